What follows belongs to an exercise in optimizing a design on an open flow for small area, a short achievable clock period and few clock cycles per item; a production flow would make more cautious choices.
The RTL was checked by simulation tests, not by an equivalence proof against the original design.
Runs are listed by start time; runs that overlapped did not see each other's results, and the first one shown may already differ from the original design.
Some runs may be left out. An edit can pass the tests and still lose a function that they never use.
Power is estimated from default activity; no workload was simulated.

<file path="run.sh">
#!/bin/bash
# synth_recipe.tcl (not shown) runs the flow's synth.tcl, then flattens the netlist and writes it again
# the make line also repeats each setting of config.mk as NAME=value (left out here)
make -C /OpenROAD-flow-scripts/flow DESIGN_CONFIG=/design/flow/config.mk WORK_HOME=/design/flow/orfs CLKGATE_MAP_FILE= SYNTH_SCRIPT=/design/flow/synth_recipe.tcl finish
</file>
<file path="config.mk">
export PLATFORM = sky130hd
export DESIGN_NAME = rc4_decrypt
export DESIGN_NICKNAME = rc4_decrypt
export VERILOG_FILES = /design/flow/design.v
export SDC_FILE = /design/flow/constraint.sdc
export NUM_CORES = 4
export LEC_CHECK = 0
export CAP_MARGIN = 20
export CORE_MARGIN = 2
export CORE_UTILIZATION = 40
export SLEW_MARGIN = 20
</file>
<file path="constraint.sdc">
create_clock -name core_clock -period 8.0 [get_ports {clk}]
set_input_delay 1.6000 -clock core_clock [delete_from_list [all_inputs] [get_ports {clk}]]
set_output_delay 1.6000 -clock core_clock [all_outputs]
set_load 0.01 [all_outputs]
</file>
<file path="design.v">
package rc4_pkg;
    typedef logic [8-1:0]  byte_t;
    typedef logic [8-1:0] sbox_addr_t;
    typedef logic [5-1:0]  msg_addr_t;
    typedef logic [24-1:0]   key_t;
    typedef struct packed {
        logic       en;
        logic       we;      
        sbox_addr_t addr;
        byte_t      wdata;
    } sbox_req_t;
    typedef struct packed {
        logic       start;
        sbox_addr_t addr_i;
        sbox_addr_t addr_j;
    } swap_cmd_t;
    typedef struct packed {
        logic  done;
        byte_t si;
        byte_t sj;
    } swap_rsp_t;
    typedef struct packed {
        logic      valid;
        msg_addr_t addr;
        byte_t     data;
    } result_wr_t;
    typedef enum logic [1:0] {
        PH_IDLE,
        PH_INIT,
        PH_KEYSCHED,
        PH_DECRYPT
    } phase_t;
    typedef enum logic [2:0] {
        SW_IDLE,
        SW_RD_I,
        SW_RD_J,
        SW_CAP_J,
        SW_WR_I,
        SW_WR_J,
        SW_DONE
    } swap_state_t;
    typedef enum logic [2:0] {
        KS_IDLE,
        KS_READ,
        KS_ADD,
        KS_SWAP,
        KS_WAIT_SWAP,
        KS_DONE
    } ksa_state_t;
    typedef enum logic [3:0] {
        DC_IDLE,
        DC_READ_I,
        DC_ADD_J,
        DC_SWAP,
        DC_WAIT_SWAP,
        DC_READ_K,
        DC_WAIT_K,
        DC_WRITE,
        DC_DONE
    } dec_state_t;
endpackage
`timescale 1ns/10ps
module sbox_mem (
    input  logic              clk,
    input  rc4_pkg::sbox_req_t req,
    output rc4_pkg::byte_t    rdata
);
    rc4_pkg::byte_t mem [0:(1 << 8) - 1];
    always_ff @(posedge clk) begin
        if (req.en) begin
            if (req.we) begin
                mem[req.addr] <= req.wdata;
            end else begin
                rdata <= mem[req.addr];
            end
        end
    end
endmodule
`timescale 1ns/10ps
module sbox_swap (
    input  logic               clk,
    input  logic               reset,
    input  rc4_pkg::swap_cmd_t cmd,
    input  rc4_pkg::byte_t     rdata,
    output rc4_pkg::sbox_req_t req,
    output logic               busy,
    output rc4_pkg::swap_rsp_t rsp
);
    rc4_pkg::swap_state_t state;
    rc4_pkg::sbox_addr_t  addr_i;
    rc4_pkg::sbox_addr_t  addr_j;
    rc4_pkg::byte_t       si_reg;
    rc4_pkg::byte_t       sj_reg;
    always_ff @(posedge clk or posedge reset) begin
        if (reset) begin
            state <= rc4_pkg::SW_IDLE;
        end else begin
            case (state)
                rc4_pkg::SW_IDLE: begin
                    if (cmd.start) begin
                        state <= rc4_pkg::SW_RD_I;
                    end
                end
                rc4_pkg::SW_RD_I:  state <= rc4_pkg::SW_RD_J;
                rc4_pkg::SW_RD_J:  state <= rc4_pkg::SW_CAP_J;     
                rc4_pkg::SW_CAP_J: state <= rc4_pkg::SW_WR_I;      
                rc4_pkg::SW_WR_I:  state <= rc4_pkg::SW_WR_J;
                rc4_pkg::SW_WR_J:  state <= rc4_pkg::SW_DONE;
                default:           state <= rc4_pkg::SW_IDLE;
            endcase
        end
    end
    always_ff @(posedge clk) begin
        if (state == rc4_pkg::SW_IDLE && cmd.start) begin
            addr_i <= cmd.addr_i;
            addr_j <= cmd.addr_j;
        end
        if (state == rc4_pkg::SW_RD_J) begin
            si_reg <= rdata;
        end
        if (state == rc4_pkg::SW_CAP_J) begin
            sj_reg <= rdata;
        end
    end
    always_comb begin
        req = '0;
        case (state)
            rc4_pkg::SW_RD_I: begin
                req.en   = 1'b1;
                req.addr = addr_i;
            end
            rc4_pkg::SW_RD_J: begin
                req.en   = 1'b1;
                req.addr = addr_j;
            end
            rc4_pkg::SW_WR_I: begin     
                req.en    = 1'b1;
                req.we    = 1'b1;
                req.addr  = addr_i;
                req.wdata = sj_reg;
            end
            rc4_pkg::SW_WR_J: begin
                req.en    = 1'b1;
                req.we    = 1'b1;
                req.addr  = addr_j;
                req.wdata = si_reg;
            end
            default: req = '0;
        endcase
    end
    assign busy     = (state != rc4_pkg::SW_IDLE);
    assign rsp.done = (state == rc4_pkg::SW_DONE);
    assign rsp.si   = si_reg;
    assign rsp.sj   = sj_reg;
endmodule
`timescale 1ns/10ps
module sbox_init (
    input  logic               clk,
    input  logic               reset,
    input  logic               start,
    output rc4_pkg::sbox_req_t req,
    output logic               finished
);
    rc4_pkg::sbox_addr_t cnt;
    logic                active;
    always_ff @(posedge clk or posedge reset) begin
        if (reset) begin
            cnt      <= '0;
            active   <= 1'b0;
            finished <= 1'b0;
        end else begin
            finished <= 1'b0;
            if (active) begin
                cnt <= cnt + 1'b1;
                if (cnt == {8{1'b1}}) begin
                    active   <= 1'b0;
                    finished <= 1'b1;
                end
            end else if (start) begin
                cnt    <= '0;
                active <= 1'b1;
            end
        end
    end
    assign req.en    = active;
    assign req.we    = active;
    assign req.addr  = cnt;
    assign req.wdata = cnt;
endmodule
`timescale 1ns/10ps
module key_schedule (
    input  logic               clk,
    input  logic               reset,
    input  logic               start,
    input  rc4_pkg::key_t      secret_key,
    input  rc4_pkg::byte_t     rdata,
    input  rc4_pkg::swap_rsp_t swap,
    output rc4_pkg::sbox_req_t req,
    output rc4_pkg::swap_cmd_t swap_cmd,
    output logic               finished
);
    rc4_pkg::ksa_state_t state;
    rc4_pkg::sbox_addr_t i;
    rc4_pkg::sbox_addr_t j;
    logic [1:0]          kidx;       
    rc4_pkg::byte_t      key_byte;
    assign key_byte = secret_key[(3 - 1 - kidx) * 8 +: 8];
    always_ff @(posedge clk or posedge reset) begin
        if (reset) begin
            state <= rc4_pkg::KS_IDLE;
            i     <= '0;
            j     <= '0;
            kidx  <= '0;
        end else begin
            case (state)
                rc4_pkg::KS_IDLE: begin
                    if (start) begin
                        i     <= '0;
                        j     <= '0;
                        kidx  <= '0;
                        state <= rc4_pkg::KS_READ;
                    end
                end
                rc4_pkg::KS_READ: state <= rc4_pkg::KS_ADD;
                rc4_pkg::KS_ADD: begin
                    j     <= j + rdata + key_byte;      
                    state <= rc4_pkg::KS_SWAP;
                end
                rc4_pkg::KS_SWAP: state <= rc4_pkg::KS_WAIT_SWAP;
                rc4_pkg::KS_WAIT_SWAP: begin
                    if (swap.done) begin
                        if (i == {8{1'b1}}) begin
                            state <= rc4_pkg::KS_DONE;
                        end else begin
                            i     <= i + 1'b1;
                            kidx  <= (kidx == 3 - 1) ? 2'd0 : kidx + 2'd1;
                            state <= rc4_pkg::KS_READ;
                        end
                    end
                end
                default: state <= rc4_pkg::KS_IDLE;
            endcase
        end
    end
    assign req.en    = (state == rc4_pkg::KS_READ);
    assign req.we    = 1'b0;
    assign req.addr  = i;
    assign req.wdata = '0;
    assign swap_cmd.start  = (state == rc4_pkg::KS_SWAP);
    assign swap_cmd.addr_i = i;
    assign swap_cmd.addr_j = j;
    assign finished = (state == rc4_pkg::KS_DONE);
endmodule
`timescale 1ns/10ps
module message_decrypt (
    input  logic                clk,
    input  logic                reset,
    input  logic                start,
    input  rc4_pkg::byte_t      rdata,
    input  rc4_pkg::swap_rsp_t  swap,
    input  rc4_pkg::byte_t      rom_data,
    output rc4_pkg::sbox_req_t  req,
    output rc4_pkg::swap_cmd_t  swap_cmd,
    output rc4_pkg::msg_addr_t  rom_addr,
    output rc4_pkg::result_wr_t result,
    output logic                data_invalid,
    output logic                finished
);
    rc4_pkg::dec_state_t state;
    rc4_pkg::sbox_addr_t i;
    rc4_pkg::sbox_addr_t j;
    rc4_pkg::msg_addr_t  k;
    rc4_pkg::byte_t      plain;
    logic                bad_char;
    assign bad_char = (plain > 122) ||
                      ((plain < 97) && (plain != 32));
    always_ff @(posedge clk or posedge reset) begin
        if (reset) begin
            state        <= rc4_pkg::DC_IDLE;
            i            <= '0;
            j            <= '0;
            k            <= '0;
            data_invalid <= 1'b0;
        end else begin
            case (state)
                rc4_pkg::DC_IDLE: begin
                    if (start) begin
                        i            <= 8'd1;     
                        j            <= '0;
                        k            <= '0;
                        data_invalid <= 1'b0;
                        state        <= rc4_pkg::DC_READ_I;
                    end
                end
                rc4_pkg::DC_READ_I: state <= rc4_pkg::DC_ADD_J;
                rc4_pkg::DC_ADD_J: begin
                    j     <= j + rdata;
                    state <= rc4_pkg::DC_SWAP;
                end
                rc4_pkg::DC_SWAP: state <= rc4_pkg::DC_WAIT_SWAP;
                rc4_pkg::DC_WAIT_SWAP: begin
                    if (swap.done) begin
                        state <= rc4_pkg::DC_READ_K;
                    end
                end
                rc4_pkg::DC_READ_K: state <= rc4_pkg::DC_WAIT_K;
                rc4_pkg::DC_WAIT_K: state <= rc4_pkg::DC_WRITE;
                rc4_pkg::DC_WRITE: begin
                    data_invalid <= data_invalid | bad_char;
                    if (k == 32 - 1) begin
                        state <= rc4_pkg::DC_DONE;
                    end else begin
                        k     <= k + 1'b1;
                        i     <= i + 1'b1;
                        state <= rc4_pkg::DC_READ_I;
                    end
                end
                default: state <= rc4_pkg::DC_IDLE;
            endcase
        end
    end
    always_ff @(posedge clk) begin
        if (state == rc4_pkg::DC_WAIT_K) begin
            plain <= rom_data ^ rdata;
        end
    end
    always_comb begin
        req = '0;
        if (state == rc4_pkg::DC_READ_I) begin
            req.en   = 1'b1;
            req.addr = i;
        end else if (state == rc4_pkg::DC_READ_K) begin
            req.en   = 1'b1;
            req.addr = swap.si + swap.sj;
        end
    end
    assign swap_cmd.start  = (state == rc4_pkg::DC_SWAP);
    assign swap_cmd.addr_i = i;
    assign swap_cmd.addr_j = j;
    assign rom_addr = k;     
    assign result.valid = (state == rc4_pkg::DC_WRITE);
    assign result.addr  = k;
    assign result.data  = plain;
    assign finished = (state == rc4_pkg::DC_DONE);
endmodule
`timescale 1ns/10ps
module rc4_decrypt (
    input  logic                clk,
    input  logic                reset,
    input  logic                start,
    input  logic [23:0]         secret_key,
    input  logic [7:0]          rom_data,
    output logic [4:0]          rom_addr,
    output logic                result_valid,
    output logic [4:0]          result_addr,
    output logic [7:0]          result_data,
    output logic                data_invalid,
    output logic                done
);
    rc4_pkg::phase_t    phase;
    logic               init_start, ks_start, dec_start;
    logic               init_finished, ks_finished, dec_finished;
    rc4_pkg::sbox_req_t mem_req, init_req, ks_req, dec_req, swap_req;
    rc4_pkg::byte_t     sbox_rdata;
    rc4_pkg::swap_cmd_t swap_cmd, ks_cmd, dec_cmd;
    rc4_pkg::swap_rsp_t swap_rsp;
    logic               swap_busy;
    rc4_pkg::result_wr_t result;
    assign result_valid = result.valid;
    assign result_addr  = result.addr;
    assign result_data  = result.data;
    always_ff @(posedge clk or posedge reset) begin
        if (reset) begin
            phase      <= rc4_pkg::PH_IDLE;
            init_start <= 1'b0;
            ks_start   <= 1'b0;
            dec_start  <= 1'b0;
            done       <= 1'b0;
        end else begin
            init_start <= 1'b0;
            ks_start   <= 1'b0;
            dec_start  <= 1'b0;
            done       <= 1'b0;
            case (phase)
                rc4_pkg::PH_IDLE: begin
                    if (start) begin
                        phase      <= rc4_pkg::PH_INIT;
                        init_start <= 1'b1;
                    end
                end
                rc4_pkg::PH_INIT: begin
                    if (init_finished) begin
                        phase    <= rc4_pkg::PH_KEYSCHED;
                        ks_start <= 1'b1;
                    end
                end
                rc4_pkg::PH_KEYSCHED: begin
                    if (ks_finished) begin
                        phase     <= rc4_pkg::PH_DECRYPT;
                        dec_start <= 1'b1;
                    end
                end
                default: begin
                    if (dec_finished) begin
                        phase <= rc4_pkg::PH_IDLE;
                        done  <= 1'b1;
                    end
                end
            endcase
        end
    end
    always_comb begin
        if (swap_busy) begin
            mem_req = swap_req;
        end else begin
            case (phase)
                rc4_pkg::PH_INIT:     mem_req = init_req;
                rc4_pkg::PH_KEYSCHED: mem_req = ks_req;
                rc4_pkg::PH_DECRYPT:  mem_req = dec_req;
                default:              mem_req = '0;
            endcase
        end
    end
    assign swap_cmd = (phase == rc4_pkg::PH_DECRYPT) ? dec_cmd : ks_cmd;
    sbox_mem i_sbox_mem (
        .clk   (clk),
        .req   (mem_req),
        .rdata (sbox_rdata)
    );
    sbox_swap i_sbox_swap (
        .clk   (clk),
        .reset (reset),
        .cmd   (swap_cmd),
        .rdata (sbox_rdata),
        .req   (swap_req),
        .busy  (swap_busy),
        .rsp   (swap_rsp)
    );
    sbox_init i_sbox_init (
        .clk      (clk),
        .reset    (reset),
        .start    (init_start),
        .req      (init_req),
        .finished (init_finished)
    );
    key_schedule i_key_schedule (
        .clk        (clk),
        .reset      (reset),
        .start      (ks_start),
        .secret_key (secret_key),
        .rdata      (sbox_rdata),
        .swap       (swap_rsp),
        .req        (ks_req),
        .swap_cmd   (ks_cmd),
        .finished   (ks_finished)
    );
    message_decrypt i_message_decrypt (
        .clk          (clk),
        .reset        (reset),
        .start        (dec_start),
        .rdata        (sbox_rdata),
        .swap         (swap_rsp),
        .rom_data     (rom_data),
        .req          (dec_req),
        .swap_cmd     (dec_cmd),
        .rom_addr     (rom_addr),
        .result       (result),
        .data_invalid (data_invalid),
        .finished     (dec_finished)
    );
endmodule
</file>
==> results of run 1 <==
## report_power, final
group / leakage [nW] / internal [mW] / switching (mW)
clock: 3.39 / 5.68 / 4.38
sequential: 19.6 / 13.1 / 0.0969
combinational: 11.6 / 1.29 / 3.76
## synthesized netlist by cell type, drive strengths merged, types with 9 or more instances
cell type,n
o22ai,128
nand2,1372
inv,28
nand2b,12
nor4b,9
a2111oi,10
o221ai,11
a311oi,34
nand4,40
mux2,21
nand3,686
nor2,376
a211oi,9
mux2i,385
xnor2,22
o41ai,9
a21o,13
o211ai,25
buf,272
o2111ai,17
a32oi,41
or3,15
clkbuf,150
dfrtp,66
edfxtp,2096
xor2,23
and2,9
nor4,15
ha,32
o21ai,73
o31ai,12
nor3,52
and3,68
a21oi,153
a221oi,19
fa,10
a22oi,33
a31oi,43
a22o,10
## placed cells by master, fill, tap and decap left out, types with 55 or more instances in the layout
cell type        instances
dfrtp_1                 66
buf_4                  100
o21ai_0                 68
a21oi_1                151
nor2_1                 361
clkbuf_16              212
o22ai_1                128
nand3_1                680
clkdlybuf4s50_1         55
nand2_1               1360
and3_1                  68
edfxtp_1              2096
mux2i_1                385
## layout make-up
type                    count  area share [%]
clock buffers             259            5.60
well taps                2871            3.64
flip-flops and latches   2162            65.5
diodes                      5          0.0127
clock inverters           139            1.50
inverters                  29           0.110
repair buffers            168            1.58
multi-input cells        3877            22.1
## layer usage
layer | track usage [%] | vias up
li1 | - | 24100
met5 | 0 | -
met3 | 4.08 | 446
met1 | 30.6 | 27700
met2 | 33.8 | 2504
met4 | 7.94 | 6
## metrics by stage
step | cells | utilization, %
detailed placement | 9107 | 41.7
global route | 9506 | 44.9
finish | 9510 | 44.9
global placement | 9107 | 41.7
floorplan | 6490 | -
CTS | 9505 | 44.9
## worst max-delay path: stages, from the launching register on
cell and delay [ns]:
dfrtp_1 0.93, mux2_2 0.42, a211oi_2 0.37, o21a_4 0.70, buf_4 0.53, buf_4 0.73
mux2i_1 0.30, o22ai_1 0.14, o41ai_1 0.97, nand4_1 0.37, a221oi_1 0.37, nand4b_1 0.15
## kinds of logic after synthesis
group / Yosys count
compound gates: 684
xor+xnor: 45
fa+ha+maj: 42
buf+inv: 451
flops: 2162
mux: 406
simple gates: 2700
## worst paths after layout
path | to | cells after the start | slack [ns] | startpoint
hold reg to reg | i_message_decrypt.data_invalid | 2 | 0.48 | i_message_decrypt.data_invalid
max in group asynchronous | i_key_schedule.kidx[0] | 3 | 6.11 | reset
setup reg to reg | i_sbox_mem.rdata[1] | 11 | 1.64 | i_sbox_swap.state[2]
setup / recovery | i_sbox_mem.rdata[1] | 11 | 1.64 | i_sbox_swap.state[2]
min in group asynchronous | i_key_schedule.state[1] | 3 | 1.32 | reset
hold / removal | i_message_decrypt.data_invalid | 2 | 0.48 | i_message_decrypt.data_invalid
==> metrics.yaml, run 1 <==
cells_and_area:
  multi_input_area_um2: 21800
  area_delta_synth_final_pct: 11.7
  top_register: "i_sbox_mem.mem"
  layout-drive-gt1-share_pct: 7.90
  fillerInstances: 19300
  largest_reg_flops: 2048
  regArea_um2: 64600
  fin_area_um2: 98700
  nets: 6527
synthesis:
  synth_top_area_share_pct: 71.3
  synth-simple-area-share_pct: 13.3
  yosysTopAreaCell: "edfxtp_1"
  yosysUniqueCellTypes: 83
  ys_warn_count: 6
  ys_top_cells_by_area: "edfxtp_1, nand2_1, mux2i_1"
  synth_edf_count: 2096
  synth_fa_ha_area_share_pct: 0.680
  synth-compound-area-share_pct: 5.29
  yosysSeqAreaShare_pct: 73.1
  synth_area_um2: 88300
  ys_async_sr_fraction_pct: 3.05
  synth_comb_area_leader: "simple AND/OR/NAND/NOR gates"
  synth_mux_area_share_pct: 4.63
  avgSynthCellArea_um2: 13.6
  ys_seq_elements: 2162
  ys_dominant_reg_cell: "edfxtp_1"
  synthCells: 6490
  synthXorXnorAreaFrac_pct: 0.446
sta:
  slew_viol_final: 0
  rsz0062_at_grt: "no"
  setup_viol: 0
  hold_violations: 0
  skew_ns: 0.0589
  timing.hold.ws_ns: 0.485
  max_freq_ghz: 0.157
  worstMarginPinSlew_ns: 1.16
  slew-limit-headroom_pct: 22.7
  period_minus_slack_ns: 6.36
  fin_setup_tns_ns: 0
  period_share_pct: 79.5
  setup_ws_ns: 1.64
clocking:
  cts.sink_count: 2162
  cts_resized: 0
  cts-root-buf: "clkbuf_16"
  numCtsBuffers: 212
  clkTransAtPathRegs_ns: 0.06
  cts_hold_buffers: 0
  cts_max_level: 4
  cts_tree: "built"
  postCtsSetupBuffers: 0
  clkLatencyLatePin_ns: 0.88
  clockBufferDepth: 3
routing:
  drtPass1Iterations: 6
  drc_errors: 0
  wl_met1_mm: 104
  totalWireLength_mm: 250
  wl_met2_mm: 115
  drtAntennaViolNets: 0
  top_layer: "met5"
  drt-initial-drc-count: 7041
  via_per_inst: 5.76
  wl_met3_mm: 21.4
  post_drt_wl_per_cell_um: 26.2
  num_vias: 54700
global_route:
  grt_pass1_vias: 51700
  antenna_found_initial: 7
  grt_pass1_wl_mm: 362
  overflow: 0
  grt.total_usage_pct: 21.8
  grt_max_degree: 191
flow_run:
  maxCapViolCount: 0
place:
  finalWeightedCongestion: 0.906
  io_buffers: 55
  dp_hpwl_mm: 149
  dpl_worst_slack_ns: 1.60
  placed_cell_area_um2: 91600
min_path:
  hold_path.class: "reg -> reg"
critical_path:
  worstPathRequired_ns: 8.59
  end_kind: "flip-flop"
  worstSetupStartpointType: "flip-flop"
  critPathArrivalTime_ns: 6.95
  path_class: "reg -> reg"
  path_max_fanout: 60
pwr:
  p_leak_nw: 34.6
  ir_drop_uv: 190
  p_per_area_nw_per_um2: 287
  power_mw: 28.3
floorplanning:
  io_pins: 56
  dieArea_um2: 225000
  core_area_um2: 220000
  start_util_pct: 40.2
  rows: 172
  fp.dieW_um: 474
  die_h_um: 474
status:
  status: "timing/DRC/antenna clean"
Testbench counts, summed over its fixed seeds: cycles 188,864, messages 64.
==> inputs of run 2 (changes only) <==
==> design.v (replaced) <==
package rc4_pkg;
    typedef logic [8-1:0]  byte_t;
    typedef logic [8-1:0] sbox_addr_t;
    typedef logic [5-1:0]  msg_addr_t;
    typedef logic [24-1:0]   key_t;
    typedef struct packed {
        logic       en;
        logic       we;      
        sbox_addr_t addr;
        byte_t      wdata;
    } sbox_req_t;
    typedef struct packed {
        logic       start;
        sbox_addr_t addr_i;
        sbox_addr_t addr_j;
    } swap_cmd_t;
    typedef struct packed {
        logic  done;
        byte_t si;
        byte_t sj;
    } swap_rsp_t;
    typedef struct packed {
        logic      valid;
        msg_addr_t addr;
        byte_t     data;
    } result_wr_t;
    typedef enum logic [1:0] {
        PH_IDLE,
        PH_INIT,
        PH_KEYSCHED,
        PH_DECRYPT
    } phase_t;
    typedef enum logic [2:0] {
        SW_IDLE,
        SW_RD_I,
        SW_RD_J,
        SW_CAP_J,
        SW_WR_I,
        SW_WR_J,
        SW_DONE
    } swap_state_t;
    typedef enum logic [2:0] {
        KS_IDLE,
        KS_READ,
        KS_ADD,
        KS_SWAP,
        KS_WAIT_SWAP,
        KS_DONE
    } ksa_state_t;
    typedef enum logic [3:0] {
        DC_IDLE,
        DC_READ_I,
        DC_ADD_J,
        DC_SWAP,
        DC_WAIT_SWAP,
        DC_READ_K,
        DC_WAIT_K,
        DC_WRITE,
        DC_DONE
    } dec_state_t;
endpackage
`timescale 1ns/10ps
module rc4_decrypt (
    input  logic                clk,
    input  logic                reset,
    input  logic                start,
    input  logic [23:0]         secret_key,
    input  logic [7:0]          rom_data,
    output logic [4:0]          rom_addr,
    output logic                result_valid,
    output logic [4:0]          result_addr,
    output logic [7:0]          result_data,
    output logic                data_invalid,
    output logic                done
);
    localparam int LAST = 294;
    logic        busy;
    logic [8:0]  cnt;
    logic        init;       
    logic        z;          
    logic        go;         
    logic        res_en;     
    assign go = (!busy || done) ? start : 1'b1;
    always_ff @(posedge clk or posedge reset) begin
        if (reset) begin
            busy   <= 1'b0;
            cnt    <= '0;
            init   <= 1'b1;
            z      <= 1'b1;
            done   <= 1'b0;
            res_en <= 1'b0;
        end else begin
            busy   <= go;
            cnt    <= (!busy || done) ? {8'd0, start} : cnt + 9'd1;
            init   <= !go || (busy && !done && cnt == LAST - 1);
            z      <= !go || (busy && !done && (cnt == 256 || cnt == LAST - 1));
            done   <= busy && !done && cnt == LAST - 1;
            res_en <= busy && !done && cnt >= 261 && cnt <= 292;
        end
    end
    logic [23:0] kr;
    logic [7:0]  kop;
    logic [7:0]  mneg;       
    always_ff @(posedge clk) begin
        if (init) begin
            kr   <= secret_key;
            kop  <= secret_key[23:16];
            mneg <= 8'hff;
        end else begin
            kr   <= {kr[15:0], kr[23:16]};
            kop  <= (cnt >= 9'd256) ? 8'hff : kr[15:8] - 8'd1;
            mneg <= mneg - 8'd1;
        end
    end
    logic [2047:0] P;
    logic [7:0]    d;
    logic [15:0]   plo, phi;
    logic [255:0]  sel;
    logic [7:0] s_fwd, dsum;
    logic       dz;
    assign dz    = (d == 8'd0);
    assign s_fwd = z ? 8'd0 : (dz ? P[7:0] : P[15:8]);
    assign dsum  = (z ? 8'd0 : d) + s_fwd + (kop | {8{z}});
    always_ff @(posedge clk) begin
        d <= dsum;
        for (int k = 0; k < 16; k++) begin
            plo[k] <= (dsum[3:0] == k[3:0]);
            phi[k] <= (dsum[7:4] == k[3:0]);
        end
    end
    genvar p;
    generate
        for (p = 0; p < 256; p++) begin : g_sel
            assign sel[p] = phi[p >> 4] & plo[p & 15];
        end
    endgenerate
    logic [7:0] rd;
    always_comb begin
        rd = '0;
        for (int q = 0; q < 256; q++) begin
            rd = rd | ({8{sel[q]}} & P[8*((q + 1) & 255) +: 8]);
        end
    end
    generate
        for (p = 0; p < 255; p++) begin : g_ent
            always_ff @(posedge clk) begin
                if (init)        P[8*p +: 8] <= (p + 255) & 255;
                else if (sel[p]) P[8*p +: 8] <= P[7:0];
                else             P[8*p +: 8] <= P[8*(p+1) +: 8];
            end
        end
    endgenerate
    always_ff @(posedge clk) begin
        if (init) P[2047:2040] <= 8'd254;
        else      P[2047:2040] <= rd;
    end
    logic [7:0] a_reg, b_reg, tp, tp_next, ks;
    logic       fi, fj;
    assign tp_next = a_reg + P[2047:2040];
    always_ff @(posedge clk) begin
        a_reg <= P[7:0] + mneg;
        b_reg <= P[7:0];
        tp    <= tp_next;
        fi    <= (tp_next == 8'hff);
        fj    <= (tp_next == d);
        if (fi)      ks <= b_reg;
        else if (fj) ks <= P[2047:2040];
        else         ks <= P[8*tp +: 8];
    end
    logic [7:0] rom_q, plain;
    logic       bad;
    assign plain = rom_q ^ ks;
    assign bad   = !((plain == 8'd32) || (plain >= 8'd97 && plain <= 8'd122));
    always_ff @(posedge clk) begin
        rom_q <= rom_data;
    end
    always_ff @(posedge clk or posedge reset) begin
        if (reset) begin
            rom_addr     <= '0;
            result_valid <= 1'b0;
            result_addr  <= '0;
            result_data  <= '0;
            data_invalid <= 1'b0;
        end else begin
            rom_addr     <= init ? 5'd29 : rom_addr + 5'd1;
            result_valid <= res_en;
            result_addr  <= rom_addr - 5'd2;
            result_data  <= plain;
            if (res_en)    data_invalid <= data_invalid | bad;
            else if (init) data_invalid <= 1'b0;
        end
    end
endmodule
==> metrics.yaml, run 2 <==
place:
  dpl_worst_slack_ns: 3.18  # +1.58 ns
  dp_cells: 15700  # +72%
  dp_hpwl_mm: 757  # +410%
  finalWeightedCongestion: 1.64  # +81%
  io_buffers: 55  # unchanged
status:
  status: "aborted with a tool error"
  lastStage: "global routing"
  firstError: "[ERROR GRT-0116] Global routing finished with congestion. Check the congestion regions in the DRC Viewer."
synthesis:
  ys_top_cells_by_area: "dfxtp_1, nand2_1, mux4_2"
  ys_async_sr_fraction_pct: 1.54  # -1.5 points
  synth.most_common_cell: "nand2_1"
  yosysSeqAreaShare_pct: 41.9  # -31 points
  yosysUniqueCellTypes: 81  # -2.4%
  synth_common_cells: "nand2_1, dfxtp_1, a21oi_1"
  ys_warn_count: 1  # -5
  yosysTopAreaCell: "dfxtp_1"
  synthCells: 12700  # +96%
  ys_dominant_reg_cell: "dfxtp_1"
  synth_edf_count: 0  # -100%
  synth_top_area_share_pct: 41.1  # -30 points
  ys_seq_elements: 2204  # +1.9%
  synth_area_um2: 106000  # +20%
  avgSynthCellArea_um2: 8.30  # -39%
global_route:
  grt_pass1_wl_mm: 1550
  grt_max_degree: 177
  overflow: 2385
  grt.total_usage_pct: 84.2
  grt_pass1_vias: 139000
clocking:
  numCtsBuffers: 249  # +17%
  cts_hold_buffers: 0  # unchanged
  cts_max_level: 4  # unchanged
  cts.sink_count: 2204  # +1.9%
  clockBufferDepth: 4  # +1
  cts-root-buf: "clkbuf_16"
  postCtsSetupBuffers: 0  # unchanged
  cts_resized: 0  # unchanged
floorplanning:
  fp.dieW_um: 518  # +9.3%
  rows: 188  # +9.3%
  start_util_pct: 40.2  # about the same
  die_h_um: 518  # +9.3%
  io_pins: 56  # unchanged
==> run 2: changes by cell type after synthesis, sizes merged, moves of 196 or more <==
cell / change
nor2: -231
edfxtp: -2096
and2: +200
a22o: +312
dfxtp: +2170
a221oi: +196
mux2i: -273
nand2: +2943
a21oi: +954
mux4: +484
clkbuf: +766
a22oi: +538
nand3: +271
==> run 2: cell families after synthesis <==
group	after synthesis	share of synthesized area, %
muxes	621	11.6
adders and majority gates	38	0.521
DFF	2204	41.9
and+or+nand+nor	5923	23.4
AOI/OAI and AO/OA	2690	17.2
xor gates and xnor gates	59	0.503
buffers and inverters	1208	4.84
==> run 2: routing by layer <==
| metal | global-route usage (%) | overflow |
|---|---|---|
| met5 | 64.6 | 32 |
| met4 | 75.9 | 611 |
| met3 | 78.9 | 323 |
| met2 | 92.2 | 1142 |
| met1 | 85.7 | 277 |
==> run 2: power groups by stage <==
stage | Combinational (mW) | Clock (mW) | Sequential, mW
detailed placement | 18.3 | 0 | 25.2
global placement | 18.1 | 0 | 25.2
floorplan | 11.7 | 0 | 17.0
CTS | 18.4 | 12.1 | 25.0
==> run 2: worst max path at each step <==
stage	start	to	cells after the start
after CTS	tp[0]	ks[2]	7
after detailed placement	tp[0]	ks[2]	7
after global placement	tp[0]	ks[5]	7
after floorplan	d[4]	phi[3]	15
==> run 2: through the flow <==
| stage | power (mW) | utilization [%] | area [um2] | hold WS, ns |
|---|---|---|---|---|
| floorplan | 28.8 | - | 106000 | 0.329 |
| global placement | 43.3 | 41.9 | 110000 | 0.398 |
| detailed placement | 43.5 | 42.0 | 110000 | 0.417 |
| CTS | 55.5 | 45.2 | 119000 | 0.431 |
Testbench counts for the RTL of run 2, summed over its fixed seeds: cycles 18,816, messages 64.
==> inputs of run 3 (changes only) <==
--- a/config.mk
+++ b/config.mk
@@ -5,7 +5,9 @@
 export SDC_FILE = /design/flow/constraint.sdc
 export NUM_CORES = 4
 export LEC_CHECK = 0
+export ABC_CLOCK_PERIOD_IN_PS = 3000
 export CAP_MARGIN = 20
 export CORE_MARGIN = 2
-export CORE_UTILIZATION = 40
+export CORE_UTILIZATION = 30
+export SETUP_SLACK_MARGIN = 5
 export SLEW_MARGIN = 20
==> metrics.yaml, run 3 <==
floorplanning:
  start_util_pct: 30.1  # -10 points
  fp.dieW_um: 598  # +15%
  io_pins: 56  # unchanged
  die_h_um: 598  # +15%
  rows: 218  # +16%
synthesis:
  synth_edf_count: 0  # unchanged
  ys_async_sr_fraction_pct: 1.54  # unchanged
  yosysUniqueCellTypes: 81  # unchanged
  ys_dominant_reg_cell: "dfxtp_1"
  ys_seq_elements: 2204  # unchanged
  ys_top_cells_by_area: "dfxtp_1, nand2_1, mux4_2"
  synth_top_area_share_pct: 41.1  # unchanged
  synthCells: 12700  # unchanged
  synth_common_cells: "nand2_1, dfxtp_1, a21oi_1"
  avgSynthCellArea_um2: 8.30  # unchanged
  synth_area_um2: 106000  # unchanged
  synth.most_common_cell: "nand2_1"
  yosysSeqAreaShare_pct: 41.9  # unchanged
  yosysTopAreaCell: "dfxtp_1"
  ys_warn_count: 1  # unchanged
place:
  dp_hpwl_mm: 1020  # +35%
  io_buffers: 55  # unchanged
  dpl_worst_slack_ns: 2.68  # -0.500 ns
  finalWeightedCongestion: 1.34  # -18%
status:
  lastStage: "global routing"
  status: "aborted with a tool error"
  firstError: "[ERROR GRT-0116] Global routing finished with congestion. Check the congestion regions in the DRC Viewer."
clocking:
  cts.sink_count: 2204  # unchanged
  numCtsBuffers: 277  # +11%
  clockBufferDepth: 4  # unchanged
  cts-root-buf: "clkbuf_16"
  cts_max_level: 5  # +1
global_route:
  overflow: 2
  grt.total_usage_pct: 75.4
  grt_pass1_vias: 131000
  grt_pass1_wl_mm: 1710
  grt_max_degree: 159
==> run 3: cell counts after synthesis <==
No cell type changed its count.
==> run 3: what timing repair did <==
item | in CTS
setup endpoints to repair | 1121
gates resized for setup | 941
cloned | 31
setup buffers | 184
pin swaps | 140
hold buffers | 0
==> run 3: worst max-delay path by stage <==
stage,endpoint,startpoint,slack (ns),cells after the start
after floorplan,phi[0],d[6],4.48,15
after global placement,ks[7],tp[0],2.56,10
after detailed placement,ks[7],tp[0],2.68,11
after CTS,P[2043],plo[9],3.93,10
==> run 3: metal layers <==
| layer | overflow | track usage [%] |
|---|---|---|
| met1 | 0 | 77.3 |
| met5 | 0 | 47.5 |
| met4 | 0 | 71.0 |
| met3 | 0 | 65.6 |
| met2 | 2 | 85.6 |
==> run 3: power by group through the flow <==
stage / Sequential [mW] / Combinational, mW / Clock [mW]
2_1_floorplan: 17.0 / 11.7 / 0
3_3_place_gp: 27.3 / 21.3 / 0
3_5_place_dp: 27.2 / 21.4 / 0
4_1_cts: 26.9 / 24.7 / 13.2
==> run 3: kinds of logic after synthesis <==
group	Yosys count	share of synthesized area (%)
DFF	2204	41.9
muxes	621	11.6
AOI/OAI and AO/OA	2690	17.2
adders and majority gates	38	0.521
xor gates and xnor gates	59	0.503
and+or+nand+nor	5923	23.4
buffers and inverters	1208	4.84
==> run 3: metrics by stage <==
step / instances / power (mW) / hold slack [ns] / instance area (um2) / utilization [%]
after floorplan: 12700 / 28.8 / 0.329 / 106000 / -
after global placement: 17000 / 48.6 / 0.409 / 114000 / 32.3
after detailed placement: 17000 / 48.5 / 0.415 / 114000 / 32.4
after CTS: 17700 / 64.8 / 0.428 / 130000 / 36.9
==> inputs of run 4 (changes only) <==
--- a/design.v
+++ b/design.v
@@ -60,6 +60,90 @@
     } dec_state_t;
 endpackage
 `timescale 1ns/10ps
+module rc4_bc0 (
+    input  logic s1,
+    input  logic s0,
+    input  logic a,
+    input  logic b,
+    output logic y
+);
+    assign y = (s1 & a) | (s0 & b);
+endmodule
+module rc4_bc1 (
+    input  logic init,
+    input  logic s1,
+    input  logic s0,
+    input  logic a,
+    input  logic b,
+    output logic y
+);
+    assign y = init | (s1 & a) | (s0 & b);
+endmodule
+module rc4_rd8 (
+    input  logic [7:0] s,
+    input  logic [7:0] d,
+    output logic       y
+);
+    assign y = |(s & d);
+endmodule
+module rc4_nand2 (
+    input  logic a,
+    input  logic b,
+    output logic y
+);
+    assign y = !(a & b);
+endmodule
+module rc4_nor2 (
+    input  logic a,
+    input  logic b,
+    output logic y
+);
+    assign y = !(a | b);
+endmodule
+module rc4_add8 (
+    input  logic [7:0] a,
+    input  logic [7:0] b,
+    output logic [7:0] y
+);
+    assign y = a + b;
+endmodule
+module rc4_rdtree (
+    input  logic [255:0]  sel,
+    input  logic [2047:0] d,
+    input  logic [7:0]    orin,
+    output logic [7:0]    y
+);
+    genvar b, k;
+    generate
+        for (b = 0; b < 8; b++) begin : g_bit
+            logic [31:0] l1;     
+            logic [15:0] l2;     
+            logic [7:0]  l3;     
+            logic [3:0]  l4;     
+            logic [1:0]  l5;     
+            for (k = 0; k < 32; k++) begin : g_l1
+                rc4_rd8 u (.s(sel[8*k +: 8]),
+                           .d({d[8*(8*k+7) + b], d[8*(8*k+6) + b], d[8*(8*k+5) + b], d[8*(8*k+4) + b],
+                               d[8*(8*k+3) + b], d[8*(8*k+2) + b], d[8*(8*k+1) + b], d[8*(8*k) + b]}),
+                           .y(l1[k]));
+            end
+            for (k = 0; k < 16; k++) begin : g_l2
+                rc4_nor2 u (.a(l1[2*k]), .b(l1[2*k+1]), .y(l2[k]));
+            end
+            for (k = 0; k < 8; k++) begin : g_l3
+                rc4_nand2 u (.a(l2[2*k]), .b(l2[2*k+1]), .y(l3[k]));
+            end
+            for (k = 0; k < 4; k++) begin : g_l4
+                rc4_nor2 u (.a(l3[2*k]), .b(l3[2*k+1]), .y(l4[k]));
+            end
+            for (k = 0; k < 2; k++) begin : g_l5
+                rc4_nand2 u (.a(l4[2*k]), .b(l4[2*k+1]), .y(l5[k]));
+            end
+            assign y[b] = l5[0] | l5[1] | orin[b];
+        end
+    endgenerate
+endmodule
+`timescale 1ns/10ps
 module rc4_decrypt (
     input  logic                clk,
     input  logic                reset,
@@ -80,7 +164,9 @@
     logic        z;          
     logic        go;         
     logic        res_en;     
+    logic        init_next;
     assign go = (!busy || done) ? start : 1'b1;
+    assign init_next = !go || (busy && !done && cnt == LAST - 1);
     always_ff @(posedge clk or posedge reset) begin
         if (reset) begin
             busy   <= 1'b0;
@@ -92,7 +178,7 @@
         end else begin
             busy   <= go;
             cnt    <= (!busy || done) ? {8'd0, start} : cnt + 9'd1;
-            init   <= !go || (busy && !done && cnt == LAST - 1);
+            init   <= init_next;
             z      <= !go || (busy && !done && (cnt == 256 || cnt == LAST - 1));
             done   <= busy && !done && cnt == LAST - 1;
             res_en <= busy && !done && cnt >= 261 && cnt <= 292;
@@ -114,58 +200,87 @@
     end
     logic [2047:0] P;
     logic [7:0]    d;
-    logic [15:0]   plo, phi;
-    logic [255:0]  sel;
-    logic [7:0] s_fwd, dsum;
-    logic       dz;
-    assign dz    = (d == 8'd0);
-    assign s_fwd = z ? 8'd0 : (dz ? P[7:0] : P[15:8]);
-    assign dsum  = (z ? 8'd0 : d) + s_fwd + (kop | {8{z}});
+    logic [15:0]   plo, phi;     
+    logic [255:0]  sel;          
+    logic [255:0]  shf;          
+    logic [7:0] s_fwd, xo, ko, cs_s, cs_c, dsum;
+    logic       dz, m0, m1;
+    assign dz    = plo[0] & phi[0];
+    assign m0    = dz & !z;
+    assign m1    = !dz & !z;
+    assign s_fwd = ({8{m0}} & P[7:0]) | ({8{m1}} & P[15:8]);
+    assign xo    = z ? 8'd0 : d;
+    assign ko    = kop | {8{z}};
+    assign cs_s  = xo ^ ko ^ s_fwd;
+    assign cs_c  = {(xo[6:0] & ko[6:0]) | (xo[6:0] & s_fwd[6:0]) | (ko[6:0] & s_fwd[6:0]), 1'b0};
+    rc4_add8 u_add (.a(cs_s), .b(cs_c), .y(dsum));
     always_ff @(posedge clk) begin
         d <= dsum;
         for (int k = 0; k < 16; k++) begin
-            plo[k] <= (dsum[3:0] == k[3:0]);
+            plo[k] <= (dsum[3:0] == k[3:0]) && !init_next;
             phi[k] <= (dsum[7:4] == k[3:0]);
         end
     end
-    genvar p;
+    genvar p, b;
     generate
         for (p = 0; p < 256; p++) begin : g_sel
             assign sel[p] = phi[p >> 4] & plo[p & 15];
+            assign shf[p] = !(sel[p] | init);
         end
     endgenerate
-    logic [7:0] rd;
-    always_comb begin
-        rd = '0;
-        for (int q = 0; q < 256; q++) begin
-            rd = rd | ({8{sel[q]}} & P[8*((q + 1) & 255) +: 8]);
-        end
-    end
+    logic [7:0]    rd;
+    logic [2047:0] rd_in;
+    assign rd_in = {P[7:0], P[2047:8]};      
+    rc4_rdtree u_rd (.sel(sel), .d(rd_in), .orin({{7{init}}, 1'b0}), .y(rd));
+    logic [7:0] pa;
+    always_ff @(posedge clk) begin
+        if (init)        pa <= 8'hff;
+        else if (sel[0]) pa <= P[7:0];
+        else             pa <= P[15:8];
+    end
+    logic [2039:0] P_next;
     generate
         for (p = 0; p < 255; p++) begin : g_ent
-            always_ff @(posedge clk) begin
-                if (init)        P[8*p +: 8] <= (p + 255) & 255;
-                else if (sel[p]) P[8*p +: 8] <= P[7:0];
-                else             P[8*p +: 8] <= P[8*(p+1) +: 8];
+            for (b = 0; b < 8; b++) begin : g_bit
+                if ((((p + 255) & 255) >> b) & 1) begin : g_one
+                    rc4_bc1 u (.init(init), .s1(sel[p]), .s0(shf[p]), .a(pa[b]),
+                               .b(P[8*(p+1) + b]), .y(P_next[8*p + b]));
+                end else begin : g_zero
+                    rc4_bc0 u (.s1(sel[p]), .s0(shf[p]), .a(pa[b]),
+                               .b(P[8*(p+1) + b]), .y(P_next[8*p + b]));
+                end
             end
         end
     endgenerate
     always_ff @(posedge clk) begin
-        if (init) P[2047:2040] <= 8'd254;
-        else      P[2047:2040] <= rd;
-    end
-    logic [7:0] a_reg, b_reg, tp, tp_next, ks;
-    logic       fi, fj;
+        P[2039:0]    <= P_next;
+        P[2047:2040] <= rd;
+    end
+    logic [7:0]   a_reg, b_reg, tp_next, ks, ks_rd;
+    logic [15:0]  tlo, thi;
+    logic [255:0] sel2;
+    logic         fi, fj;
     assign tp_next = a_reg + P[2047:2040];
     always_ff @(posedge clk) begin
         a_reg <= P[7:0] + mneg;
         b_reg <= P[7:0];
-        tp    <= tp_next;
+        for (int k = 0; k < 16; k++) begin
+            tlo[k] <= (tp_next[3:0] == k[3:0]);
+            thi[k] <= (tp_next[7:4] == k[3:0]);
+        end
         fi    <= (tp_next == 8'hff);
         fj    <= (tp_next == d);
+    end
+    generate
+        for (p = 0; p < 256; p++) begin : g_sel2
+            assign sel2[p] = thi[p >> 4] & tlo[p & 15];
+        end
+    endgenerate
+    rc4_rdtree u_ks (.sel(sel2), .d(P), .orin(8'd0), .y(ks_rd));
+    always_ff @(posedge clk) begin
         if (fi)      ks <= b_reg;
         else if (fj) ks <= P[2047:2040];
-        else         ks <= P[8*tp +: 8];
+        else         ks <= ks_rd;
     end
     logic [7:0] rom_q, plain;
     logic       bad;
==> flow/run.sh (new file) <==
#!/bin/bash
# Standard ORFS flow, except that the S-box flip-flops are pre-placed in a
# snake of rows before global placement (fixed during global placement, then
# released for resizing and detailed placement).
set -euo pipefail
R=orfs/results/sky130hd/rc4_decrypt/base
NC=${NCOLS:-2}
export BUFFER_PORTS_ARGS="-buffer_cell sky130_fd_sc_hd__buf_4"
bash standard.sh synth floorplan > flow_synth_floorplan.log 2>&1
cp $R/2_floorplan.odb $R/2_floorplan_std.odb
ODB_IN=$R/2_floorplan_std.odb ODB_OUT=$R/2_floorplan.odb MODE=fix NCOLS=$NC \
  openroad -no_init -exit flow/place_sbox.tcl > place_sbox_fix.log 2>&1
bash standard.sh $PWD/$R/3_3_place_gp.odb > flow_place_gp.log 2>&1
cp $R/3_3_place_gp.odb $R/3_3_place_gp_fixed.odb
ODB_IN=$R/3_3_place_gp_fixed.odb ODB_OUT=$R/3_3_place_gp.odb MODE=unfix \
  openroad -no_init -exit flow/place_sbox.tcl > place_sbox_unfix.log 2>&1
bash standard.sh > flow_finish.log 2>&1
==> flow/place_sbox.tcl (new file) <==
# Pre-place the S-box flip-flops P[8p+b] (entry p, bit b).
# Entries run in a snake down and up NC columns, one entry per row, so that
# entry p+1 (which shifts into entry p) sits in the next row and bit b of
# every entry of a column lines up at the same x.
# Environment: ODB_IN, ODB_OUT, MODE (fix | unfix), NCOLS
read_db $::env(ODB_IN)
set block [ord::get_db_block]

proc inst_bit {name} {
  if {[regexp {^P\\\[([0-9]+)\\\]} $name -> n]} { return $n }
  return -1
}

set flops [dict create]
foreach inst [$block getInsts] {
  set n [inst_bit [$inst getName]]
  if {$n >= 0} { dict set flops $n $inst }
}
puts "S-box flops found: [dict size $flops]"

if {$::env(MODE) == "unfix"} {
  dict for {n inst} $flops { $inst setPlacementStatus "PLACED" }
  write_db $::env(ODB_OUT)
  exit
}

set rowl {}
foreach r [$block getRows] { lappend rowl [list [[$r getBBox] yMin] $r] }
set rowl [lsort -integer -index 0 $rowl]
set nrows [llength $rowl]
set r0 [lindex $rowl 0 1]
set sw [[$r0 getSite] getWidth]
set core_x0 [[$r0 getBBox] xMin]
set core_x1 [[$r0 getBBox] xMax]

# occupied intervals per row (tap cells)
set occ [dict create]
foreach inst [$block getInsts] {
  set st [$inst getPlacementStatus]
  if {$st == "NONE" || $st == "UNPLACED"} continue
  if {[inst_bit [$inst getName]] >= 0} continue
  set bb [$inst getBBox]
  dict lappend occ [$bb yMin] [list [$bb xMin] [$bb xMax]]
}

set NC $::env(NCOLS)
set EPC [expr {(256 + $NC - 1) / $NC}]
set roff [expr {($nrows - $EPC) / 2}]
set cw [expr {(($core_x1 - $core_x0) / $NC / $sw) * $sw}]
set bp [expr {(($cw / 8) / $sw) * $sw}]
puts "rows $nrows columns $NC entries/column $EPC first row $roff column [expr {$cw/1000.0}] um bit pitch [expr {$bp/1000.0}] um"
if {$roff < 0} { error "not enough rows" }

foreach n [lsort -integer [dict keys $flops]] {
  set inst [dict get $flops $n]
  set p [expr {$n / 8}]
  set b [expr {$n % 8}]
  set c [expr {$p / $EPC}]
  set m [expr {$p % $EPC}]
  if {$c % 2} { set m [expr {$EPC - 1 - $m}] }
  set row [lindex $rowl [expr {$roff + $m}] 1]
  set y [[$row getBBox] yMin]
  set w [[$inst getMaster] getWidth]
  set x [expr {$core_x0 + $c * $cw + $b * $bp + (($bp - $w) / 2 / $sw) * $sw}]
  set moved 1
  while {$moved} {
    set moved 0
    if {[dict exists $occ $y]} {
      foreach iv [dict get $occ $y] {
        lassign $iv a e
        if {$x < $e && $x + $w > $a} {
          set x [expr {$e + (($e - $core_x0) % $sw == 0 ? 0 : $sw - ($e - $core_x0) % $sw)}]
          set moved 1
        }
      }
    }
  }
  $inst setOrient [$row getOrient]
  $inst setLocation $x $y
  $inst setPlacementStatus "FIRM"
  dict lappend occ $y [list $x [expr {$x + $w}]]
}
write_db $::env(ODB_OUT)
==> standard.sh (new file) <==
#!/bin/bash
# synth_recipe.tcl (not shown) runs the flow's synth.tcl, then flattens the netlist and writes it again
# the make line also repeats each setting of config.mk as NAME=value (left out here)
make -C /OpenROAD-flow-scripts/flow DESIGN_CONFIG=/design/flow/config.mk WORK_HOME=/design/flow/orfs CLKGATE_MAP_FILE= SYNTH_SCRIPT=/design/flow/synth_recipe.tcl "${@:-finish}"
--- a/config.mk
+++ b/config.mk
@@ -5,9 +5,10 @@
 export SDC_FILE = /design/flow/constraint.sdc
 export NUM_CORES = 4
 export LEC_CHECK = 0
-export ABC_CLOCK_PERIOD_IN_PS = 3000
 export CAP_MARGIN = 20
 export CORE_MARGIN = 2
-export CORE_UTILIZATION = 30
+export CORE_UTILIZATION = 40
 export SETUP_SLACK_MARGIN = 5
 export SLEW_MARGIN = 20
+export SYNTH_HIERARCHICAL = 1
+export SYNTH_MINIMUM_KEEP_SIZE = 0
removed: run.sh
==> metrics.yaml, run 4 <==
global_route:
  grt_max_degree: 224
  antenna_found_initial: 4
  grt_pass1_wl_mm: 528
  grt_pass1_vias: 77300
  grt.total_usage_pct: 29.4
  overflow: 0
cells_and_area:
  top_register: "P"
  largest_reg_flops: 2048
  mostFrequentLayoutCells: "dfxtp_1, a22oi_1, a22o_1"
  layout-drive-gt1-share_pct: 8.11
  largest_registers: "P: 2048 flops, kr: 24 flops"
  nets: 9040
  area_delta_synth_final_pct: 13.9
  layout_commonest_cell: "dfxtp_1"
  fin_area_um2: 105000
place:
  dpl_worst_slack_ns: 3.96  # +1.28 ns
  finalWeightedCongestion: 1.02  # -24%
  io_buffers: 55  # unchanged
  dp_hpwl_mm: 276  # -73%
  placed_cell_area_um2: 96800  # -15%
min_path:
  hold_depth: 0
  hold_path.class: "reg -> reg"
  hold_end: "result_valid"
  hold_path_startpoint: "res_en"
critical_path:
  worstSetupStartpointType: "flip-flop"
  max_stage_delay_ns: 0.59
  critPathArrivalTime_ns: 3.84
  timing.rr.start: "plo[1]"
  critPathLaunch: "plo[1]"
  r2r_end: "P[2042]"
  end_kind: "flip-flop"
  worst-path-buf-inv: 1
  crit_chain: "buf_4, and2_2, a22oi_1, nand4_1, nor2_1, nand2_1, nor2_1, nand2_1, or3_1"
  crit_family: "simple AND/OR/NAND/NOR gates"
  path_max_fanout: 17
  reg2reg_depth: 9
  path_class: "reg -> reg"
  crit_slowest_cell: "dfxtp_1"
  worstPathRequired_ns: 8.71
  rrSetupSlack_ns: 4.87
clocking:
  cts-root-buf: "clkbuf_16"
  cts_max_level: 4  # -1
  cts_tree: "built"
  cts.sink_count: 2236  # +1.5%
  clockBufferDepth: 3  # -1
  clkTransAtPathRegs_ns: 0.06
  numCtsBuffers: 218  # -21%
  clkLatencyLatePin_ns: 0.88
synthesis:
  ys_dominant_reg_cell: "dfxtp_1"
  synth.most_common_cell: "dfxtp_1"
  yosysUniqueCellTypes: 57  # -30%
  synth_edf_count: 0  # unchanged
  synthCells: 8698  # -32%
  ys_seq_elements: 2236  # +1.5%
  synth_top_area_share_pct: 47.7  # +6.6 points
  yosysSeqAreaShare_pct: 48.7  # +6.8 points
  ys_top_cells_by_area: "dfxtp_1, a22oi_1, a221o_1"
  synth_common_cells: "dfxtp_1, a22oi_1, a22o_1"
  ys_async_sr_fraction_pct: 1.52  # -0.022 points
  avgSynthCellArea_um2: 10.6  # +28%
  yosysTopAreaCell: "dfxtp_1"
  ys_warn_count: 7  # +6
  synth_area_um2: 92400  # -13%
sta:
  slew-limit-headroom_pct: 15.3
  skew_ns: 0.0268
  setup_ws_ns: 4.87
  hold_violations: 0
  period_share_pct: 39.1
  slew_viol_final: 0
  worstMarginPinSlew_ns: 1.27
  fin_setup_tns_ns: 0
  period_minus_slack_ns: 3.13
  rsz0062_at_grt: "yes"
  setup_viol: 0
  max_freq_ghz: 0.320
pwr:
  clock_power_share_pct: 27.0
  internal_power_mw: 25.6
  comb_power_share_pct: 23.2
  p_sw_mw: 13.5
  power_frac_seq_pct: 49.8
  p_per_area_nw_per_um2: 372
  switching_share_pct: 34.6
  power_mw: 39.1
  p_leak_nw: 41.3
  ir_drop_uv: 266
routing:
  drtPass1Iterations: 12
  post_drt_wl_per_cell_um: 30.2
  totalWireLength_mm: 368
  drtAntennaViolNets: 0
  wl_met1_mm: 157
  wl_met3_mm: 79.9
  num_vias: 90000
  wl_met2_mm: 116
  via_per_inst: 7.39
  top_layer: "met5"
  drc_errors: 0
  drt-initial-drc-count: 18900
floorplanning:
  io_pins: 56  # unchanged
  core_area_um2: 230000
  die_h_um: 485  # -19%
  dieArea_um2: 235000
  fp.dieW_um: 485  # -19%
  rows: 176  # -19%
  start_util_pct: 40.2  # +10 points
flow_run:
  maxCapViolCount: 0
status:
  status: "timing/DRC/antenna clean"
-- run 4: how the worst max path moves through the flow --
stage,end,slack [ns],cells after the start
3_3_place_gp,phi[4],4.13,10
2_1_floorplan,P[256],1.52,5
6_report,P[2042],4.87,9
5_1_grt,phi[8],4.89,13
4_1_cts,phi[12],4.94,8
3_5_place_dp,phi[12],3.96,10
-- run 4: metal layers --
layer,vias up,GRT usage (%)
met4,12,9.44
met5,-,0.837
met3,924,15.9
met1,42200,46.6
li1,37500,-
met2,9331,30.9
-- run 4: cell families after synthesis --
family          synth area share [%]
compound gates                  38.0
xor+xnor                       0.569
fa+ha+maj                      0.610
buf+inv                        0.570
flops                           48.7
mux                            0.381
other cells                  0.00406
simple gates                    11.2
-- run 4: Yosys stat by module, one instance, submodules excluded --
module | area [um2] | times used | flops+latches | cells
rc4_add8 | 332 | 1 | 0 | 42
rc4_bc0 | 8.76 | 1023 | 0 | 1
rc4_bc1 | 10.0 | 1017 | 0 | 1
rc4_decrypt | 52400 | 1 | 2236 | 3560
rc4_nand2 | 3.75 | 160 | 0 | 1
rc4_nor2 | 3.75 | 320 | 0 | 1
rc4_rd8 | 36.3 | 512 | 0 | 5
rc4_rdtree | 50.0 | 2 | 0 | 8
-- run 4: area by class of cell --
cell class	count	area (um2)
clock buffer	326	6510
antenna	9	22.5
fill	20600	125000
multi-input combinational	6331	47500
clock inverter	75	903
sequential	2236	45000
inverter	28	105
tap	3026	3790
timing repair buffer	151	1310
-- run 4: power by group through the flow --
stage / Sequential, mW / Combinational (mW) / Clock [mW]
6_report: 19.5 / 9.06 / 10.6
5_1_grt: 19.8 / 9.60 / 11.0
4_1_cts: 19.2 / 8.31 / 10.6
3_5_place_dp: 19.3 / 7.94 / 0
3_3_place_gp: 19.5 / 8.02 / 0
2_1_floorplan: 18.1 / 5.29 / 0
-- run 4: stage by stage --
| stage | util, % | instances | hold slack, ns |
|---|---|---|---|
| 6_report | 45.8 | 12200 | 0.407 |
| 5_1_grt | 45.8 | 12200 | 0.421 |
| 4_1_cts | 45.5 | 12200 | 0.407 |
| 3_5_place_dp | 42.1 | 11700 | 0.392 |
| 3_3_place_gp | 42.1 | 11700 | 0.372 |
| 2_1_floorplan | - | 8707 | 0.354 |
-- run 4: timing repair --
action | CTS | global route
endpoints found under the setup margin | 69 | 663
resized for setup | 124 | 137
setup buffers | 12 | 16
hold buffers | 0 | 0
pin swaps | 4 | 15
Testbench counts for the RTL of run 4, summed over its fixed seeds: cycles 18,816, messages 64.
==> inputs of run 5 (changes only) <==
--- a/design.v
+++ b/design.v
@@ -173,14 +173,12 @@
             cnt    <= '0;
             init   <= 1'b1;
             z      <= 1'b1;
-            done   <= 1'b0;
             res_en <= 1'b0;
         end else begin
             busy   <= go;
             cnt    <= (!busy || done) ? {8'd0, start} : cnt + 9'd1;
             init   <= init_next;
             z      <= !go || (busy && !done && (cnt == 256 || cnt == LAST - 1));
-            done   <= busy && !done && cnt == LAST - 1;
             res_en <= busy && !done && cnt >= 261 && cnt <= 292;
         end
     end
@@ -289,20 +287,12 @@
     always_ff @(posedge clk) begin
         rom_q <= rom_data;
     end
-    always_ff @(posedge clk or posedge reset) begin
-        if (reset) begin
-            rom_addr     <= '0;
-            result_valid <= 1'b0;
-            result_addr  <= '0;
-            result_data  <= '0;
-            data_invalid <= 1'b0;
-        end else begin
-            rom_addr     <= init ? 5'd29 : rom_addr + 5'd1;
-            result_valid <= res_en;
-            result_addr  <= rom_addr - 5'd2;
-            result_data  <= plain;
-            if (res_en)    data_invalid <= data_invalid | bad;
-            else if (init) data_invalid <= 1'b0;
-        end
+    always_ff @(posedge clk) begin
+        rom_addr     <= init ? 5'd29 : rom_addr + 5'd1;
+        result_valid <= res_en;
+        result_addr  <= rom_addr - 5'd2;
+        result_data  <= plain;
+        done         <= busy && !done && cnt == LAST - 1;
+        data_invalid <= (data_invalid & !init) | (res_en & bad);
     end
 endmodule
--- a/config.mk
+++ b/config.mk
@@ -8,6 +8,8 @@
 export CAP_MARGIN = 20
 export CORE_MARGIN = 2
 export CORE_UTILIZATION = 40
+export CTS_CLUSTER_DIAMETER = 80
+export CTS_CLUSTER_SIZE = 30
 export SETUP_SLACK_MARGIN = 5
 export SLEW_MARGIN = 20
 export SYNTH_HIERARCHICAL = 1
==> metrics.yaml, run 5 <==
synthesis:
  synthCells: 8698  # unchanged
  avgSynthCellArea_um2: 10.6  # about the same
  ys_dominant_reg_cell: "dfxtp_1"
  synth_area_um2: 92300  # about the same
  synth.most_common_cell: "dfxtp_1"
  ys_top_cells_by_area: "dfxtp_1, a22oi_1, a221o_1"
  synth_common_cells: "dfxtp_1, a22oi_1, a22o_1"
  ys_seq_elements: 2236  # unchanged
  yosysUniqueCellTypes: 60  # +5.3%
  ys_async_sr_fraction_pct: 0.581  # -0.94 points
  yosysTopAreaCell: "dfxtp_1"
  synth_edf_count: 0  # unchanged
  yosysSeqAreaShare_pct: 48.6  # -0.10 points
  synth_top_area_share_pct: 48.2  # +0.47 points
  ys_warn_count: 7  # unchanged
clocking:
  cts.sink_count: 2236  # unchanged
  clockBufferDepth: 3  # unchanged
  cts_max_level: 3  # -1
  cts_tree: "built"
  cts_hold_buffers: 0  # unchanged
  cts-root-buf: "clkbuf_16"
  clkTransAtPathRegs_ns: 0.11  # +0.05 ns
  numCtsBuffers: 107  # -51%
  clkLatencyLatePin_ns: 0.83  # -0.05 ns
global_route:
  antenna_found_initial: 12  # +8
  overflow: 0  # unchanged
  grt_max_degree: 240  # +7.1%
  grt_pass1_wl_mm: 519  # -1.8%
  grt.total_usage_pct: 28.9  # -0.50 points
  grt_pass1_vias: 75700  # -2.1%
cells_and_area:
  layout-drive-gt1-share_pct: 6.81  # -1.3 points
  post-route-util_pct: 44.2  # -1.6 points
  fin_area_um2: 102000  # -3.5%
  top_register: "P"
  fillerInstances: 20900  # +1.5%
  area_delta_synth_final_pct: 9.95
  largest_registers: "P: 2048 flops, kr: 24 flops"
  mostFrequentLayoutCells: "dfxtp_1, a22oi_1, a22o_1"
  largest_reg_flops: 2048  # unchanged
  nets: 8921  # -1.3%
  regArea_um2: 44900  # -0.21%
  multi_input_area_um2: 47600  # +0.15%
  layout_commonest_cell: "dfxtp_1"
sta:
  fin_setup_tns_ns: 0  # unchanged
  setup_viol: 0  # unchanged
  period_minus_slack_ns: 3.13  # +0.00557 ns
  skew_ns: 0.0315  # +0.00478 ns
  max_freq_ghz: 0.319  # -0.18%
  slew_viol_final: 0  # unchanged
  period_share_pct: 39.1  # +0.070 points
  hold_violations: 0  # unchanged
  worstMarginPinSlew_ns: 1.20  # -0.0691 ns
  rsz0062_at_grt: "yes"
  slew-limit-headroom_pct: 20.0  # +4.6 points
  setup_ws_ns: 4.87  # -0.00557 ns
routing:
  num_vias: 88400  # -1.7%
  totalWireLength_mm: 363  # -1.2%
  drc_errors: 0  # unchanged
  drt-initial-drc-count: 19200  # +1.4%
  via_per_inst: 7.39  # about the same
  post_drt_wl_per_cell_um: 30.4  # +0.60%
  drtAntennaViolNets: 0  # unchanged
  drtPass1Iterations: 9  # -3
pwr:
  ir_drop_uv: 235  # -12%
  comb_power_share_pct: 25.2  # +2.0 points
  switching_share_pct: 36.8  # +2.1 points
  power_mw: 36.2  # -7.4%
  internal_power_mw: 22.9  # -10%
  p_sw_mw: 13.3  # -1.7%
  power_frac_seq_pct: 55.5  # +5.7 points
  p_leak_nw: 38.1  # -7.6%
  clock_power_share_pct: 19.3  # -7.7 points
  p_per_area_nw_per_um2: 357  # -4.1%
critical_path:
  path_max_fanout: 9  # -8
  crit_chain: "buf_4, and2_1, a22oi_1, nand4_1, nor2_1, nand2_1, nor2_2, nand2_2, or3_4, mux2i_1, o21ai_0"
  worstSetupStartpointType: "flip-flop"
  end_kind: "flip-flop"
  crit_slowest_cell: "or3_4"
  max_stage_delay_ns: 0.45  # -0.14 ns
  critPathArrivalTime_ns: 3.80  # -0.04 ns
  worst-path-buf-inv: 1  # unchanged
  crit_family: "simple AND/OR/NAND/NOR gates"
  path_class: "reg -> reg"
  worstPathRequired_ns: 8.67  # -0.04 ns
place:
  dpl_worst_slack_ns: 4.01  # +0.0412 ns
  finalWeightedCongestion: 1.01  # -0.72%
  io_buffers: 55  # unchanged
  placed_cell_area_um2: 96700  # about the same
  dp_hpwl_mm: 276  # about the same
floorplanning:
  core_area_um2: 230000  # unchanged
  die_h_um: 484  # about the same
  io_pins: 56  # unchanged
  dieArea_um2: 235000  # about the same
  start_util_pct: 40.2  # about the same
  fp.dieW_um: 484  # about the same
  rows: 176  # unchanged
min_path:
  hold_path.class: "reg -> reg"
flow_run:
  maxCapViolCount: 0  # unchanged
status:
  status: "timing/DRC/antenna clean"
## run 5: changes by cell type after synthesis, moves of 7 or more
cell and change:
nand2_1 -18, nor2_1 -11, inv_1 +8, nor3_1 +7, dfrtp_1 -21, dfxtp_1 +21, nand2b_1 +19
## run 5: power by group through the flow
| stage | Clock (mW) | Combinational [mW] | Sequential, mW |
|---|---|---|---|
| floorplan | 0 | 5.61 | 18.8 |
| global placement | 0 | 8.29 | 20.2 |
| detailed placement | 0 | 8.20 | 20.0 |
| CTS | 7.01 | 8.58 | 19.8 |
| global route | 7.38 | 9.75 | 20.5 |
| finish | 6.98 | 9.12 | 20.1 |
## run 5: layer usage
metal / track usage [%] / routed length, um / vias up / share of wire [%]
met2: 30.3 / 115000 / 9252 / 32
met4: 8.50 / 13200 / 4 / 3.6
met5: 0.714 / 217 / - / 0.060
met1: 46.3 / 156000 / 41200 / 43
li1: - / - / 37200 / -
met3: 15.3 / 78800 / 763 / 22
## run 5: area by class of cell
class | instances | share of cell area, %
Clock inverter | 77 | 1.12
Clock buffer | 111 | 2.68
Inverter | 35 | 0.129
Sequential cell | 2236 | 44.3
Timing Repair Buffer | 146 | 1.20
Multi-Input combinational cell | 6321 | 46.9
Antenna cell | 8 | 0.0197
Tap cell | 3026 | 3.73
## run 5: per-module statistics from Yosys, one instance, submodules excluded
module / cells / flip-flops and latches
rc4_decrypt: 3560 / 2236
rc4_add8: 42 / 0
rc4_rdtree: 8 / 0
rc4_rd8: 5 / 0
rc4_bc1: 1 / 0
rc4_bc0: 1 / 0
rc4_nand2: 1 / 0
rc4_nor2: 1 / 0
## run 5: per-stage QoR
stage | hold WS (ns) | cells
2_1_floorplan | 0.347 | 8707
3_3_place_gp | 0.414 | 11700
3_5_place_dp | 0.416 | 11700
4_1_cts | 0.409 | 11900
5_1_grt | 0.426 | 12000
6_report | 0.407 | 12000
## run 5: logic make-up after synthesis
group,synth area share (%)
xor+xnor,0.571
fa+ha+maj,0.610
simple gates,11.3
compound gates,38.0
mux,0.381
flops,48.6
buf+inv,0.621
other cells,0.00406
## run 5: final timing paths
kind | depth (start not counted) | endpoint | slack (ns) | from
setup / recovery | 11 | ks[5] | 4.87 | tlo[15]
hold reg to reg | 0 | result_addr[0] | 0.41 | rom_addr[0]
max in group asynchronous | 2 | init | 6.84 | reset
hold / removal | 0 | result_addr[0] | 0.41 | rom_addr[0]
min in group asynchronous | 2 | cnt[0] | 0.80 | reset
setup reg to reg | 11 | ks[5] | 4.87 | tlo[15]
## run 5: repair_timing
action                                  CTS  global route
pin swaps                                 4            10
endpoints found under the setup margin  240           928
hold endpoints to repair                  0             0
gates resized for setup                 126           153
cloned                                    0             1
setup buffers                             5            14
Testbench counts for the RTL of run 5, summed over its fixed seeds: cycles 18,816, messages 64.
==> inputs of run 6 (changes only) <==
--- a/design.v
+++ b/design.v
@@ -79,6 +79,14 @@
 );
     assign y = init | (s1 & a) | (s0 & b);
 endmodule
+module rc4_entsel (
+    input  logic hi,
+    input  logic lo,
+    input  logic init,
+    output logic s0
+);
+    assign s0 = !((hi & lo) | init);
+endmodule
 module rc4_rd8 (
     input  logic [7:0] s,
     input  logic [7:0] d,
@@ -223,7 +231,7 @@
     generate
         for (p = 0; p < 256; p++) begin : g_sel
             assign sel[p] = phi[p >> 4] & plo[p & 15];
-            assign shf[p] = !(sel[p] | init);
+            rc4_entsel u_es (.hi(phi[p >> 4]), .lo(plo[p & 15]), .init(init), .s0(shf[p]));
         end
     endgenerate
     logic [7:0]    rd;
--- a/config.mk
+++ b/config.mk
@@ -7,10 +7,10 @@
 export LEC_CHECK = 0
 export CAP_MARGIN = 20
 export CORE_MARGIN = 2
-export CORE_UTILIZATION = 40
+export CORE_UTILIZATION = 50
 export CTS_CLUSTER_DIAMETER = 80
 export CTS_CLUSTER_SIZE = 30
 export SETUP_SLACK_MARGIN = 5
-export SLEW_MARGIN = 20
+export SLEW_MARGIN = 40
 export SYNTH_HIERARCHICAL = 1
 export SYNTH_MINIMUM_KEEP_SIZE = 0
==> metrics.yaml, run 6 <==
synthesis:
  yosysUniqueCellTypes: 62  # +3.3%
  ys_dominant_reg_cell: "dfxtp_1"
  synth_top_area_share_pct: 47.6  # -0.60 points
  ys_top_cells_by_area: "dfxtp_1, a22oi_1, a221o_1"
  synth.most_common_cell: "dfxtp_1"
  yosysSeqAreaShare_pct: 47.9  # -0.61 points
  ys_warn_count: 7  # unchanged
  synth_common_cells: "dfxtp_1, a22oi_1, a22o_1"
  yosysTopAreaCell: "dfxtp_1"
  ys_async_sr_fraction_pct: 0.581  # unchanged
  synth_edf_count: 0  # unchanged
  synth_area_um2: 93500  # +1.3%
  avgSynthCellArea_um2: 10.8  # +1.6%
  ys_seq_elements: 2236  # unchanged
  synthCells: 8670  # -0.32%
global_route:
  grt_max_degree: 232  # -3.3%
  grt_pass1_wl_mm: 529  # +2.0%
  grt.met3_usage_pct: 19.7  # +4.4 points
  top_usage_layer: "met1"
  grt.total_usage_pct: 36.0  # +7.2 points
  overflow: 0  # unchanged
  antenna_found_initial: 5  # -7
  grt_pass1_vias: 78200  # +3.3%
  use_met2_pct: 39.6  # +9.3 points
  grt_use_met1_pct: 56.5  # +10 points
sta:
  skew_ns: 0.0440  # +0.0124 ns
  worstMarginPinSlew_ns: 0.965  # -0.231 ns
  max_freq_ghz: 0.316  # -1.1%
  period_share_pct: 39.6  # +0.43 points
  period_minus_slack_ns: 3.17  # +0.0340 ns
  slew_viol_final: 0  # unchanged
  fin_setup_tns_ns: 0  # unchanged
  rsz0062_at_grt: "yes"
  setup_viol: 0  # unchanged
  hold_violations: 0  # unchanged
  slew-limit-headroom_pct: 35.7  # +16 points
critical_path:
  critPathArrivalTime_ns: 3.88  # +0.08 ns
  path_max_fanout: 6  # -3
  end_kind: "flip-flop"
  worstSetupStartpointType: "flip-flop"
  worstPathRequired_ns: 8.72  # +0.05 ns
  path_class: "reg -> reg"
cells_and_area:
  fin_area_um2: 103000  # +1.4%
  top_register: "P"
  layout-drive-gt1-share_pct: 10.6  # +3.7 points
  area_delta_synth_final_pct: 10.1
  nets: 8945  # +0.27%
  fillerInstances: 15400  # -26%
  layout_commonest_cell: "dfxtp_1"
  mostFrequentLayoutCells: "dfxtp_1, a22oi_1, a22o_1"
  largest_reg_flops: 2048  # unchanged
  largest_registers: "P: 2048 flops, kr: 24 flops"
routing:
  totalWireLength_mm: 365  # +0.60%
  via_per_inst: 7.85  # +6.2%
  drtAntennaViolNets: 0  # unchanged
  drc_errors: 0  # unchanged
  num_vias: 89900  # +1.7%
  drtPass1Iterations: 10  # +1
  drt-initial-drc-count: 20200  # +5.6%
  post_drt_wl_per_cell_um: 31.9  # +5.0%
status:
  status: "timing/DRC/antenna clean"
clocking:
  cts_hold_buffers: 0  # unchanged
  cts_tree: "built"
  clkTransAtPathRegs_ns: 0.11  # about the same
  clockBufferDepth: 3  # unchanged
  cts.sink_count: 2236  # unchanged
  cts_max_level: 3  # unchanged
  cts-root-buf: "clkbuf_16"
  numCtsBuffers: 112  # +4.7%
  clkLatencyLatePin_ns: 0.82  # about the same
place:
  io_buffers: 55  # unchanged
  placed_cell_area_um2: 97500  # +0.79%
  dp_hpwl_mm: 271  # -1.9%
  finalWeightedCongestion: 1.03  # +1.6%
pwr:
  p_leak_nw: 38.6  # +1.2%
  ir_drop_uv: 393  # +67%
  power_mw: 37.0  # +2.3%
  p_per_area_nw_per_um2: 360  # +0.88%
flow_run:
  maxCapViolCount: 0  # unchanged
floorplanning:
  die_h_um: 436  # -9.9%
  start_util_pct: 50.4  # +10 points
  io_pins: 56  # unchanged
  core_area_um2: 186000  # -19%
  fp.dieW_um: 436  # -9.9%
  rows: 158  # -10%
  dieArea_um2: 190000  # -19%
min_path:
  hold_path.class: "reg -> reg"
[run 6: area by class of cell]
class	count	area (um2)	share of cell area, %
Clock buffer	121	2920	2.84
Timing Repair Buffer	165	1650	1.60
Tap cell	2480	3100	3.02
Antenna cell	14	35.0	0.0340
Multi-Input combinational cell	6322	49000	47.6
Clock inverter	82	1140	1.11
Sequential cell	2236	45000	43.7
Inverter	34	128	0.124
[run 6: final timing paths]
path | from | end | slack, ns | cells after the start
max in group asynchronous | reset | z | 6.87 | 2
min reg2reg | res_en | result_valid | 0.40 | 0
max reg2reg | plo[0] | phi[14] | 4.83 | 13
min in group asynchronous | reset | cnt[4] | 0.78 | 2
max | plo[0] | phi[14] | 4.83 | 13
min | res_en | result_valid | 0.40 | 0
[run 6: logic make-up after synthesis]
kind of cell	count (synthesis)	share of synthesized area [%]
DFF	2236	47.9
and+or+nand+nor	1757	10.1
adders and majority gates	39	0.602
other	1	0.00401
AOI/OAI and AO/OA	4423	39.9
xor gates and xnor gates	59	0.573
buffers and inverters	122	0.500
muxes	33	0.376
[run 6: repair_timing]
action | CTS | global route
endpoints found under the setup margin | 678 | 426
gates resized for setup | 171 | 145
gates cloned | 1 | 1
setup buffers | 17 | 12
pin swaps | 11 | 14
[run 6: through the flow]
step                      utilization (%)  setup slack, ns  hold slack [ns]  instances
final                                55.4             4.83            0.398      11500
after global routing                 55.4             4.78            0.407      11400
after CTS                            55.1             4.94            0.394      11400
after detailed placement             52.5             3.94            0.366      11200
after global placement               52.5             3.70            0.367      11200
after floorplan                         -            0.124            0.341       8679
[run 6: critical path, stage by stage (launching register included)]
cell and delay (ns):
dfxtp_2 0.35, buf_12 0.12, buf_16 0.14, nand2_8 0.10, mux2i_4 0.27, nor2_2 0.06
fa_1 0.56, inv_2 0.06, fa_2 0.42, nor2b_4 0.15, o21ai_0 0.16, a21oi_4 0.37
nand2b_4 0.24, nor2_1 0.06
[run 6: metal layers]
metal | vias to the layer above | share of wire (%)
li1 | 37600 | -
met3 | 653 | 22
met4 | 4 | 3.1
met5 | - | 0.0074
met2 | 9116 | 33
met1 | 42500 | 42
[run 6: power breakdown]
part	switching, mW	internal, mW	leakage [nW]
Combinational	5.19	4.83	17.9
Sequential	4.37	15.5	18.7
Clock	4.19	2.95	1.96
Total	13.8	23.3	38.6
[run 6: modules after synthesis, one instance, submodules excluded]
module,times used,cell area (um2),flops+latches,cells inside
rc4_nand2,160,3.75,0,1
rc4_bc1,1017,10.0,0,1
rc4_add8,1,332,0,42
rc4_entsel,255,8.76,0,1
rc4_nor2,320,3.75,0,1
rc4_decrypt,1,51300,2236,3277
rc4_rd8,512,36.3,0,5
rc4_rdtree,2,50.0,0,8
rc4_bc0,1023,8.76,0,1
Testbench counts for the RTL of run 6, summed over its fixed seeds: cycles 18,816, messages 64.
==> inputs of run 7 (changes only) <==
--- a/design.v
+++ b/design.v
@@ -79,14 +79,6 @@
 );
     assign y = init | (s1 & a) | (s0 & b);
 endmodule
-module rc4_entsel (
-    input  logic hi,
-    input  logic lo,
-    input  logic init,
-    output logic s0
-);
-    assign s0 = !((hi & lo) | init);
-endmodule
 module rc4_rd8 (
     input  logic [7:0] s,
     input  logic [7:0] d,
@@ -101,6 +93,20 @@
 );
     assign y = !(a & b);
 endmodule
+module rc4_nor3 (
+    input  logic a,
+    input  logic b,
+    input  logic c,
+    output logic y
+);
+    assign y = !(a | b | c);
+endmodule
+module rc4_nand4 (
+    input  logic [3:0] a,
+    output logic       y
+);
+    assign y = !(&a);
+endmodule
 module rc4_nor2 (
     input  logic a,
     input  logic b,
@@ -128,7 +134,6 @@
             logic [15:0] l2;     
             logic [7:0]  l3;     
             logic [3:0]  l4;     
-            logic [1:0]  l5;     
             for (k = 0; k < 32; k++) begin : g_l1
                 rc4_rd8 u (.s(sel[8*k +: 8]),
                            .d({d[8*(8*k+7) + b], d[8*(8*k+6) + b], d[8*(8*k+5) + b], d[8*(8*k+4) + b],
@@ -141,13 +146,11 @@
             for (k = 0; k < 8; k++) begin : g_l3
                 rc4_nand2 u (.a(l2[2*k]), .b(l2[2*k+1]), .y(l3[k]));
             end
-            for (k = 0; k < 4; k++) begin : g_l4
+            rc4_nor3 u_l4 (.a(l3[0]), .b(l3[1]), .c(orin[b]), .y(l4[0]));
+            for (k = 1; k < 4; k++) begin : g_l4
                 rc4_nor2 u (.a(l3[2*k]), .b(l3[2*k+1]), .y(l4[k]));
             end
-            for (k = 0; k < 2; k++) begin : g_l5
-                rc4_nand2 u (.a(l4[2*k]), .b(l4[2*k+1]), .y(l5[k]));
-            end
-            assign y[b] = l5[0] | l5[1] | orin[b];
+            rc4_nand4 u_l5 (.a(l4), .y(y[b]));
         end
     endgenerate
 endmodule
@@ -231,7 +234,7 @@
     generate
         for (p = 0; p < 256; p++) begin : g_sel
             assign sel[p] = phi[p >> 4] & plo[p & 15];
-            rc4_entsel u_es (.hi(phi[p >> 4]), .lo(plo[p & 15]), .init(init), .s0(shf[p]));
+            assign shf[p] = !(sel[p] | init);
         end
     endgenerate
     logic [7:0]    rd;
--- a/config.mk
+++ b/config.mk
@@ -7,10 +7,10 @@
 export LEC_CHECK = 0
 export CAP_MARGIN = 20
 export CORE_MARGIN = 2
-export CORE_UTILIZATION = 50
+export CORE_UTILIZATION = 55
 export CTS_CLUSTER_DIAMETER = 80
 export CTS_CLUSTER_SIZE = 30
 export SETUP_SLACK_MARGIN = 5
-export SLEW_MARGIN = 40
+export SLEW_MARGIN = 20
 export SYNTH_HIERARCHICAL = 1
 export SYNTH_MINIMUM_KEEP_SIZE = 0
==> metrics.yaml, run 7 <==
status:
  status: "timing/DRC/antenna clean"
synthesis:
  yosysUniqueCellTypes: 64  # +3.2%
  synth-compound-area-share_pct: 38.0  # -1.9 points
  synth.most_common_cell: "dfxtp_1"
  avgSynthCellArea_um2: 10.7  # -1.2%
  ys_top_cells_by_area: "dfxtp_1, a22oi_1, a221o_1"
  synthCells: 8649  # -0.24%
  synth_area_um2: 92200  # -1.4%
  synthXorXnorAreaFrac_pct: 0.558  # -0.015 points
  yosysTopAreaCell: "dfxtp_1"
  synth_fa_ha_area_share_pct: 0.611  # +0.0087 points
  synth-simple-area-share_pct: 11.2  # +1.1 points
  ys_dominant_reg_cell: "dfxtp_1"
  synth_common_cells: "dfxtp_1, a22oi_1, a22o_1"
  synth_comb_area_leader: "compound AO/OA/AOI/OAI gates"
  yosysSeqAreaShare_pct: 48.6  # +0.70 points
  ys_async_sr_fraction_pct: 0.581  # unchanged
  ys_seq_elements: 2236  # unchanged
  ys_warn_count: 7  # unchanged
  synth_edf_count: 0  # unchanged
  synth_top_area_share_pct: 48.3  # +0.69 points
  synth_mux_area_share_pct: 0.381  # +0.0055 points
min_path:
  hold_depth: 0  # unchanged
  hold_path.class: "reg -> reg"
global_route:
  grt_max_degree: 218  # -6.0%
  top_usage_layer: "met1"
  grt_pass1_wl_mm: 523  # -1.1%
  grt_use_met1_pct: 63.2  # +6.6 points
  overflow: 0  # unchanged
  use_met2_pct: 44.2  # +4.6 points
  antenna_found_initial: 5  # unchanged
  grt_pass1_vias: 77300  # -1.2%
  grt.met3_usage_pct: 21.1  # +1.4 points
  grt.total_usage_pct: 40.0  # +4.0 points
sta:
  max_freq_ghz: 0.312  # -1.3%
  rsz0062_at_grt: "yes"
  slew_viol_final: 0  # unchanged
  skew_ns: 0.0447  # +0.000744 ns
  hold_violations: 0  # unchanged
  setup_viol: 0  # unchanged
  fin_setup_tns_ns: 0  # unchanged
  setup_ws_ns: 4.79  # -0.0418 ns
  period_share_pct: 40.1  # +0.52 points
  worstMarginPinSlew_ns: 1.18  # +0.213 ns
  period_minus_slack_ns: 3.21  # +0.0418 ns
  slew-limit-headroom_pct: 20.9  # -15 points
floorplanning:
  dieArea_um2: 171000  # -10%
  start_util_pct: 55.2  # +4.9 points
  rows: 150  # -5.1%
  fp.dieW_um: 413  # -5.3%
  die_h_um: 413  # -5.3%
  io_pins: 56  # unchanged
  core_area_um2: 167000  # -10%
routing:
  drtAntennaViolNets: 0  # unchanged
  drt-initial-drc-count: 19400  # -4.2%
  drtPass1Iterations: 10  # unchanged
  drc_errors: 0  # unchanged
  via_per_inst: 8.07  # +2.8%
  num_vias: 89700  # -0.25%
  post_drt_wl_per_cell_um: 32.3  # +1.3%
  totalWireLength_mm: 359  # -1.7%
place:
  finalWeightedCongestion: 1.02  # -0.27%
  dp_cells: 10900  # -2.6%
  io_buffers: 55  # unchanged
  dpl_worst_slack_ns: 4.04  # +0.101 ns
  dp_hpwl_mm: 266  # -1.7%
critical_path:
  crit_slowest_cell: "nor3_2"
  critPathArrivalTime_ns: 3.76  # -0.12 ns
  max_stage_delay_ns: 0.69  # +0.13 ns
  path_max_fanout: 17  # +11
  crit_family: "simple AND/OR/NAND/NOR gates"
  worstPathRequired_ns: 8.55  # -0.17 ns
  cpMostUsedCell: "nand4_1"
  reg2reg_depth: 8  # -5
  end_kind: "flip-flop"
  crit_chain: "buf_4, and2_1, a22oi_1, nand4_1, nor2_1, nand2_1, nor3_2, nand4_1"
  worst-path-buf-inv: 1  # -2
  crit_cells: 8  # -5
  path_class: "reg -> reg"
  worstSetupStartpointType: "flip-flop"
clocking:
  clkTransAtPathRegs_ns: 0.11  # about the same
  cts-root-buf: "clkbuf_16"
  clockBufferDepth: 3  # unchanged
  cts_hold_buffers: 0  # unchanged
  cts_tree: "built"
  numCtsBuffers: 103  # -8.0%
  cts.sink_count: 2236  # unchanged
  cts_max_level: 3  # unchanged
  clkLatencyLatePin_ns: 0.80  # -0.02 ns
cells_and_area:
  instances_no_fill: 11100  # -3.0%
  top_register: "P"
  nets: 8897  # -0.54%
  fillerInstances: 13500  # -13%
  layout-drive-gt1-share_pct: 5.95  # -4.6 points
  mostFrequentLayoutCells: "dfxtp_1, a22oi_1, a22o_1"
  layout_commonest_cell: "dfxtp_1"
  post-route-util_pct: 60.1  # +4.6 points
  largest_registers: "P: 2048 flops, kr: 24 flops"
  largest_reg_flops: 2048  # unchanged
  area_delta_synth_final_pct: 8.77
pwr:
  power_mw: 36.0  # -2.9%
  p_leak_nw: 38.0  # -1.6%
  ir_drop_uv: 325  # -17%
  p_per_area_nw_per_um2: 359  # -0.32%
flow_run:
  maxCapViolCount: 0  # unchanged
==> run 7: changes by cell type in the layout (fill, tap and decap cells not counted), sizes merged, moves of 5 or more <==
| cell | before | now |
|---|---|---|
| clkinv | 31 | 20 |
| diode | 14 | 19 |
| inv | 81 | 69 |
| nand4 | 514 | 529 |
| clkbuf | 122 | 114 |
| a21oi | 274 | 14 |
| or3 | 19 | 2 |
| nand2 | 202 | 185 |
| nor2 | 394 | 641 |
| nand2b | 34 | 17 |
| nor3 | 33 | 40 |
==> run 7: worst paths after layout <==
| check | from | endpoint | slack [ns] |
|---|---|---|---|
| max in group asynchronous | reset | init | 6.82 |
| min | rom_addr[0] | result_addr[0] | 0.42 |
| min in group asynchronous | reset | res_en | 0.82 |
| max | plo[12] | P[2044] | 4.79 |
| max reg2reg | plo[12] | P[2044] | 4.79 |
| min reg2reg | rom_addr[0] | result_addr[0] | 0.42 |
==> run 7: metrics by stage <==
stage	cell area [um2]	hold slack, ns
floorplan	92200	0.348
global placement	95800	0.416
detailed placement	95800	0.422
CTS	99800	0.417
global route	100000	0.436
finish	100000	0.423
==> run 7: worst register-to-register path: stages (launching register included) <==
cell	delay (ns)
dfxtp_1	0.37
buf_4	0.23
and2_1	0.46
a22oi_1	0.34
nand4_1	0.17
nor2_1	0.18
nand2_1	0.12
nor3_2	0.69
nand4_1	0.39
==> run 7: layer usage <==
metal	part of all wire [%]	vias to the layer above	wire [um]
li1	-	37200	-
met1	41	42200	148000
met2	33	9454	119000
met3	22	831	79700
met4	3.5	2	12700
met5	0.0036	-	13
==> run 7: final cells by class <==
class	instances	area (um2)	area share, %
multi-input cells	6281	47400	47.3
flip-flops and latches	2236	44900	44.8
well taps	2204	2760	2.75
clock buffers	113	2690	2.68
repair buffers	170	1490	1.49
clock inverters	62	841	0.839
inverters	31	116	0.116
diodes	19	47.5	0.0474
==> run 7: repair_timing <==
action,4_1_cts,5_1_grt
setup buffers,11,6
pin swaps,14,20
cloned,1,1
hold endpoints to repair,0,0
setup endpoints to repair,303,70
gates resized for setup,82,124
==> run 7: modules after synthesis, one instance, submodules excluded, excerpt <==
module | copies in the design | cells inside | flops+latches | cell area [um2]
rc4_bc0 | 1023 | 1 | 0 | 8.76
rc4_add8 | 1 | 42 | 0 | 332
rc4_nor3 | 16 | 1 | 0 | 10.0
rc4_nand4 | 16 | 1 | 0 | 6.26
rc4_rd8 | 512 | 5 | 0 | 36.3
rc4_nand2 | 128 | 1 | 0 | 3.75
rc4_nor2 | 304 | 1 | 0 | 3.75
rc4_bc1 | 1017 | 1 | 0 | 10.0
rc4_decrypt | 1 | 3543 | 2236 | 52200
==> run 7: logic make-up after synthesis <==
kind of cell    count (synthesis)
simple gates                 1975
xor+xnor                       57
buf+inv                       141
fa+ha+maj                      39
other cells                     1
flops                        2236
compound gates               4167
mux                            33
==> run 7: where the power goes <==
| part | total (mW) | leakage (nW) | switching (mW) | internal, mW |
|---|---|---|---|---|
| clock network | 6.65 | 1.72 | 3.91 | 2.74 |
| registers | 19.9 | 18.7 | 4.41 | 15.5 |
| logic | 9.40 | 17.6 | 4.89 | 4.51 |
Testbench counts for the RTL of run 7, summed over its fixed seeds: cycles 18,816, messages 64.
==> inputs of run 8 (changes only) <==
--- a/design.v
+++ b/design.v
@@ -193,17 +193,19 @@
             res_en <= busy && !done && cnt >= 261 && cnt <= 292;
         end
     end
-    logic [23:0] kr;
+    logic [2:0]  c3;
     logic [7:0]  kop;
+    logic [7:0]  kbyte;
     logic [7:0]  mneg;       
+    assign kbyte = c3[0] ? secret_key[23:16] : (c3[1] ? secret_key[15:8] : secret_key[7:0]);
     always_ff @(posedge clk) begin
         if (init) begin
-            kr   <= secret_key;
+            c3   <= 3'b010;
             kop  <= secret_key[23:16];
             mneg <= 8'hff;
         end else begin
-            kr   <= {kr[15:0], kr[23:16]};
-            kop  <= (cnt >= 9'd256) ? 8'hff : kr[15:8] - 8'd1;
+            c3   <= {c3[1:0], c3[2]};
+            kop  <= (cnt >= 9'd256) ? 8'hff : kbyte - 8'd1;
             mneg <= mneg - 8'd1;
         end
     end
@@ -212,17 +214,16 @@
     logic [15:0]   plo, phi;     
     logic [255:0]  sel;          
     logic [255:0]  shf;          
-    logic [7:0] s_fwd, xo, ko, cs_s, cs_c, dsum;
-    logic       dz, m0, m1;
-    assign dz    = plo[0] & phi[0];
-    assign m0    = dz & !z;
-    assign m1    = !dz & !z;
-    assign s_fwd = ({8{m0}} & P[7:0]) | ({8{m1}} & P[15:8]);
-    assign xo    = z ? 8'd0 : d;
-    assign ko    = kop | {8{z}};
-    assign cs_s  = xo ^ ko ^ s_fwd;
-    assign cs_c  = {(xo[6:0] & ko[6:0]) | (xo[6:0] & s_fwd[6:0]) | (ko[6:0] & s_fwd[6:0]), 1'b0};
-    rc4_add8 u_add (.a(cs_s), .b(cs_c), .y(dsum));
+    logic [7:0] ca_s, ca_c, cb_s, cb_c, suma, sumb, dsum;
+    logic       dz;
+    assign dz   = plo[0] & phi[0];
+    assign ca_s = d ^ kop ^ P[7:0];
+    assign ca_c = {(d[6:0] & kop[6:0]) | (d[6:0] & P[6:0]) | (kop[6:0] & P[6:0]), 1'b0};
+    assign cb_s = d ^ kop ^ P[15:8];
+    assign cb_c = {(d[6:0] & kop[6:0]) | (d[6:0] & P[14:8]) | (kop[6:0] & P[14:8]), 1'b0};
+    rc4_add8 u_adda (.a(ca_s), .b(ca_c), .y(suma));
+    rc4_add8 u_addb (.a(cb_s), .b(cb_c), .y(sumb));
+    assign dsum = z ? 8'hff : (dz ? suma : sumb);
     always_ff @(posedge clk) begin
         d <= dsum;
         for (int k = 0; k < 16; k++) begin
==> metrics.yaml, run 8 <==
synthesis:
  synth_mux_area_share_pct: 0.233  # -0.15 points
  synth_comb_area_leader: "compound AO/OA/AOI/OAI gates"
  ys_warn_count: 7  # unchanged
  synth.most_common_cell: "dfxtp_1"
  ys_async_sr_fraction_pct: 0.587  # +0.0055 points
  yosysTopAreaCell: "dfxtp_1"
  synth-simple-area-share_pct: 11.3  # +0.054 points
  yosysSeqAreaShare_pct: 48.1  # -0.51 points
  synthXorXnorAreaFrac_pct: 0.607  # +0.050 points
  ys_dominant_reg_cell: "dfxtp_1"
  synth_fa_ha_area_share_pct: 0.879  # +0.27 points
  synth_common_cells: "dfxtp_1, a22oi_1, a22o_1"
  synth_top_area_share_pct: 47.8  # -0.51 points
  synth_area_um2: 92300  # +0.11%
  yosysUniqueCellTypes: 64  # unchanged
  synthCells: 8689  # +0.46%
  avgSynthCellArea_um2: 10.6  # -0.35%
  synth_edf_count: 0  # unchanged
  synth-compound-area-share_pct: 38.2  # +0.23 points
  ys_seq_elements: 2215  # -0.94%
  ys_top_cells_by_area: "dfxtp_1, a22oi_1, a221o_1"
routing:
  drtPass1Iterations: 10  # unchanged
  drtAntennaViolNets: 0  # unchanged
  via_per_inst: 8.06  # -0.11%
  num_vias: 90600  # +1.0%
  post_drt_wl_per_cell_um: 33.2  # +2.7%
  totalWireLength_mm: 373  # +3.9%
  drc_errors: 0  # unchanged
  drt-initial-drc-count: 16100  # -17%
floorplanning:
  rows: 150  # unchanged
  core_area_um2: 167000  # unchanged
  dieArea_um2: 171000  # +0.11%
  io_pins: 56  # unchanged
  die_h_um: 414  # about the same
  start_util_pct: 55.3  # +0.062 points
  fp.dieW_um: 414  # about the same
sta:
  skew_ns: 0.0254  # -0.0193 ns
  slew-limit-headroom_pct: 20.2  # -0.71 points
  rsz0062_at_grt: "yes"
  period_share_pct: 41.2  # +1.2 points
  worstMarginPinSlew_ns: 1.19  # +0.0153 ns
  slew_viol_final: 0  # unchanged
  fin_setup_tns_ns: 0  # unchanged
  setup_viol: 0  # unchanged
  period_minus_slack_ns: 3.30  # +0.0924 ns
  max_freq_ghz: 0.303  # -2.8%
  hold_violations: 0  # unchanged
critical_path:
  r2r_end: "ks[7]"
  worstPathRequired_ns: 8.62  # +0.07 ns
  critPathArrivalTime_ns: 3.92  # +0.16 ns
  endpoint: "ks[7]"
  path_class: "reg -> reg"
  critPathLaunch: "tlo[5]"
  rrSetupSlack_ns: 4.70  # -0.09 ns
  crit_chain: "buf_8, and2_4, buf_4, a22oi_1, nand4_1, nor2_1, nand2_1, nor2_4, nand4_1, mux2i_1, o21ai_0"
  timing.rr.start: "tlo[5]"
  worstSetupStartpointType: "flip-flop"
  reg2reg_depth: 11  # +3
  max_stage_delay_ns: 0.54  # -0.15 ns
  cpMostUsedCell: "nand4_1"
  path_max_fanout: 17  # unchanged
  crit_slowest_cell: "nand4_1"
  end_kind: "flip-flop"
clocking:
  cts_max_level: 3  # unchanged
  cts_tree: "built"
  clkLatencyLatePin_ns: 0.78  # -0.02 ns
  cts-root-buf: "clkbuf_16"
  clockBufferDepth: 3  # unchanged
  cts.sink_count: 2215  # -0.94%
  numCtsBuffers: 98  # -4.9%
  clkTransAtPathRegs_ns: 0.11  # about the same
cells_and_area:
  multi_input_area_um2: 48000  # +1.3%
  fillerInstances: 13500  # +0.38%
  nets: 9053  # +1.8%
  area_delta_synth_final_pct: 9.66
  top_register: "P"
  layout-drive-gt1-share_pct: 8.27  # +2.3 points
  regArea_um2: 44500  # -0.86%
  largest_reg_flops: 2048  # unchanged
  mostFrequentLayoutCells: "dfxtp_1, a22oi_1, a22o_1"
  layout_commonest_cell: "dfxtp_1"
pwr:
  p_leak_nw: 38.6  # +1.7%
  power_mw: 35.8  # -0.43%
  p_per_area_nw_per_um2: 354  # -1.3%
  ir_drop_uv: 398  # +22%
global_route:
  grt_pass1_wl_mm: 536  # +2.5%
  grt.total_usage_pct: 41.2  # +1.2 points
  overflow: 0  # unchanged
  grt_max_degree: 198  # -9.2%
  grt_pass1_vias: 77700  # +0.53%
  antenna_found_initial: 10  # +5
status:
  status: "timing/DRC/antenna clean"
place:
  io_buffers: 55  # unchanged
  dp_hpwl_mm: 278  # +4.2%
  finalWeightedCongestion: 1.02  # -0.31%
min_path:
  hold_path.class: "reg -> reg"
flow_run:
  maxCapViolCount: 0  # unchanged
-- run 8: repair_timing --
action | in CTS | in global routing
endpoints found under the setup margin | 130 | 159
setup buffers | 1 | 38
gates resized for setup | 166 | 275
cloned | 0 | 1
pin swaps | 9 | 35
hold buffers | 0 | 0
-- run 8: modules after synthesis (local to each module, per instance), excerpt --
module / flops+latches / copies in the design / area [um2] / cells
rc4_bc1: 0 / 1017 / 10.0 / 1
rc4_nor2: 0 / 304 / 3.75 / 1
rc4_add8: 0 / 2 / 332 / 42
rc4_rd8: 0 / 512 / 36.3 / 5
rc4_bc0: 0 / 1023 / 8.76 / 1
rc4_decrypt: 2215 / 1 / 52000 / 3541
rc4_nand2: 0 / 128 / 3.75 / 1
rc4_nand4: 0 / 16 / 6.26 / 1
-- run 8: layout make-up --
cell class / count / share of cell area (%)
Clock buffer: 109 / 2.55
Antenna cell: 16 / 0.0396
Tap cell: 2204 / 2.73
Timing Repair Buffer: 280 / 2.42
Inverter: 40 / 0.152
Sequential cell: 2215 / 44.0
Multi-Input combinational cell: 6329 / 47.5
Clock inverter: 49 / 0.654
-- run 8: power breakdown --
group          internal [mW]  switching [mW]
Sequential              15.4            4.49
Combinational           4.41            5.15
Clock                   2.56            3.77
-- run 8: how the worst min path moves through the flow --
stage	from	to	slack, ns	cells past startpoint
floorplan	res_en	result_valid	0.35	0
global placement	rom_addr[0]	result_addr[0]	0.41	0
detailed placement	rom_addr[0]	result_addr[0]	0.42	0
CTS	rom_addr[0]	result_addr[0]	0.44	0
global route	rom_addr[0]	result_addr[0]	0.42	0
finish	rom_addr[0]	result_addr[0]	0.41	0
-- run 8: worst max-delay path, delay by kind of cell (launching register included) --
family / cells / cell delay, ns
buf+inv: 2 / 0.36
flops: 1 / 0.34
compound gates: 2 / 0.31
mux: 1 / 0.39
simple gates: 6 / 1.70
-- run 8: cell families after synthesis --
logic type | after synthesis
fa+ha+maj | 54
xor+xnor | 64
simple gates | 1980
other cells | 1
buf+inv | 155
mux | 19
compound gates | 4201
flops | 2215
-- run 8: per-stage QoR --
step / utilization (%) / cell area, um2 / std cells / hold slack (ns) / setup WS, ns
global placement: 57.9 / 96500 / 11000 / 0.415 / 4.02
floorplan: - / 92400 / 8699 / 0.347 / 1.85
detailed placement: 57.9 / 96500 / 11000 / 0.423 / 4.32
global route: 60.6 / 101000 / 11200 / 0.419 / 4.94
CTS: 60.0 / 100000 / 11200 / 0.440 / 4.95
finish: 60.6 / 101000 / 11200 / 0.410 / 4.70
-- run 8: per-layer routing --
| layer | share of wire [%] | GRT usage (%) | up-vias |
|---|---|---|---|
| li1 | - | - | 37500 |
| met1 | 42 | 65.4 | 42800 |
| met2 | 33 | 44.8 | 9570 |
| met3 | 22 | 22.2 | 714 |
| met4 | 3.2 | 11.2 | 8 |
| met5 | 0.014 | 0.226 | - |
Testbench counts for the RTL of run 8, summed over its fixed seeds: cycles 18,816, messages 64.
==> inputs of run 9 (changes only) <==
--- a/config.mk
+++ b/config.mk
@@ -7,7 +7,7 @@
 export LEC_CHECK = 0
 export CAP_MARGIN = 20
 export CORE_MARGIN = 2
-export CORE_UTILIZATION = 55
+export CORE_UTILIZATION = 62
 export CTS_CLUSTER_DIAMETER = 80
 export CTS_CLUSTER_SIZE = 30
 export SETUP_SLACK_MARGIN = 5
==> metrics.yaml, run 9 <==
status:
  status: "timing/DRC/antenna clean"
critical_path:
  crit_slowest_cell: "dfxtp_1"
  max_stage_delay_ns: 0.60  # +0.06 ns
  worstSetupStartpointType: "flip-flop"
  crit_family: "simple AND/OR/NAND/NOR gates"
  path_class: "reg -> reg"
  worst-path-buf-inv: 0  # -2
  cpMostUsedCell: "nand4_1"
  critPathLaunch: "phi[11]"
  critPathArrivalTime_ns: 3.71  # -0.21 ns
  worstPathRequired_ns: 8.49  # -0.13 ns
  r2r_end: "P[2041]"
  rrSetupSlack_ns: 4.78  # +0.08 ns
  end_kind: "flip-flop"
  crit_chain: "and2_2, a22oi_1, nand4_1, nor2_1, nand2_1, nor2_4, nand4_1"
  path_max_fanout: 17  # unchanged
  reg2reg_depth: 7  # -4
  timing.rr.start: "phi[11]"
floorplanning:
  core_area_um2: 148000  # -11%
  die_h_um: 390  # -5.8%
  rows: 141  # -6.0%
  dieArea_um2: 152000  # -11%
  fp.dieW_um: 390  # -5.8%
  io_pins: 56  # unchanged
  start_util_pct: 62.5  # +7.2 points
sta:
  rsz0062_at_grt: "yes"
  max_freq_ghz: 0.311  # +2.5%
  slew_viol_final: 0  # unchanged
  worstMarginPinSlew_ns: 1.20  # +0.00575 ns
  skew_ns: 0.0334  # +0.00808 ns
  hold_violations: 0  # unchanged
  setup_viol: 0  # unchanged
  period_share_pct: 40.3  # -0.99 points
  period_minus_slack_ns: 3.22  # -0.0793 ns
  slew-limit-headroom_pct: 20.1  # -0.089 points
  fin_setup_tns_ns: 0  # unchanged
synthesis:
  synth_area_um2: 92300  # unchanged
  synthCells: 8689  # unchanged
  ys_warn_count: 7  # unchanged
  synth_top_area_share_pct: 47.8  # unchanged
  ys_seq_elements: 2215  # unchanged
  yosysUniqueCellTypes: 64  # unchanged
  ys_dominant_reg_cell: "dfxtp_1"
  avgSynthCellArea_um2: 10.6  # unchanged
  yosysSeqAreaShare_pct: 48.1  # unchanged
  synth.most_common_cell: "dfxtp_1"
  synth_common_cells: "dfxtp_1, a22oi_1, a22o_1"
  ys_async_sr_fraction_pct: 0.587  # unchanged
  yosysTopAreaCell: "dfxtp_1"
  synth_edf_count: 0  # unchanged
  ys_top_cells_by_area: "dfxtp_1, a22oi_1, a221o_1"
global_route:
  overflow: 0  # unchanged
  antenna_found_initial: 26  # +16
  grt_max_degree: 202  # +2.0%
  grt_pass1_vias: 80400  # +3.5%
  grt.total_usage_pct: 48.7  # +7.5 points
  grt_pass1_wl_mm: 559  # +4.3%
clocking:
  numCtsBuffers: 99  # +1.0%
  cts_tree: "built"
  cts-root-buf: "clkbuf_16"
  cts_hold_buffers: 0  # unchanged
  clkTransAtPathRegs_ns: 0.11  # about the same
  cts.sink_count: 2215  # unchanged
  cts_max_level: 3  # unchanged
  clockBufferDepth: 3  # unchanged
  clkLatencyLatePin_ns: 0.80  # +0.02 ns
cells_and_area:
  layout_commonest_cell: "dfxtp_1"
  top_register: "P"
  area_delta_synth_final_pct: 8.46
  largest_reg_flops: 2048  # unchanged
  layout-drive-gt1-share_pct: 7.61  # -0.66 points
  nets: 8976  # -0.85%
  mostFrequentLayoutCells: "dfxtp_1, a22oi_1, a22o_1"
routing:
  num_vias: 92100  # +1.6%
  totalWireLength_mm: 390  # +4.4%
  via_per_inst: 8.43  # +4.6%
  post_drt_wl_per_cell_um: 35.7  # +7.5%
  drtPass1Iterations: 16  # +6
  drc_errors: 0  # unchanged
  drtAntennaViolNets: 0  # unchanged
  drt-initial-drc-count: 18600  # +16%
min_path:
  hold_path_startpoint: "rom_q[7]"
  hold_depth: 1  # +1
  hold_path.class: "reg -> reg"
  hold_end: "result_data[7]"
pwr:
  p_leak_nw: 38.2  # -1.2%
  p_per_area_nw_per_um2: 364  # +3.0%
  power_mw: 36.5  # +1.9%
  ir_drop_uv: 371  # -6.7%
flow_run:
  maxCapViolCount: 0  # unchanged
place:
  finalWeightedCongestion: 1.06  # +4.0%
  dp_hpwl_mm: 287  # +3.4%
  io_buffers: 55  # unchanged
[run 9: cell counts after synthesis]
Identical to the previous run, type by type.
[run 9: cells by family (layout without fill, tap and decap cells)]
logic type      Yosys count  count (layout)  share of synthesized area [%]
other cells               1              53                        0.00406
compound gates         4201            4201                           38.2
buf+inv                 155             409                          0.644
fa+ha+maj                54              54                          0.879
xor+xnor                 64              64                          0.607
mux                      19              19                          0.233
flops                  2215            2215                           48.1
simple gates           1980            1980                           11.3
[run 9: how the worst max path moves through the flow]
stage,endpoint,cells after the start,slack [ns]
detailed placement,P[2043],9,4.33
global route,plo[9],7,4.90
finish,P[2041],7,4.78
global placement,ks[4],9,4.20
floorplan,P[1024],5,1.85
CTS,P[2042],10,4.97
[run 9: cell type report]
type	instances	area, um2
multi-input cells	6329	47900
fillers	11000	47600
flip-flops and latches	2215	44500
clock buffers	112	2610
well taps	1930	2410
repair buffers	202	1630
clock inverters	55	759
inverters	40	154
diodes	42	105
[run 9: report_power, final]
part	switching (mW)	internal [mW]	leakage (nW)
clock	3.86	2.63	1.63
combinational	5.41	4.37	18.0
sequential	4.78	15.4	18.5
total	14.0	22.4	38.2
[run 9: per-module statistics from Yosys (local to each module, per instance), excerpt]
module,flip-flops and latches,cells
rc4_nor3,0,1
rc4_add8,0,42
rc4_decrypt,2215,3541
rc4_nand2,0,1
rc4_bc0,0,1
rc4_nor2,0,1
rc4_bc1,0,1
rc4_nand4,0,1
[run 9: routing by layer]
metal	up-vias	routed length (um)	GRT usage (%)
met1	43400	147000	71.3
met2	10300	137000	57.3
li1	37300	-	-
met3	1090	86300	25.8
met5	-	458	1.75
met4	20	19600	20.6
[run 9: what timing repair did]
action                                 4_1_cts  5_1_grt
setup buffers                                5        6
pin swaps                                    3       13
setup endpoints to repair                  334      385
resized for setup                          103      216
endpoints found under the hold margin        0        0
[run 9: stage by stage]
step / setup WS (ns) / util (%) / cell area [um2] / hold WS (ns) / cells
floorplan: 1.85 / - / 92400 / 0.347 / 8699
global placement: 4.20 / 64.9 / 95800 / 0.424 / 10700
detailed placement: 4.33 / 64.9 / 95800 / 0.427 / 10700
CTS: 4.97 / 67.4 / 99500 / 0.454 / 10900
global route: 4.90 / 67.7 / 100000 / 0.473 / 10900
finish: 4.78 / 67.8 / 100000 / 0.451 / 10900

## port drivers added, routing unchanged
In the flow no input, the clock included, has a driving cell. The finished layouts below were timed again as built, in two steps.
Step 1 assumes that a clkbuf_16 drives the clock port and a buf_2 every other input.
Step 2 also shifts input and output timing later by t, the mid clock arrival at the registers, as if the neighbouring blocks saw the same clock.
a / b / c = no drivers / after step 1 / after step 2; a / b = the first two.
run	t, ns	slack for setup (ns)	latest minus earliest clock arrival (ns)
run 1	0.963	1.643 / 1.643 / 1.643	0.074 / 0.073
run 4	0.949	4.874 / 4.874 / 4.874	0.032 / 0.032
run 5	0.897	4.869 / 4.869 / 4.869	0.041 / 0.041
run 6	0.885	4.835 / 4.835 / 4.835	0.049 / 0.048
run 7	0.871	4.793 / 4.793 / 4.793	0.054 / 0.053
run 8	0.857	4.700 / 4.700 / 4.630	0.030 / 0.030
run 9	0.869	4.780 / 4.780 / 4.609	0.039 / 0.039
After both steps setup and hold are still met in every run listed. The setup slack of run 9, which loses most, moves by 0.000 ns with the drivers and by -0.171 ns with both steps.
